This is an optimization exercise on Yosys and OpenROAD, whose aim is small area and a short achievable clock period, not a production implementation.
Only simulation tests tie the RTL to the original design; equivalence was not proved.
Runs are listed by start time; runs that overlapped did not see each other's results, and the first one shown may already differ from the original design.
The series may have gaps, and a smaller design here may also do less where the tests do not look.
Power and IR drop assume default switching activity.

**design.v**
```verilog
package router_pkg;
    localparam int NUM_PORTS = 5;
    localparam int NUM_VCS   = 2;     
    localparam int PKT_W     = 64;    
    localparam int LINK_W    = 65;    
    localparam logic [2:0] PORT_PE = 3'd0;
    localparam logic [2:0] PORT_N  = 3'd1;
    localparam logic [2:0] PORT_E  = 3'd2;
    localparam logic [2:0] PORT_S  = 3'd3;
    localparam logic [2:0] PORT_W  = 3'd4;
    localparam int X_SIGN_BIT = 62;
    localparam int Y_SIGN_BIT = 61;
    localparam int X_HOPS_LSB = 52;
    localparam int Y_HOPS_LSB = 48;
    function automatic logic [4:0] route_onehot(input logic [63:0] pkt);
        logic x_nz, y_nz;
        logic [4:0] r;
        x_nz = pkt[X_HOPS_LSB +: 4] != 4'd0;
        y_nz = pkt[Y_HOPS_LSB +: 4] != 4'd0;
        r[0] = !x_nz && !y_nz;
        r[1] = !x_nz &&  y_nz && !pkt[Y_SIGN_BIT];
        r[2] =  x_nz && !pkt[X_SIGN_BIT];
        r[3] = !x_nz &&  y_nz &&  pkt[Y_SIGN_BIT];
        r[4] =  x_nz &&  pkt[X_SIGN_BIT];
        route_onehot = r;
    endfunction
endpackage
`timescale 1ns/100ps
module rr_arbiter (
    input  logic       enable,    
    input  logic [4:0] req,
    input  logic [2:0] ptr_cur,
    output logic [4:0] grant,
    output logic [2:0] ptr_next
);
    logic [4:0] first;       
    logic [4:0] masked;
    logic [4:0] pick;
    logic       multi_req;
    always_comb begin
        case (ptr_cur)
            3'd1:    first = 5'b11110;
            3'd2:    first = 5'b11100;
            3'd3:    first = 5'b11000;
            3'd4:    first = 5'b10000;
            default: first = 5'b11111;
        endcase
        masked = req & first;
        if (masked != 5'd0)
            pick = masked & (~masked + 5'd1);
        else
            pick = req & (~req + 5'd1);
        grant = enable ? pick : 5'd0;
    end
    assign multi_req = (req & (req - 5'd1)) != 5'd0;
    always_comb begin
        ptr_next = ptr_cur;
        if (enable && multi_req) begin
            case (1'b1)
                pick[0]: ptr_next = 3'd1;
                pick[1]: ptr_next = 3'd2;
                pick[2]: ptr_next = 3'd3;
                pick[3]: ptr_next = 3'd4;
                pick[4]: ptr_next = 3'd0;
                default: ptr_next = ptr_cur;
            endcase
        end
    end
endmodule
`timescale 1ns/100ps
module noc_input_bank (
    input  logic          clk,
    input  logic          reset,
    input  logic [324:0]  in_link,
    output logic [4:0]    in_ready,
    input  logic [4:0]    granted,     
    output logic [319:0]  head_pkt,    
    output logic [24:0]   req          
);
    logic [4:0]        full_x;     
    logic [4:0]        full_y;     
    logic [4:0][63:0]  pkt_x;
    logic [4:0][63:0]  pkt_y;
    always_ff @(posedge clk) begin
        if (reset) begin
            full_x <= '0;
            full_y <= '0;
        end else begin
            for (int i = 0; i < 5; i++) begin
                full_x[i] <= full_y[i] & ~granted[i];
                full_y[i] <= full_x[i] | in_link[65*i + 64];
            end
        end
    end
    always_ff @(posedge clk) begin
        for (int i = 0; i < 5; i++) begin
            pkt_x[i] <= pkt_y[i];
            pkt_y[i] <= full_x[i] ? pkt_x[i] : in_link[65*i +: 64];
        end
    end
    always_comb begin
        logic [4:0] r;
        req = '0;
        for (int i = 0; i < 5; i++) begin
            in_ready[i]        = ~full_x[i];
            head_pkt[64*i +: 64] = pkt_y[i];
            r = router_pkg::route_onehot(pkt_y[i]) & {5{full_y[i]}};
            for (int o = 0; o < 5; o++)
                req[5*o + i] = r[o];
        end
    end
endmodule
`timescale 1ns/100ps
module noc_output_port #(
    parameter int PORT = 0       
) (
    input  logic          clk,
    input  logic          reset,
    input  logic [319:0]  head_pkt,
    input  logic [4:0]    req,
    output logic [4:0]    grant,
    input  logic          out_ready,
    output logic [64:0]   out_link    
);
    logic          full_x;
    logic          full_y;
    logic [2:0]    ptr_x;
    logic [2:0]    ptr_y;
    logic [2:0]    ptr_next;
    logic [63:0]   pkt_x;
    logic [63:0]   pkt_y;
    logic [63:0]   sel_pkt;
    logic [63:0]   load_pkt;
    logic [63:0]   next_x;
    logic          send;
    logic [63:0]   out_pkt;
    rr_arbiter u_arb (
        .enable   (~full_y),
        .req      (req),
        .ptr_cur  (ptr_y),
        .grant    (grant),
        .ptr_next (ptr_next)
    );
    always_comb begin
        sel_pkt = '0;
        for (int i = 0; i < 5; i++)
            sel_pkt = sel_pkt | ({64{grant[i]}} & head_pkt[64*i +: 64]);
        load_pkt = sel_pkt;
        case (PORT)
            1, 3: begin                  
                load_pkt[55:52] = 4'd0;
                load_pkt[51:48] = sel_pkt[51:48] - 4'd1;
                load_pkt[61]    = (PORT == 3);
            end
            2, 4: begin                  
                load_pkt[55:52] = sel_pkt[55:52] - 4'd1;
                load_pkt[62]    = (PORT == 4);
            end
            default: begin               
                load_pkt[55:48] = 8'd0;
            end
        endcase
        next_x = full_y ? pkt_y : load_pkt;
    end
    always_ff @(posedge clk) begin
        if (reset) begin
            full_x <= 1'b0;
            full_y <= 1'b0;
            ptr_x  <= '0;
            ptr_y  <= '0;
        end else begin
            full_x <= full_y | (|grant);
            full_y <= full_x & ~out_ready;
            ptr_x  <= ptr_next;
            ptr_y  <= ptr_x;
        end
    end
    always_ff @(posedge clk) begin
        pkt_x <= next_x;
        pkt_y <= pkt_x;
    end
    assign send     = full_x & out_ready;
    always_comb begin
        out_pkt = pkt_x;
        case (PORT)
            1, 3: begin
                out_pkt[55:52] = 4'd0;
                out_pkt[61]    = (PORT == 3);
            end
            2, 4: out_pkt[62]    = (PORT == 4);
            default: out_pkt[55:48] = 8'd0;
        endcase
    end
    assign out_link = {send, out_pkt};
endmodule
`timescale 1ns/100ps
module noc_router (
    input  logic          clk,
    input  logic          reset,
    output logic          polarity,
    input  logic [324:0]  in_link,     
    output logic [4:0]    in_ready,
    output logic [324:0]  out_link,
    input  logic [4:0]    out_ready
);
    logic [319:0] head_pkt;    
    logic [24:0]  req;         
    logic [24:0]  grant;       
    logic [4:0]   granted;
    always_ff @(posedge clk) begin
        if (reset)
            polarity <= 1'b0;
        else
            polarity <= ~polarity;
    end
    always_comb begin
        granted = '0;
        for (int o = 0; o < 5; o++)
            granted = granted | grant[5*o +: 5];
    end
    noc_input_bank u_in_bank (
        .clk      (clk),
        .reset    (reset),
        .in_link  (in_link),
        .in_ready (in_ready),
        .granted  (granted),
        .head_pkt (head_pkt),
        .req      (req)
    );
    for (genvar o = 0; o < 5; o++) begin : g_out
        noc_output_port #(
            .PORT (o)
        ) u_out (
            .clk       (clk),
            .reset     (reset),
            .head_pkt  (head_pkt),
            .req       (req[5*o +: 5]),
            .grant     (grant[5*o +: 5]),
            .out_ready (out_ready[o]),
            .out_link  (out_link[65*o +: 65])
        );
    end
endmodule
```
**run.sh**
```bash
#!/bin/bash
# synth_recipe.tcl (not shown) runs the flow's synth.tcl, then flattens the netlist and writes it again
# the make line also repeats each setting of config.mk as NAME=value (left out here)
make -C /OpenROAD-flow-scripts/flow DESIGN_CONFIG=/design/flow/config.mk WORK_HOME=/design/flow/orfs CLKGATE_MAP_FILE= SYNTH_SCRIPT=/design/flow/synth_recipe.tcl finish
```
**config.mk**
```make
export PLATFORM = sky130hd
export DESIGN_NAME = noc_router
export DESIGN_NICKNAME = noc_router
export VERILOG_FILES = /design/flow/design.v
export SDC_FILE = /design/flow/constraint.sdc
export NUM_CORES = 4
export LEC_CHECK = 0
export CAP_MARGIN = 20
export CORE_MARGIN = 2
export CORE_UTILIZATION = 40
export PLACE_DENSITY = 0.6
export SLEW_MARGIN = 20
```
**constraint.sdc**
```tcl
create_clock -name core_clock -period 10.0 [get_ports {clk}]
set_input_delay 2.0000 -clock core_clock [delete_from_list [all_inputs] [get_ports {clk}]]
set_output_delay 2.0000 -clock core_clock [all_outputs]
set_load 0.01 [all_outputs]
```
==> impl_metrics.json, run 1 <==
{
  "yosys.cell_count.top_type": "sky130_fd_sc_hd__dfxtp_1",
  "hold_path_class": "register to register",
  "timing.slew.headroom_pct": 20.9,
  "hold_viol_final": 0,
  "async_reset_ff_share_pct": 0,
  "ioPinCount": 663,
  "cts_resized": 0,
  "leading_area_contributor_after_synthesis": "sky130_fd_sc_hd__dfxtp_1",
  "die-height_um": 336,
  "route.detailed.drc": 0,
  "drive_gt1_share_pct": 15.3,
  "count_of_flip_flops_with_a_built_in_enable_after_synthesis": 0,
  "final-max-slew-violation-count": 0,
  "synth_seq_area_share_pct": 58.5,
  "grt_setup_unrepaired": "false",
  "std_cell_rows": 121,
  "timing.critical_path.required_ps": 8000,
  "total_leakage_power_nw": 20.9,
  "synth_top_cells_by_area": "sky130_fd_sc_hd__dfxtp_1 (58%), sky130_fd_sc_hd__mux2_2 (8.2%), sky130_fd_sc_hd__a221o_1 (7.1%)",
  "synthToLayoutAreaGrowth_pct": 27.7,
  "placeable_core_area_sq_mm": 0.109,
  "setup.worst_path.end_class": "output port",
  "max_slew.worst_pin.slew_ps": 1190,
  "worst_setup_path_start_kind": "input pin",
  "cts-buffers-inserted": 135,
  "layout.nets": 4777,
  "yosys.cell_types.count": 83,
  "grt_pass1_wl_mm": 258,
  "worst_clock_skew_ps": 22.4,
  "grt_max_degree": 57,
  "cts_hold_buf": 0,
  "cts_tree": "done",
  "final_core_util_pct": 51.6,
  "postRouteWirelength_mm": 185,
  "die_area_sq_mm": 0.113,
  "netlist_instances": 3909,
  "synthDominantCellAreaShare_pct": 58.5,
  "syn_area_sq_mm": 0.0442,
  "die-width_um": 336,
  "gp_routability_congestion": 0.915,
  "clk_pin_slew_ps": 60,
  "clkLatencyLatePin_ps": 750,
  "cts.root.buffer_cell": "sky130_fd_sc_hd__clkbuf_16",
  "achievable-frequency_mhz": 195,
  "first_iter_violations": 4968,
  "grt.overflow.total": 0,
  "final_antenna_net_count": 0,
  "starting_utilization_of_the_core_area_pct": 40.4,
  "arrival_ps": 3130,
  "dp.final_hpwl_mm": 111,
  "port-buffer-count": 642,
  "finalSetupViolations": 0,
  "syn_avg_cell_area_sq_um": 11.3,
  "timing.max_cap.violations": 0,
  "grt_pass1_vias": 35200,
  "ir_drop_v": 0.000151,
  "layout.area.seq_sq_mm": 0.0259,
  "netlist_top_cells_count": "sky130_fd_sc_hd__dfxtp_1 (1291), sky130_fd_sc_hd__mux2_2 (322), sky130_fd_sc_hd__a221o_1 (315)",
  "fin_crit_sh_pct": 51.3,
  "drt_first_pass_iters": 6,
  "via_count": 36900,
  "avgRoutedWirePerCell_um": 30.7,
  "powerDensity_mw_per_mm2": 222,
  "cts.htree.levels": 4,
  "fillCellCount": 9873,
  "worstPathMaxFanout": 2,
  "cts.path.max_buffers": 3,
  "grt_antenna_before_repair": 17,
  "tns_ps": 0,
  "groute.usage.overall_pct": 31.5,
  "synth_top_flop_cell": "sky130_fd_sc_hd__dfxtp_1",
  "multi_input_comb_area_sq_mm": 0.0164,
  "yosys_register_bits": 1291,
  "synth-warning-count": 8,
  "post_cts.repair.setup_buffers": 0,
  "path_class": "input pin to output port",
  "detail_route.vias_per_cell": 6.12,
  "run_status": "timing/DRC/antenna clean",
  "finalWorstPathRequiredPeriod_ps": 5130,
  "numClockSinks": 1291
}
==> state kept, by name, summed over array words and instances (netlist names) <==
| name | cells |
|---|---|
| g_out.u_out.full_x | 5 |
| g_out.u_out.pkt_x | 300 |
| polarity | 1 |
| u_in_bank.pkt_x | 320 |
| g_out.u_out.pkt_y | 300 |
| u_in_bank.full_x | 5 |
| u_in_bank.pkt_y | 320 |
| g_out.u_out.ptr_y | 15 |
| g_out.u_out.full_y | 5 |
| g_out.u_out.ptr_x | 15 |
| u_in_bank.full_y | 5 |
==> through the flow <==
stage	cell area, sq um	power, mW	setup WS [ps]	cells	hold WS (ps)
after floorplan	44300	6.63	5740	3927	329
final	56400	12.5	4870	6027	340
after global routing	56400	12.9	4820	6024	340
after CTS	56400	12.6	4850	6017	343
after detailed placement	51900	7.48	4850	5780	334
after global placement	51900	7.47	4870	5780	333
==> path summary, 6_finish.rpt <==
path	to	slack, ps	cells after the start	startpoint
max	out_link[194]	4870	3	out_ready[2]
max reg2reg	g_out[0].u_out.pkt_x[27]	5140	9	u_in_bank.pkt_y[51]
min	g_out[1].u_out.pkt_y[24]	340	0	g_out[1].u_out.pkt_x[24]
min reg2reg	g_out[1].u_out.pkt_y[24]	340	0	g_out[1].u_out.pkt_x[24]
==> worst max-delay path, stage by stage <==
cell	delay [ps]
sky130_fd_sc_hd__clkdlybuf4s50_1	480
sky130_fd_sc_hd__and2_1	130
sky130_fd_sc_hd__clkdlybuf4s50_1	530
==> logic make-up after synthesis <==
logic type / Yosys count / synth area share, %
compound gates: 1289 / 23.1
xor+xnor: 5 / 0.0990
fa+ha+maj: 7 / 0.181
buf+inv: 565 / 5.08
flops: 1291 / 58.5
mux: 329 / 8.36
other cells: 2 / 0.0170
simple gates: 421 / 4.74
==> power breakdown <==
group / internal, mW / switching (mW)
sequential: 5.67 / 0.442
combinational: 0.675 / 0.623
clock: 3.03 / 2.09
==> area by class of cell <==
| type | count | share of cell area (%) |
|---|---|---|
| Inverter | 247 | 1.64 |
| Clock inverter | 36 | 0.842 |
| Tap cell | 1476 | 3.27 |
| Sequential cell | 1291 | 45.9 |
| Timing Repair Buffer | 695 | 12.1 |
| Antenna cell | 10 | 0.0443 |
| Clock buffer | 201 | 7.15 |
| Multi-Input combinational cell | 2071 | 29.1 |
==> cells in the final DEF, fill, tap and decap left out, drive strengths merged, types with 59 or more instances in the layout <==
| cell type | instances |
|---|---|
| a21oi | 240 |
| a221o | 315 |
| a221oi | 163 |
| a22oi | 108 |
| a32oi | 100 |
| clkbuf | 201 |
| clkdlybuf4s50 | 641 |
| dfxtp | 1291 |
| inv | 252 |
| mux2 | 322 |
| nand2 | 183 |
| nor2 | 59 |
| o21ai | 74 |
| o22ai | 59 |
==> per-layer routing <==
metal / vias to the layer above / global-route usage [%] / part of all wire [%]
met4: 12 / 14.2 / 4.6
met3: 527 / 8.29 / 11
li1: 15800 / - / -
met2: 2502 / 48.8 / 44
met5: - / 0 / 0.043
met1: 18000 / 41.1 / 40
==> run 2, diff against run 1 <==
--- a/config.mk
+++ b/config.mk
@@ -6,4 +6,5 @@
 export NUM_CORES = 4
 export LEC_CHECK = 0
+export ABC_AREA = 1
 export CAP_MARGIN = 20
 export CORE_MARGIN = 2
==> run 2 against run 1 <==
Critical path type is now register to register. Clock-buffer cell count down 24. Worst setup slack worse by 330 ps. Final cell count is 21% higher. Power is 5.1% higher. First-iteration DRC count rose by 8.6%. Global-route usage rose by 2.4 points. Register-to-register slack got worse by 610 ps. Sequential power rose by 2%. Sequential cell count unchanged. Largest power group unchanged. Still clean. Highest routed layer unchanged. Via count grew 10%.
==> impl_metrics.json, run 2 <==
{
  "finalWorstPathRequiredPeriod_ps": 5470,
  "layout.area.seq_sq_mm": 0.0259,
  "worst_setup_path_start_kind": "register",
  "timing.slew.headroom_pct": 13.7,
  "hold_path_class": "register to register",
  "path_class": "register to register",
  "final_core_util_pct": 51.4,
  "grt_pass1_vias": 38400,
  "final_antenna_net_count": 0,
  "yosys_register_bits": 1291,
  "hold_viol_final": 0,
  "setup.worst_path.end_class": "register",
  "synthToLayoutAreaGrowth_pct": 27.5,
  "dp.final_hpwl_mm": 121,
  "grt_antenna_before_repair": 8,
  "finalSetupViolations": 0,
  "grt.overflow.total": 0,
  "gp_routability_congestion": 0.941,
  "first_iter_violations": 5396,
  "achievable-frequency_mhz": 183,
  "multi_input_comb_area_sq_mm": 0.0153,
  "cts.htree.levels": 4,
  "numClockSinks": 1291,
  "met2_wirelength_mm": 84.1,
  "synthDominantCellAreaShare_pct": 58.9,
  "clk_pin_slew_ps": 60,
  "tns_ps": 0,
  "std_cell_rows": 121,
  "synth_top_flop_cell": "sky130_fd_sc_hd__dfxtp_1",
  "postRouteWirelength_mm": 196,
  "drt_first_pass_iters": 6,
  "leading_area_contributor_after_synthesis": "sky130_fd_sc_hd__dfxtp_1",
  "crit_path_cell_trace": "nor2_1 -> nand3_1 -> nor2_4 -> nand3_1 -> o21ai_2 -> nor2_4 -> buf_4 -> nand2_2 -> nor2_4 -> nand3_1 -> nand2_2 -> inv_2 -> nor2_4 -> buf_4 -> nand2_1 -> nand3_1 -> o21ai_1 -> inv_1",
  "layout.cells.most_common_list": "sky130_fd_sc_hd__nand2_1 (1799), sky130_fd_sc_hd__dfxtp_1 (1282), sky130_fd_sc_hd__clkdlybuf4s50_1 (642)",
  "mostFrequentLayoutCell": "sky130_fd_sc_hd__nand2_1",
  "top_regs": "u_in_bank.pkt_x x320, u_in_bank.pkt_y x320",
  "cts_tree": "done",
  "run_status": "timing/DRC/antenna clean",
  "synth_seq_area_share_pct": 58.9,
  "port-buffer-count": 642,
  "worst_path_max_delay_cell": "sky130_fd_sc_hd__buf_4",
  "netlist_instances": 5219,
  "netlist_top_cells_count": "sky130_fd_sc_hd__nand2_1 (1809), sky130_fd_sc_hd__dfxtp_1 (1291), sky130_fd_sc_hd__inv_1 (358)",
  "starting_utilization_of_the_core_area_pct": 40.3,
  "final.hold.worst_slack_ps": 348,
  "cts_hold_buf": 0,
  "cts-buffers-inserted": 135,
  "yosys.cell_count.top_type": "sky130_fd_sc_hd__nand2_1",
  "grt_max_degree": 63,
  "max_stage_delay_ps": 830,
  "avgRoutedWirePerCell_um": 26.9,
  "timing.critical_path.required_ps": 10680,
  "cts.root.buffer_cell": "sky130_fd_sc_hd__clkbuf_16",
  "final-max-slew-violation-count": 0,
  "cts_resized": 0,
  "layout.nets": 6102,
  "drive_gt1_share_pct": 6.79,
  "post_cts.repair.setup_buffers": 0,
  "yosys.cell_types.count": 44,
  "async_reset_ff_share_pct": 0,
  "worst_clock_skew_ps": 30.9,
  "route.detailed.drc": 0,
  "count_of_flip_flops_with_a_built_in_enable_after_synthesis": 0,
  "die_area_sq_mm": 0.112,
  "max_slew.worst_pin.slew_ps": 1290,
  "fin_crit_sh_pct": 54.7,
  "grt_pass1_wl_mm": 275,
  "ioPinCount": 663,
  "syn_area_sq_mm": 0.0439,
  "synth-warning-count": 8,
  "via_count": 40500,
  "clkLatencyLatePin_ps": 760,
  "die-width_um": 335,
  "detail_route.vias_per_cell": 5.56,
  "ir_drop_v": 0.000155,
  "die-height_um": 335,
  "arrival_ps": 6150,
  "fillCellCount": 10200,
  "groute.usage.overall_pct": 33.9,
  "timing.max_cap.violations": 0,
  "powerDensity_mw_per_mm2": 235,
  "placeable_core_area_sq_mm": 0.109,
  "total_leakage_power_nw": 24.4,
  "syn_avg_cell_area_sq_um": 8.41,
  "routed-wl-met3_mm": 22.1,
  "grt_setup_unrepaired": "false",
  "synth_top_cells_by_area": "sky130_fd_sc_hd__dfxtp_1 (59%), sky130_fd_sc_hd__nand2_1 (15%), sky130_fd_sc_hd__nand3_1 (3.5%)",
  "worstPathMaxFanout": 50,
  "total_routed_wire_length_on_the_met1_layer_mm": 78.4,
  "top_layer_used": "met5",
  "cts.path.max_buffers": 3
}
==> run 2: cell count changes after synthesis, sizes merged, moves of 129 or more <==
| cell | delta |
|---|---|
| nand2 | +1636 |
| mux2 | -322 |
| a221o | -315 |
| nand3 | +297 |
| a221oi | -163 |
| o22ai | +162 |
| o2111ai | +142 |
| inv | +129 |
==> run 2: cell families (layout without fill, tap and decap cells) <==
| family | Yosys count | in the layout | share of synthesized area (%) |
|---|---|---|---|
| compound gates | 793 | 793 | 11.4 |
| other cells | 2 | 22 | 0.0171 |
| simple gates | 2445 | 2445 | 22.8 |
| buf+inv | 681 | 1316 | 6.63 |
| fa+ha+maj | 5 | 5 | 0.137 |
| xor+xnor | 2 | 2 | 0.0399 |
| flops | 1291 | 1291 | 58.9 |
==> run 2: metrics by stage <==
step	power, mW	area [sq um]	worst slack (ps)	std cells
detailed placement	7.91	51200	4710	7043
global placement	7.91	51200	4850	7043
global route	13.6	55900	4360	7288
finish	13.2	55900	4530	7288
floorplan	6.83	43900	5800	5237
CTS	13.2	55900	4660	7286
==> run 2: final cells by class <==
class	count	share of cell area, %
Timing Repair Buffer	696	12.2
Multi-Input combinational cell	3265	27.4
Antenna cell	2	0.00895
Inverter	377	2.57
Clock inverter	66	1.61
Clock buffer	177	6.75
Tap cell	1414	3.16
Sequential cell	1291	46.3
==> run 2: worst paths after layout <==
check / cells past startpoint / from / slack, ps / endpoint
max: 18 / u_in_bank.pkt_y[116] / 4530 / g_out[0].u_out.pkt_x[29]
min: 0 / g_out[2].u_out.pkt_x[55] / 350 / g_out[2].u_out.pkt_y[55]
max reg2reg: 18 / u_in_bank.pkt_y[116] / 4530 / g_out[0].u_out.pkt_x[29]
min reg2reg: 0 / g_out[2].u_out.pkt_x[55] / 350 / g_out[2].u_out.pkt_y[55]
==> run 2: routing by layer <==
| layer | vias up | global-route usage [%] |
|---|---|---|
| li1 | 18200 | - |
| met1 | 19000 | 44.5 |
| met2 | 2702 | 51.4 |
| met3 | 628 | 8.33 |
| met4 | 2 | 18.3 |
| met5 | - | 0 |
==> run 2: critical path: cells and delay by family (launching register included) <==
family	cells	cell delay (ps)
AND/OR/NAND/NOR	12	2890
buffers and inverters	4	1910
flip-flops	1	390
AO/OA/AOI/OAI	2	160
==> run 2: power by group <==
group	switching, mW	internal [mW]	total [mW]	leakage (nW)
clock network	2.14	3.17	5.30	2.31
logic	0.945	0.669	1.61	11.3
registers	0.469	5.78	6.25	10.7
==> run 3, diff against run 2 <==
==> flow/run.sh (new file) <==
#!/bin/bash
# Own layout flow: the standard flow, with
#  - the standard flow's synthesis script, but an area-oriented ABC mapping script
#  - small buffers on the ports instead of the clkdlybuf4s50 cells that
#    buffer_ports picks by default
# Each tool's output goes to a log file in the work folder.
set -euo pipefail
WORK=$(pwd)
export FLOW_FLOW_DIR=$WORK/flow
{ head -n 1 synth_recipe.tcl; cat flow/abc_override.tcl; tail -n +2 synth_recipe.tcl; } > own_synth.tcl
export BUFFER_PORTS_ARGS="-buffer_cell sky130_fd_sc_hd__buf_1"
bash standard.sh SYNTH_SCRIPT=$WORK/own_synth.tcl finish > standard_flow.log 2>&1
==> flow/abc_override.tcl (new file) <==
# Map with an area-oriented ABC script instead of ORFS's; everything else in
# the synthesis is the standard one
proc abc {args} {
  set i [lsearch -exact $args -script]
  if { $i >= 0 } {
    lset args [expr {$i + 1}] $::env(FLOW_FLOW_DIR)/area.abc
  }
  yosys abc {*}$args
}
==> flow/area.abc (new file) <==
&get -n
&st
&dch -f
&nf -a -R 1000
&put
==> standard.sh (new file) <==
#!/bin/bash
# synth_recipe.tcl (not shown) runs the flow's synth.tcl, then flattens the netlist and writes it again
# the make line also repeats each setting of config.mk as NAME=value (left out here)
make -C /OpenROAD-flow-scripts/flow DESIGN_CONFIG=/design/flow/config.mk WORK_HOME=/design/flow/orfs CLKGATE_MAP_FILE= SYNTH_SCRIPT=/design/flow/synth_recipe.tcl "${@:-finish}"
--- a/config.mk
+++ b/config.mk
@@ -6,5 +6,4 @@
 export NUM_CORES = 4
 export LEC_CHECK = 0
-export ABC_AREA = 1
 export CAP_MARGIN = 20
 export CORE_MARGIN = 2
removed: run.sh
==> run 3 against run 2 <==
Clock-buffer cell count up 8. Highest routed layer unchanged. Die area is 8.6% lower. Design area shrank 12%. Power decreased by 7.7%.
==> impl_metrics.json, run 3 <==
{
  "detail_route.vias_per_cell": 5.93,
  "mostFrequentLayoutCell": "sky130_fd_sc_hd__dfxtp_1",
  "r2r-start": "u_in_bank.pkt_y[179]",
  "fillCellCount": 9132,
  "total_leakage_power_nw": 18.6,
  "cts-buffers-inserted": 133,
  "max_slew.worst_pin.slew_ps": 1180,
  "layout.area.seq_sq_mm": 0.0259,
  "synth_top_cells_by_area": "sky130_fd_sc_hd__dfxtp_1 (65%), sky130_fd_sc_hd__mux2_1 (9.0%), sky130_fd_sc_hd__nand2_1 (8.9%)",
  "min_delay_worst_endpoint": "g_out[2].u_out.pkt_y[6]",
  "syn_avg_cell_area_sq_um": 11.3,
  "achievable-frequency_mhz": 202,
  "synthToLayoutAreaGrowth_pct": 22.5,
  "postRouteWirelength_mm": 159,
  "path_class": "register to register",
  "ioPinCount": 663,
  "p_sw_share_pct": 26.0,
  "grt_setup_unrepaired": "false",
  "route.detailed.drc": 0,
  "grt_max_degree": 56,
  "synth_top_flop_cell": "sky130_fd_sc_hd__dfxtp_1",
  "max_stage_delay_ps": 950,
  "worst_path_dominant_cell_family": "simple AND/OR/NAND/NOR gates",
  "layout.cells.most_common_list": "sky130_fd_sc_hd__dfxtp_1 (1281), sky130_fd_sc_hd__nand2_1 (947), sky130_fd_sc_hd__buf_1 (641)",
  "worst_setup_path_start_kind": "register",
  "layout.nets": 4691,
  "final_antenna_net_count": 0,
  "drt_first_pass_iters": 13,
  "design_power_total_mw": 12.2,
  "internal_power_mw": 8.99,
  "final_setup_slack_of_the_worst_path_ps": 5060,
  "die-height_um": 320,
  "top_layer_used": "met5",
  "cts_tree": "done",
  "ir_drop_v": 0.000167,
  "timing.max_cap.violations": 0,
  "run_status": "timing/DRC/antenna clean",
  "via_count": 34200,
  "grt.overflow.total": 0,
  "reg2reg_depth": 10,
  "clk_pin_slew_ps": 60,
  "finalSetupViolations": 0,
  "tns_ps": 0,
  "setup.worst_path.end_class": "register",
  "synthDominantCellAreaShare_pct": 64.5,
  "min_path_cells": 0,
  "numClockSinks": 1291,
  "avgRoutedWirePerCell_um": 27.5,
  "p_clk_share_pct": 42.0,
  "pwr-share-seq_pct": 50.5,
  "yosys_register_bits": 1291,
  "cts.path.max_buffers": 3,
  "yosys.cell_count.top_type": "sky130_fd_sc_hd__dfxtp_1",
  "crit_path_cell_trace": "nor4_1 -> nand3_1 -> a211oi_1 -> nor4_1 -> and2_0 -> a21oi_1 -> nor2b_4 -> buf_4 -> a222oi_1 -> nand4_1",
  "worst_path_max_delay_cell": "sky130_fd_sc_hd__nor2b_4",
  "drive_gt1_share_pct": 6.66,
  "top_regs": "u_in_bank.pkt_x x320, u_in_bank.pkt_y x320",
  "syn_area_sq_mm": 0.0401,
  "synth-warning-count": 8,
  "hp-start": "g_out[2].u_out.pkt_x[6]",
  "first_iter_violations": 6297,
  "post_cts.repair.setup_buffers": 0,
  "gp_routability_congestion": 0.897,
  "arrival_ps": 5630,
  "cts_hold_buf": 0,
  "net_switching_mw": 3.17,
  "synth_seq_area_share_pct": 64.5,
  "routed-wl-met3_mm": 18.5,
  "netlist_instances": 3538,
  "std_cell_rows": 116,
  "die-width_um": 320,
  "hold_path_class": "register to register",
  "clkLatencyLatePin_ps": 760,
  "critical_path_buf_inv_count": 1,
  "worst_clock_skew_ps": 26.6,
  "finalWorstPathRequiredPeriod_ps": 4940,
  "die_area_sq_mm": 0.103,
  "placeable_core_area_sq_mm": 0.0997,
  "hold_viol_final": 0,
  "p_comb_share_pct": 7.5,
  "multi_input_comb_area_sq_mm": 0.0142,
  "starting_utilization_of_the_core_area_pct": 40.2,
  "grt_pass1_vias": 32400,
  "yosys.cell_types.count": 43,
  "dpl_worst_slack_ps": 5330,
  "cts.htree.levels": 4,
  "count_of_flip_flops_with_a_built_in_enable_after_synthesis": 0,
  "cts_resized": 0,
  "worstPathMaxFanout": 30,
  "cts.root.buffer_cell": "sky130_fd_sc_hd__clkbuf_16",
  "async_reset_ff_share_pct": 0,
  "met2_wirelength_mm": 70.1,
  "groute.usage.overall_pct": 29.9,
  "total_routed_wire_length_on_the_met1_layer_mm": 63.3,
  "timing.slew.headroom_pct": 21.3,
  "dp.final_hpwl_mm": 94.6,
  "grt_pass1_wl_mm": 225,
  "port-buffer-count": 642,
  "final-max-slew-violation-count": 0,
  "timing.critical_path.required_ps": 10690,
  "fin_crit_sh_pct": 49.4,
  "r2r-end": "g_out[0].u_out.pkt_x[17]",
  "grt_antenna_before_repair": 11,
  "powerDensity_mw_per_mm2": 248,
  "netlist_top_cells_count": "sky130_fd_sc_hd__dfxtp_1 (1291), sky130_fd_sc_hd__nand2_1 (947), sky130_fd_sc_hd__mux2_1 (320)",
  "crit_top_cell": "sky130_fd_sc_hd__nor4_1",
  "leading_area_contributor_after_synthesis": "sky130_fd_sc_hd__dfxtp_1",
  "r2r_setup_slack_ps": 5060
}
## run 3: cells by family (layout without fill, tap and decap cells)
logic type / Yosys count / in the layout / synth area share, %
AO/OA/AOI/OAI: 401 / 401 / 9.05
buffers and inverters: 46 / 949 / 0.665
AND/OR/NAND/NOR: 1458 / 1458 / 16.3
multiplexers: 322 / 322 / 9.04
adder cells (fa/ha/maj): 6 / 6 / 0.175
flip-flops: 1291 / 1291 / 64.5
XOR/XNOR: 12 / 12 / 0.262
other: 2 / 26 / 0.0187
## run 3: power groups by stage
| stage | Sequential [mW] | Combinational [mW] | Clock, mW |
|---|---|---|---|
| 3_3_place_gp | 6.23 | 0.883 | 0 |
| 3_5_place_dp | 6.23 | 0.889 | 0 |
| 5_1_grt | 6.19 | 0.970 | 5.39 |
| 4_1_cts | 6.13 | 0.897 | 5.16 |
| 6_report | 6.14 | 0.908 | 5.10 |
| 2_1_floorplan | 6.14 | 0.402 | 0 |
## run 3: worst max-delay path by stage
stage / start / slack (ps) / endpoint / cells past startpoint
5_1_grt: u_in_bank.pkt_y[244] / 4950 / g_out[4].u_out.pkt_x[54] / 15
2_1_floorplan: u_in_bank.pkt_y[119] / 4490 / g_out[4].u_out.pkt_x[54] / 14
6_report: u_in_bank.pkt_y[179] / 5060 / g_out[0].u_out.pkt_x[17] / 10
3_3_place_gp: u_in_bank.pkt_y[179] / 5420 / g_out[0].u_out.full_x / 11
3_5_place_dp: u_in_bank.pkt_y[179] / 5330 / g_out[0].u_out.full_x / 11
4_1_cts: u_in_bank.pkt_y[179] / 5320 / g_out[0].u_out.full_x / 11
## run 3: layer usage
layer	vias up	track usage [%]
met5	-	0
met4	12	12.9
met3	424	7.84
met2	2397	45.7
met1	16600	39.8
li1	14800	-
## run 3: per-stage QoR
stage	cells	utilization [%]	hold WS, ps	cell area (sq um)
floorplan	3556	-	362	40100
global placement	5518	44.7	332	44600
detailed placement	5518	44.7	333	44600
CTS	5757	49.2	333	49100
global route	5760	49.2	342	49100
finish	5763	49.2	338	49100
## run 3: layout make-up
type	count	share of cell area, %
clock buffer	185	7.84
antenna	6	0.0306
tap	1298	3.31
clock inverter	54	1.36
timing repair buffer	689	5.63
inverter	21	0.161
sequential	1291	52.7
multi-input combinational	2219	28.9
==> run 4, diff against run 3 <==
--- a/design.v
+++ b/design.v
@@ -13,14 +13,12 @@
     localparam int X_HOPS_LSB = 52;
     localparam int Y_HOPS_LSB = 48;
-    function automatic logic [4:0] route_onehot(input logic [63:0] pkt);
-        logic x_nz, y_nz;
+    function automatic logic [4:0] route_onehot(input logic x_nz, input logic y_nz,
+                                                input logic x_sign, input logic y_sign);
         logic [4:0] r;
-        x_nz = pkt[X_HOPS_LSB +: 4] != 4'd0;
-        y_nz = pkt[Y_HOPS_LSB +: 4] != 4'd0;
         r[0] = !x_nz && !y_nz;
-        r[1] = !x_nz &&  y_nz && !pkt[Y_SIGN_BIT];
-        r[2] =  x_nz && !pkt[X_SIGN_BIT];
-        r[3] = !x_nz &&  y_nz &&  pkt[Y_SIGN_BIT];
-        r[4] =  x_nz &&  pkt[X_SIGN_BIT];
+        r[1] = !x_nz &&  y_nz && !y_sign;
+        r[2] =  x_nz && !x_sign;
+        r[3] = !x_nz &&  y_nz &&  y_sign;
+        r[4] =  x_nz &&  x_sign;
         route_onehot = r;
     endfunction
@@ -82,4 +80,6 @@
     logic [4:0][63:0]  pkt_x;
     logic [4:0][63:0]  pkt_y;
+    logic [4:0]        xnz_x, ynz_x;    
+    logic [4:0]        xnz_y, ynz_y;    
     always_ff @(posedge clk) begin
         if (reset) begin
@@ -96,5 +96,15 @@
         for (int i = 0; i < 5; i++) begin
             pkt_x[i] <= pkt_y[i];
-            pkt_y[i] <= full_x[i] ? pkt_x[i] : in_link[65*i +: 64];
+            xnz_x[i] <= xnz_y[i];
+            ynz_x[i] <= ynz_y[i];
+            if (full_x[i]) begin
+                pkt_y[i] <= pkt_x[i];
+                xnz_y[i] <= xnz_x[i];
+                ynz_y[i] <= ynz_x[i];
+            end else begin
+                pkt_y[i] <= in_link[65*i +: 64];
+                xnz_y[i] <= in_link[65*i + 52 +: 4] != 4'd0;
+                ynz_y[i] <= in_link[65*i + 48 +: 4] != 4'd0;
+            end
         end
     end
@@ -105,5 +115,5 @@
             in_ready[i]        = ~full_x[i];
             head_pkt[64*i +: 64] = pkt_y[i];
-            r = router_pkg::route_onehot(pkt_y[i]) & {5{full_y[i]}};
+            r = router_pkg::route_onehot(xnz_y[i], ynz_y[i], pkt_y[i][62], pkt_y[i][61]) & {5{full_y[i]}};
             for (int o = 0; o < 5; o++)
                 req[5*o + i] = r[o];
@@ -161,5 +171,6 @@
             end
         endcase
-        next_x = full_y ? pkt_y : load_pkt;
+        next_x = ({64{full_y}} & pkt_y) | load_pkt;
+        next_x[55:48] = full_y ? pkt_y[55:48] : load_pkt[55:48];
     end
     always_ff @(posedge clk) begin
--- a/flow/run.sh
+++ b/flow/run.sh
@@ -4,4 +4,5 @@
 #  - small buffers on the ports instead of the clkdlybuf4s50 cells that
 #    buffer_ports picks by default
+#  - timing repair aiming well past the 10 ns target
 # Each tool's output goes to a log file in the work folder.
 set -euo pipefail
@@ -10,3 +11,6 @@
 { head -n 1 synth_recipe.tcl; cat flow/abc_override.tcl; tail -n +2 synth_recipe.tcl; } > own_synth.tcl
 export BUFFER_PORTS_ARGS="-buffer_cell sky130_fd_sc_hd__buf_1"
+# The clock target is 10 ns, so without a margin timing repair never runs;
+# ask it to aim for a shorter achieved period
+export SETUP_SLACK_MARGIN=5.6
 bash standard.sh SYNTH_SCRIPT=$WORK/own_synth.tcl finish > standard_flow.log 2>&1
--- a/config.mk
+++ b/config.mk
@@ -9,4 +9,5 @@
 export CORE_MARGIN = 2
 export CORE_UTILIZATION = 40
+export CTS_BUF_LIST = sky130_fd_sc_hd__clkbuf_4 sky130_fd_sc_hd__clkbuf_8
 export PLACE_DENSITY = 0.6
 export SLEW_MARGIN = 20
==> run 4 against run 3 <==
Critical endpoint is now out_link[129]. Clock power fell by 5.5%. Highest routed layer unchanged. Critical path depth shrank 7. Sequential cell count grew 20. Largest cell class unchanged.
==> impl_metrics.json, run 4 <==
{
  "mostFrequentLayoutCell": "sky130_fd_sc_hd__dfxtp_1",
  "design_power_total_mw": 12.3,
  "r2r-end": "g_out[0].u_out.full_x",
  "post_cts.repair.setup_buffers": 0,
  "layout.nets": 4588,
  "finalWorstPathRequiredPeriod_ps": 4380,
  "groute.usage.overall_pct": 30.3,
  "use_met2_pct": 48.0,
  "syn_avg_cell_area_sq_um": 12.0,
  "fillCellCount": 9189,
  "final_cell_area_sq_mm": 0.0494,
  "grt_util_met3_pct": 7.86,
  "synth_seq_area_share_pct": 65.2,
  "port-buffer-count": 642,
  "top_regs": "u_in_bank.pkt_x x320, u_in_bank.pkt_y x320",
  "r2r_setup_slack_ps": 5910,
  "hp-start": "g_out[1].u_out.pkt_x[0]",
  "count_of_flip_flops_with_a_built_in_enable_after_synthesis": 0,
  "route.detailed.drc": 0,
  "netlist_top_cells_count": "sky130_fd_sc_hd__dfxtp_1 (1311), sky130_fd_sc_hd__nand2_1 (503), sky130_fd_sc_hd__mux2_1 (320)",
  "placeable_core_area_sq_mm": 0.0999,
  "min_path_cells": 0,
  "worst_setup_path_start_kind": "input pin",
  "synthDominantCellAreaShare_pct": 65.2,
  "arrival_ps": 2380,
  "r2r-start": "u_in_bank.full_y[0]",
  "setup.worst_path.end_class": "output port",
  "numClockSinks": 1311,
  "grt_antenna_before_repair": 23,
  "hold_path_class": "register to register",
  "final-max-slew-violation-count": 0,
  "clk_pin_slew_ps": 50,
  "detail_route.vias_per_cell": 5.90,
  "via_count": 33700,
  "async_reset_ff_share_pct": 0,
  "drive_gt1_share_pct": 10.7,
  "cts.root.buffer_cell": "sky130_fd_sc_hd__clkbuf_8",
  "max_stage_delay_ps": 140,
  "tns_ps": 0,
  "max_slew.worst_pin.slew_ps": 1230,
  "finalSetupViolations": 0,
  "grt_setup_unrepaired": "false",
  "std_cell_rows": 116,
  "yosys_register_bits": 1311,
  "synth_top_flop_cell": "sky130_fd_sc_hd__dfxtp_1",
  "clkLatencyLatePin_ps": 900,
  "first_iter_violations": 5411,
  "postRouteWirelength_mm": 163,
  "globalRouteMet1Util_pct": 39.0,
  "total_leakage_power_nw": 19.4,
  "cts.htree.levels": 4,
  "cts.path.max_buffers": 3,
  "die-height_um": 321,
  "drt_first_pass_iters": 9,
  "die-width_um": 321,
  "reg2reg_depth": 12,
  "placed_cells": 5343,
  "starting_utilization_of_the_core_area_pct": 40.3,
  "busiest_layer": "met2",
  "crit_top_cell": "sky130_fd_sc_hd__buf_2",
  "worst_clock_skew_ps": 39.6,
  "ioPinCount": 663,
  "powerDensity_mw_per_mm2": 250,
  "ir_drop_v": 0.000124,
  "min_delay_worst_endpoint": "g_out[1].u_out.pkt_y[0]",
  "layout.cells.most_common_list": "sky130_fd_sc_hd__dfxtp_1 (1300), sky130_fd_sc_hd__buf_1 (635), sky130_fd_sc_hd__nand2_1 (503)",
  "synthToLayoutAreaGrowth_pct": 22.7,
  "crit_path_cell_trace": "buf_2 -> and2_4 -> buf_2",
  "path_class": "input pin to output port",
  "yosys.cell_types.count": 43,
  "timing.max_cap.violations": 0,
  "timing.critical_path.required_ps": 8000,
  "worstPathMaxFanout": 2,
  "syn_area_sq_mm": 0.0402,
  "grt.overflow.total": 0,
  "grt_pass1_wl_mm": 228,
  "finish.cell_count_without_fillers": 5715,
  "cts_tree": "done",
  "gp_routability_congestion": 0.847,
  "netlist_instances": 3353,
  "yosys.cell_count.top_type": "sky130_fd_sc_hd__dfxtp_1",
  "grt_pass1_vias": 32400,
  "run_status": "timing/DRC/antenna clean",
  "hold_viol_final": 0,
  "achievable-frequency_mhz": 228,
  "timing.slew.headroom_pct": 18.0,
  "worst_path_max_delay_cell": "sky130_fd_sc_hd__and2_4",
  "die_area_sq_mm": 0.103,
  "placed_area_sq_mm": 0.0449,
  "avgRoutedWirePerCell_um": 28.4,
  "fin_crit_sh_pct": 43.8,
  "synth-warning-count": 8,
  "final_antenna_net_count": 0,
  "grt_max_degree": 62,
  "dp.final_hpwl_mm": 94.7,
  "cts-buffers-inserted": 205,
  "leading_area_contributor_after_synthesis": "sky130_fd_sc_hd__dfxtp_1",
  "synth_top_cells_by_area": "sky130_fd_sc_hd__dfxtp_1 (65%), sky130_fd_sc_hd__mux2_1 (9.0%), sky130_fd_sc_hd__a222oi_1 (7.5%)"
}
run 4: worst max path at each step:
stage | from | to | slack, ps
floorplan | u_in_bank.ynz_y[0] | g_out[1].u_out.pkt_x[50] | 5600
global placement | out_ready[1] | out_link[129] | 5510
detailed placement | out_ready[1] | out_link[129] | 5480
CTS | out_ready[1] | out_link[129] | 5610
global route | out_ready[0] | out_link[64] | 5610
finish | out_ready[1] | out_link[129] | 5620
run 4: layer usage:
metal	wire length [um]	vias up	part of all wire, %
li1	-	14600	-
met1	64100	16300	39
met2	73600	2327	45
met3	17800	469	11
met4	6930	20	4.3
met5	125	-	0.077
run 4: per-stage QoR:
step	hold slack [ps]	util [%]	setup WS, ps
finish	340	49.4	5620
global route	347	49.4	5610
CTS	332	49.4	5610
detailed placement	334	45.0	5480
global placement	332	44.9	5510
floorplan	345	-	5600
run 4: where the power goes:
part | internal [mW] | total (mW) | switching, mW | leakage [nW]
sequential | 5.88 | 6.36 | 0.478 | 10.9
combinational | 0.404 | 1.15 | 0.751 | 6.13
clock | 2.69 | 4.82 | 2.13 | 2.34
run 4: what timing repair did:
item,4_1_cts,5_1_grt
hold buffers,0,0
setup endpoints to repair,2,4
pin swaps,1,0
resized for setup,7,4
run 4: worst max-delay path: cells and delay by family:
family                 cells  cell delay, ps
buffers and inverters      2             240
AND/OR/NAND/NOR            1             140
run 4: cell families after synthesis:
group	synth area share (%)
xor+xnor	0.239
other cells	0.0187
simple gates	10.7
buf+inv	0.644
mux	8.98
compound gates	14.0
flops	65.2
fa+ha+maj	0.174
run 4: cell type report:
| type | count | area [sq um] | area share, % |
|---|---|---|---|
| Sequential cell | 1311 | 26300 | 53.2 |
| Multi-Input combinational cell | 2016 | 14100 | 28.5 |
| Clock buffer | 318 | 3980 | 8.05 |
| Timing Repair Buffer | 699 | 2870 | 5.82 |
| Tap cell | 1298 | 1620 | 3.29 |
| Clock inverter | 41 | 448 | 0.907 |
| Inverter | 19 | 71.3 | 0.144 |
| Antenna cell | 13 | 32.5 | 0.0659 |
==> run 5, diff against run 4 <==
--- a/design.v
+++ b/design.v
@@ -78,4 +78,5 @@
     logic [4:0]        full_x;     
     logic [4:0]        full_y;     
+    logic [4:0]        empty_x;    
     logic [4:0][63:0]  pkt_x;
     logic [4:0][63:0]  pkt_y;
@@ -84,9 +85,11 @@
     always_ff @(posedge clk) begin
         if (reset) begin
-            full_x <= '0;
-            full_y <= '0;
+            full_x  <= '0;
+            empty_x <= '1;
+            full_y  <= '0;
         end else begin
             for (int i = 0; i < 5; i++) begin
-                full_x[i] <= full_y[i] & ~granted[i];
+                full_x[i]  <= full_y[i] & ~granted[i];
+                empty_x[i] <= ~full_y[i] | granted[i];
                 full_y[i] <= full_x[i] | in_link[65*i + 64];
             end
@@ -98,13 +101,7 @@
             xnz_x[i] <= xnz_y[i];
             ynz_x[i] <= ynz_y[i];
-            if (full_x[i]) begin
-                pkt_y[i] <= pkt_x[i];
-                xnz_y[i] <= xnz_x[i];
-                ynz_y[i] <= ynz_x[i];
-            end else begin
-                pkt_y[i] <= in_link[65*i +: 64];
-                xnz_y[i] <= in_link[65*i + 52 +: 4] != 4'd0;
-                ynz_y[i] <= in_link[65*i + 48 +: 4] != 4'd0;
-            end
+            pkt_y[i] <= ({64{full_x[i]}} & pkt_x[i]) | ({64{empty_x[i]}} & in_link[65*i +: 64]);
+            xnz_y[i] <= (full_x[i] & xnz_x[i]) | (empty_x[i] & (in_link[65*i + 52 +: 4] != 4'd0));
+            ynz_y[i] <= (full_x[i] & ynz_x[i]) | (empty_x[i] & (in_link[65*i + 48 +: 4] != 4'd0));
         end
     end
@@ -113,5 +110,5 @@
         req = '0;
         for (int i = 0; i < 5; i++) begin
-            in_ready[i]        = ~full_x[i];
+            in_ready[i]        = empty_x[i];
             head_pkt[64*i +: 64] = pkt_y[i];
             r = router_pkg::route_onehot(xnz_y[i], ynz_y[i], pkt_y[i][62], pkt_y[i][61]) & {5{full_y[i]}};
@@ -122,4 +119,11 @@
 endmodule
 `timescale 1ns/100ps
+module noc_aoi222 (
+    input  logic [2:0] a,
+    input  logic [2:0] b,
+    output logic       y
+);
+    assign y = ~((a[0] & b[0]) | (a[1] & b[1]) | (a[2] & b[2]));
+endmodule
 module noc_output_port #(
     parameter int PORT = 0       
@@ -152,4 +156,18 @@
         .ptr_next (ptr_next)
     );
+    logic [63:0] half_a;
+    logic [63:0] half_b;
+    for (genvar k = 0; k < 64; k++) begin : g_bit
+        noc_aoi222 u_a (
+            .a ({grant[2], grant[1], grant[0]}),
+            .b ({head_pkt[128 + k], head_pkt[64 + k], head_pkt[k]}),
+            .y (half_a[k])
+        );
+        noc_aoi222 u_b (
+            .a ({full_y, grant[4], grant[3]}),
+            .b ({pkt_y[k], head_pkt[256 + k], head_pkt[192 + k]}),
+            .y (half_b[k])
+        );
+    end
     always_comb begin
         sel_pkt = '0;
@@ -171,5 +189,5 @@
             end
         endcase
-        next_x = ({64{full_y}} & pkt_y) | load_pkt;
+        next_x = ~(half_a & half_b);
         next_x[55:48] = full_y ? pkt_y[55:48] : load_pkt[55:48];
     end
--- a/config.mk
+++ b/config.mk
@@ -8,6 +8,6 @@
 export CAP_MARGIN = 20
 export CORE_MARGIN = 2
-export CORE_UTILIZATION = 40
+export CORE_UTILIZATION = 55
 export CTS_BUF_LIST = sky130_fd_sc_hd__clkbuf_4 sky130_fd_sc_hd__clkbuf_8
-export PLACE_DENSITY = 0.6
+export PLACE_DENSITY = 0.7
 export SLEW_MARGIN = 20
==> run 5 against run 4 <==
Still clean. Global-route usage rose by 11 points. Clock power down 6.0%. Final cell count is 11% lower. Design area down 4.3%. Area after synthesis fell by 3.2%. Sequential cell count rose by 5. Wire length down 1.5%.
==> impl_metrics.json, run 5 <==
{
  "leading_area_contributor_after_synthesis": "sky130_fd_sc_hd__dfxtp_1",
  "fin_crit_sh_pct": 43.7,
  "synth_top_cells_by_area": "sky130_fd_sc_hd__dfxtp_1 (68%), sky130_fd_sc_hd__a222oi_1 (13%), sky130_fd_sc_hd__a22o_1 (7.5%)",
  "grt_antenna_before_repair": 16,
  "grt_max_degree": 58,
  "arrival_ps": 2370,
  "hold_path_class": "register to register",
  "route.detailed.drc": 0,
  "drive_gt1_share_pct": 11.0,
  "syn_area_sq_mm": 0.0389,
  "synth_seq_area_share_pct": 67.6,
  "total_leakage_power_nw": 19.6,
  "path_class": "input pin to output port",
  "reg2reg_depth": 14,
  "netlist_instances": 3092,
  "cts_tree": "done",
  "cts.root.buffer_cell": "sky130_fd_sc_hd__clkbuf_8",
  "ir_drop_v": 0.000174,
  "die_area_sq_mm": 0.0730,
  "grt_pass1_vias": 32800,
  "worst_path_max_delay_cell": "sky130_fd_sc_hd__buf_1",
  "layout.cells.most_common_list": "sky130_fd_sc_hd__dfxtp_1 (1294), sky130_fd_sc_hd__buf_1 (639), sky130_fd_sc_hd__a222oi_1 (496)",
  "avgRoutedWirePerCell_um": 31.6,
  "r2r-end": "g_out[1].u_out.pkt_x[51]",
  "synth_top_flop_cell": "sky130_fd_sc_hd__dfxtp_1",
  "netlist_top_cells_count": "sky130_fd_sc_hd__dfxtp_1 (1316), sky130_fd_sc_hd__a222oi_1 (496), sky130_fd_sc_hd__nand2_1 (399)",
  "tns_ps": 0,
  "count_of_flip_flops_with_a_built_in_enable_after_synthesis": 0,
  "grt.overflow.total": 0,
  "internal_power_mw": 8.83,
  "fillCellCount": 5547,
  "yosys.cell_count.top_type": "sky130_fd_sc_hd__dfxtp_1",
  "detail_route.vias_per_cell": 6.81,
  "clkLatencyLatePin_ps": 850,
  "r2r-start": "u_in_bank.xnz_y[0]",
  "via_count": 34500,
  "final_antenna_net_count": 0,
  "run_status": "timing/DRC/antenna clean",
  "synthToLayoutAreaGrowth_pct": 21.3,
  "pwr-share-seq_pct": 53.1,
  "drt_first_pass_iters": 13,
  "groute.usage.overall_pct": 41.8,
  "cts-buffers-inserted": 194,
  "finalSetupViolations": 0,
  "top_regs": "u_in_bank.pkt_x x320, u_in_bank.pkt_y x320",
  "min_delay_worst_endpoint": "g_out[0].u_out.pkt_y[24]",
  "layout.nets": 4303,
  "mostFrequentLayoutCell": "sky130_fd_sc_hd__dfxtp_1",
  "worstPathMaxFanout": 2,
  "min_path_cells": 0,
  "async_reset_ff_share_pct": 0,
  "cts_hold_buf": 0,
  "std_cell_rows": 97,
  "synth-warning-count": 8,
  "yosys.cell_types.count": 40,
  "gp_routability_congestion": 0.885,
  "p_clk_share_pct": 37.0,
  "worst_clock_skew_ps": 55.3,
  "placed_cells": 4711,
  "achievable-frequency_mhz": 229,
  "syn_avg_cell_area_sq_um": 12.6,
  "final-max-slew-violation-count": 0,
  "final_cell_area_sq_mm": 0.0473,
  "die-width_um": 270,
  "yosys_register_bits": 1316,
  "first_iter_violations": 6933,
  "grt_setup_unrepaired": "false",
  "r2r_setup_slack_ps": 6150,
  "starting_utilization_of_the_core_area_pct": 55.6,
  "final_setup_slack_of_the_worst_path_ps": 5630,
  "worst_path_dominant_cell_family": "buffers and inverters",
  "max_slew.worst_pin.slew_ps": 1260,
  "design_power_total_mw": 12.2,
  "finalWorstPathRequiredPeriod_ps": 4370,
  "postRouteWirelength_mm": 160,
  "max_stage_delay_ps": 150,
  "hold_viol_final": 0,
  "timing.slew.headroom_pct": 15.5,
  "p_comb_share_pct": 9.9,
  "grt_pass1_wl_mm": 224,
  "port-buffer-count": 642,
  "placeable_core_area_sq_mm": 0.0700,
  "powerDensity_mw_per_mm2": 259,
  "finish.cell_count_without_fillers": 5060,
  "dp.final_hpwl_mm": 90.7,
  "hp-start": "g_out[0].u_out.pkt_x[24]",
  "cts.htree.levels": 4,
  "timing.critical_path.required_ps": 8000,
  "final_core_util_pct": 67.5,
  "p_sw_share_pct": 27.8,
  "timing.max_cap.violations": 0,
  "clk_pin_slew_ps": 60,
  "critical_path_buf_inv_count": 2,
  "setup.worst_path.end_class": "output port",
  "die-height_um": 270,
  "numClockSinks": 1316,
  "synthDominantCellAreaShare_pct": 67.6,
  "ioPinCount": 663,
  "final.hold.worst_slack_ps": 342,
  "placed_area_sq_mm": 0.0431,
  "dpl_worst_slack_ps": 5630,
  "worst_setup_path_start_kind": "input pin",
  "number_of_cells_on_the_critical_path": 3,
  "crit_top_cell": "sky130_fd_sc_hd__buf_1",
  "cts.path.max_buffers": 3,
  "net_switching_mw": 3.39,
  "crit_path_cell_trace": "buf_1 -> and2_0 -> buf_1"
}
==> run 5: cell types whose count changed after synthesis, moves of 21 or more <==
| cell | previous run | this run |
|---|---|---|
| sky130_fd_sc_hd__mux2_1 | 320 | 0 |
| sky130_fd_sc_hd__a21oi_1 | 60 | 39 |
| sky130_fd_sc_hd__a222oi_1 | 300 | 496 |
| sky130_fd_sc_hd__nand2_1 | 503 | 399 |
| sky130_fd_sc_hd__a22o_1 | 0 | 335 |
| sky130_fd_sc_hd__a22oi_1 | 250 | 79 |
| sky130_fd_sc_hd__nand3_1 | 259 | 88 |
==> run 5: power groups by stage <==
| stage | Sequential (mW) | Combinational (mW) | Clock [mW] |
|---|---|---|---|
| 4_1_cts | 6.46 | 1.17 | 4.54 |
| 2_1_floorplan | 6.48 | 0.518 | 0 |
| 3_5_place_dp | 6.56 | 1.17 | 0 |
| 5_1_grt | 6.54 | 1.26 | 4.77 |
| 6_report | 6.49 | 1.21 | 4.53 |
| 3_3_place_gp | 6.54 | 1.15 | 0 |
==> run 5: routing by layer <==
metal | up-vias | GRT usage [%] | part of all wire [%]
met5 | - | 0 | 0.027
met4 | 8 | 25.6 | 6.6
met3 | 685 | 12.7 | 15
met2 | 2985 | 63.7 | 44
met1 | 16400 | 52.1 | 35
li1 | 14400 | - | -
==> run 5: how the worst max path moves through the flow <==
stage | from | to | slack (ps)
global route | out_ready[2] | out_link[194] | 5600
finish | out_ready[0] | out_link[64] | 5630
detailed placement | out_ready[0] | out_link[64] | 5630
floorplan | u_in_bank.full_y[0] | g_out[1].u_out.pkt_x[50] | 5570
CTS | out_ready[0] | out_link[64] | 5630
global placement | out_ready[0] | out_link[64] | 5640
==> run 5: worst register-to-register path, cell delays in order, from the launching register on <==
cell and delay (ps):
sky130_fd_sc_hd__dfxtp_1 450, sky130_fd_sc_hd__nor2b_4 90, sky130_fd_sc_hd__nand2_1 100, sky130_fd_sc_hd__or2_1 170, sky130_fd_sc_hd__o21ai_1 90, sky130_fd_sc_hd__nor2b_1 150
sky130_fd_sc_hd__nor2b_1 190, sky130_fd_sc_hd__nor2b_4 200, sky130_fd_sc_hd__a31oi_1 200, sky130_fd_sc_hd__nor2_4 670, sky130_fd_sc_hd__buf_4 900, sky130_fd_sc_hd__a22oi_1 150
sky130_fd_sc_hd__nand2_1 140, sky130_fd_sc_hd__xnor2_1 110, sky130_fd_sc_hd__o21ai_0 80
==> run 5: layout make-up <==
class | count | area [sq um] | share of cell area (%)
antenna | 15 | 37.5 | 0.0794
clock buffer | 296 | 3680 | 7.79
clock inverter | 38 | 395 | 0.837
inverter | 16 | 60.1 | 0.127
multi-input combinational | 1753 | 12700 | 27.0
sequential | 1316 | 26400 | 55.9
tap | 940 | 1180 | 2.49
timing repair buffer | 686 | 2760 | 5.83
==> run 5: kinds of logic after synthesis <==
logic type / synth area share, %
AOI/OAI and AO/OA: 23.6
adders and majority gates: 0.129
DFF: 67.6
other: 0.0193
buffers and inverters: 0.636
and+or+nand+nor: 7.69
xor gates and xnor gates: 0.270
==> run 5: repair_timing <==
action,4_1_cts,5_1_grt
resized for setup,0,2
endpoints found under the setup margin,0,2
setup buffers,0,0
==> run 6, diff against run 5 <==
--- a/flow/run.sh
+++ b/flow/run.sh
@@ -13,4 +13,4 @@
 # The clock target is 10 ns, so without a margin timing repair never runs;
 # ask it to aim for a shorter achieved period
-export SETUP_SLACK_MARGIN=5.6
+export SETUP_SLACK_MARGIN=5.7
 bash standard.sh SYNTH_SCRIPT=$WORK/own_synth.tcl finish > standard_flow.log 2>&1
--- a/config.mk
+++ b/config.mk
@@ -9,5 +9,7 @@
 export CORE_MARGIN = 2
 export CORE_UTILIZATION = 55
-export CTS_BUF_LIST = sky130_fd_sc_hd__clkbuf_4 sky130_fd_sc_hd__clkbuf_8
+export CTS_BUF_LIST = sky130_fd_sc_hd__clkbuf_16
+export CTS_CLUSTER_DIAMETER = 80
+export CTS_CLUSTER_SIZE = 25
 export PLACE_DENSITY = 0.7
 export SLEW_MARGIN = 20
==> run 6 against run 5 <==
Still clean on timing, DRC and antenna. Worst setup slack gained 23 ps. Clock power shrank about 40%. Clock skew fell by 15 ps. Critical path depth stayed put. Non-clock buffer count grew 10. Combinational power barely moved. Clock-buffer cell count fell by 236. Power is 15% lower. Fmax is 0.53% higher. Worst hold slack better by 6.8 ps. Synthesized cell count is the same. Via count is 2.9% lower. Critical endpoint is now out_link[259]. Largest cell class unchanged. Highest routed layer unchanged.
==> impl_metrics.json, run 6 <==
{
  "grt.overflow.total": 0,
  "layout.nets": 4178,
  "hold_viol_final": 0,
  "internal_power_mw": 7.45,
  "clk_pin_slew_ps": 100,
  "finalWorstPathRequiredPeriod_ps": 4350,
  "dp.final_hpwl_mm": 90.0,
  "synth_top_cells_by_area": "sky130_fd_sc_hd__dfxtp_1 (68%), sky130_fd_sc_hd__a222oi_1 (13%), sky130_fd_sc_hd__a22o_1 (7.5%)",
  "final-max-slew-violation-count": 0,
  "min_path_cells": 0,
  "min_delay_worst_endpoint": "g_out[0].u_out.pkt_y[30]",
  "synth-warning-count": 8,
  "std_cell_rows": 97,
  "placed_cells": 4714,
  "yosys.area_share.xor_xnor_pct": 0.270,
  "netlist_instances": 3092,
  "yosys-mux-area-fraction_pct": 0,
  "yosys.cell_count.top_type": "sky130_fd_sc_hd__dfxtp_1",
  "synth_simple_gate_area_share_pct": 7.69,
  "async_reset_ff_share_pct": 0,
  "clkLatencyLatePin_ps": 700,
  "finalSetupViolations": 0,
  "yosys.cell_types.count": 40,
  "yosys.area_share.adder_pct": 0.129,
  "drt_first_pass_iters": 15,
  "avgRoutedWirePerCell_um": 32.2,
  "synthDominantCellAreaShare_pct": 67.6,
  "leading_area_contributor_after_synthesis": "sky130_fd_sc_hd__dfxtp_1",
  "count_of_flip_flops_with_a_built_in_enable_after_synthesis": 0,
  "cts-buffers-inserted": 59,
  "fillCellCount": 5692,
  "max_stage_delay_ps": 130,
  "worst_path_dominant_cell_family": "buffers and inverters",
  "setup.worst_path.end_class": "output port",
  "critical_path_buf_inv_count": 2,
  "hold_path_class": "register to register",
  "die_area_sq_mm": 0.0730,
  "grt_max_degree": 66,
  "crit_path_cell_trace": "clkbuf_2 -> and2_4 -> buf_2",
  "hp-start": "g_out[0].u_out.pkt_x[30]",
  "max_slew.worst_pin.slew_ps": 1300,
  "timing.max_cap.violations": 0,
  "drive_gt1_share_pct": 5.32,
  "ir_drop_v": 0.000166,
  "via_count": 33500,
  "worstPathMaxFanout": 2,
  "tns_ps": 0,
  "achievable-frequency_mhz": 230,
  "p_sw_share_pct": 28.3,
  "net_switching_mw": 2.93,
  "design_power_total_mw": 10.4,
  "syn_area_sq_mm": 0.0389,
  "synth_top_flop_cell": "sky130_fd_sc_hd__dfxtp_1",
  "p_clk_share_pct": 26.1,
  "numClockSinks": 1316,
  "top_regs": "u_in_bank.pkt_x x320, u_in_bank.pkt_y x320",
  "timing.critical_path.required_ps": 8000,
  "gp_routability_congestion": 0.915,
  "arrival_ps": 2350,
  "number_of_cells_on_the_critical_path": 3,
  "groute.usage.overall_pct": 40.4,
  "grt_pass1_vias": 31900,
  "die-width_um": 270,
  "grt_setup_unrepaired": "true",
  "synthToLayoutAreaGrowth_pct": 15.1,
  "pwr-share-seq_pct": 62.5,
  "cts.htree.levels": 2,
  "synth_seq_area_share_pct": 67.6,
  "port-buffer-count": 642,
  "powerDensity_mw_per_mm2": 232,
  "reg2reg_depth": 16,
  "worst_path_max_delay_cell": "sky130_fd_sc_hd__and2_4",
  "synth-compound-area-share_pct": 23.6,
  "cts.root.buffer_cell": "sky130_fd_sc_hd__clkbuf_16",
  "run_status": "timing/DRC/antenna clean",
  "path_class": "input pin to output port",
  "grt_pass1_wl_mm": 218,
  "dominant_combinational_cell_family_by_area_after_synthesis": "compound AO/OA/AOI/OAI gates",
  "p_comb_share_pct": 11.5,
  "grt_antenna_before_repair": 13,
  "cts_tree": "done",
  "final_antenna_net_count": 0,
  "ioPinCount": 663,
  "yosys_register_bits": 1316,
  "total_leakage_power_nw": 18.3,
  "first_iter_violations": 6367,
  "finish.cell_count_without_fillers": 4796,
  "mostFrequentLayoutCell": "sky130_fd_sc_hd__dfxtp_1",
  "fin_crit_sh_pct": 43.5,
  "syn_avg_cell_area_sq_um": 12.6,
  "detail_route.vias_per_cell": 6.98,
  "starting_utilization_of_the_core_area_pct": 55.6,
  "r2r-end": "g_out[1].u_out.pkt_x[49]",
  "worst_setup_path_start_kind": "input pin",
  "r2r-start": "u_in_bank.full_y[0]",
  "cts_hold_buf": 0,
  "placeable_core_area_sq_mm": 0.0700,
  "timing.slew.headroom_pct": 13.6,
  "worst_clock_skew_ps": 40.2,
  "postRouteWirelength_mm": 155,
  "cts.path.max_buffers": 3,
  "final_core_util_pct": 64.0,
  "route.detailed.drc": 0,
  "layout.cells.most_common_list": "sky130_fd_sc_hd__dfxtp_1 (1292), sky130_fd_sc_hd__buf_1 (634), sky130_fd_sc_hd__a222oi_1 (496)",
  "r2r_setup_slack_ps": 5870,
  "die-height_um": 270,
  "netlist_top_cells_count": "sky130_fd_sc_hd__dfxtp_1 (1316), sky130_fd_sc_hd__a222oi_1 (496), sky130_fd_sc_hd__nand2_1 (399)"
}
[run 6: layer usage]
| layer | wire length (um) | GRT usage, % |
|---|---|---|
| met1 | 54700 | 50.8 |
| met4 | 10200 | 24.2 |
| met2 | 67500 | 61.6 |
| met5 | 123 | 0 |
| met3 | 22000 | 11.8 |
[run 6: logic make-up after synthesis]
| family | after synthesis |
|---|---|
| fa+ha+maj | 4 |
| compound gates | 1023 |
| xor+xnor | 12 |
| buf+inv | 41 |
| simple gates | 694 |
| flops | 1316 |
| other cells | 2 |
[run 6: worst max path at each step]
stage	start	endpoint	slack, ps
finish	out_ready[3]	out_link[259]	5650
global route	out_ready[1]	out_link[129]	5630
CTS	out_ready[3]	out_link[259]	5650
detailed placement	out_ready[3]	out_link[259]	5610
global placement	out_ready[1]	out_link[129]	5640
floorplan	u_in_bank.full_y[0]	g_out[1].u_out.pkt_x[50]	5570
[run 6: worst reg2reg max path: stages (launching register included)]
cell	delay, ps
sky130_fd_sc_hd__dfxtp_2	370
sky130_fd_sc_hd__nor2b_4	190
sky130_fd_sc_hd__nand2_1	80
sky130_fd_sc_hd__or2_1	270
sky130_fd_sc_hd__o21ai_1	180
sky130_fd_sc_hd__nor2b_1	80
sky130_fd_sc_hd__nor2b_1	140
sky130_fd_sc_hd__nor2b_4	130
sky130_fd_sc_hd__nand2_1	80
sky130_fd_sc_hd__o21ai_1	110
sky130_fd_sc_hd__nor2_4	710
sky130_fd_sc_hd__buf_4	740
sky130_fd_sc_hd__a222oi_1	320
sky130_fd_sc_hd__nand2_1	100
sky130_fd_sc_hd__a21oi_1	70
sky130_fd_sc_hd__ha_2	350
sky130_fd_sc_hd__o21ai_0	70
[run 6: area by class of cell]
type | instances | area, sq um | share of cell area [%]
clock buffer | 60 | 1500 | 3.35
timing repair buffer | 696 | 2830 | 6.32
tap | 940 | 1180 | 2.62
multi-input combinational | 1753 | 12800 | 28.5
inverter | 16 | 60.1 | 0.134
antenna | 5 | 12.5 | 0.0279
sequential | 1316 | 26400 | 58.9
clock inverter | 10 | 83.8 | 0.187
[run 6: power groups by stage]
stage          sequential, mW  combinational (mW)  clock [mW]
4_1_cts                  6.46                1.16        2.69
3_3_place_gp             6.56                1.14           0
6_report                 6.49                1.19        2.71
2_1_floorplan            6.48               0.519           0
5_1_grt                  6.54                1.25        2.89
3_5_place_dp             6.57                1.15           0
[run 6: through the flow]
stage / setup WS (ps) / hold WS, ps / instance area, sq um
2_1_floorplan: 5570 / 345 / 39200
3_3_place_gp: 5640 / 333 / 43200
3_5_place_dp: 5610 / 333 / 43200
4_1_cts: 5650 / 353 / 44800
5_1_grt: 5630 / 350 / 44800
6_report: 5650 / 348 / 44800
[run 6: repair_timing]
action	CTS	global route
resized for setup	6	5
setup endpoints to repair	5	5
pin swaps	5	0
setup buffers	5	2
endpoints found under the hold margin	0	0
==> run 7, diff against run 6 <==
--- a/design.v
+++ b/design.v
@@ -144,6 +144,4 @@
     logic [63:0]   pkt_x;
     logic [63:0]   pkt_y;
-    logic [63:0]   sel_pkt;
-    logic [63:0]   load_pkt;
     logic [63:0]   next_x;
     logic          send;
@@ -170,26 +168,5 @@
         );
     end
-    always_comb begin
-        sel_pkt = '0;
-        for (int i = 0; i < 5; i++)
-            sel_pkt = sel_pkt | ({64{grant[i]}} & head_pkt[64*i +: 64]);
-        load_pkt = sel_pkt;
-        case (PORT)
-            1, 3: begin                  
-                load_pkt[55:52] = 4'd0;
-                load_pkt[51:48] = sel_pkt[51:48] - 4'd1;
-                load_pkt[61]    = (PORT == 3);
-            end
-            2, 4: begin                  
-                load_pkt[55:52] = sel_pkt[55:52] - 4'd1;
-                load_pkt[62]    = (PORT == 4);
-            end
-            default: begin               
-                load_pkt[55:48] = 8'd0;
-            end
-        endcase
-        next_x = ~(half_a & half_b);
-        next_x[55:48] = full_y ? pkt_y[55:48] : load_pkt[55:48];
-    end
+    assign next_x = ~(half_a & half_b);
     always_ff @(posedge clk) begin
         if (reset) begin
@@ -213,10 +190,14 @@
         out_pkt = pkt_x;
         case (PORT)
-            1, 3: begin
+            1, 3: begin                  
                 out_pkt[55:52] = 4'd0;
+                out_pkt[51:48] = pkt_x[51:48] - 4'd1;
                 out_pkt[61]    = (PORT == 3);
             end
-            2, 4: out_pkt[62]    = (PORT == 4);
-            default: out_pkt[55:48] = 8'd0;
+            2, 4: begin                  
+                out_pkt[55:52] = pkt_x[55:52] - 4'd1;
+                out_pkt[62]    = (PORT == 4);
+            end
+            default: out_pkt[55:48] = 8'd0;    
         endcase
     end
==> run 7 against run 6 <==
Critical path depth unchanged. Still clean. Die area increased by 3.9%. Power increased by 0.98%. Sequential share of layout area increased by 0.11 points. Worst hold slack improved by 2.2 ps. Non-clock buffer count increased by 7. Area after synthesis increased by 4.0%.
==> impl_metrics.json, run 7 <==
{
  "run_status": "timing/DRC/antenna clean",
  "route.detailed.drc": 0,
  "die-width_um": 275,
  "grt_antenna_before_repair": 30,
  "grt_pass1_wl_mm": 217,
  "fin_crit_sh_pct": 43.6,
  "async_reset_ff_share_pct": 0,
  "placed_cells": 4676,
  "cts_tree": "done",
  "syn_avg_cell_area_sq_um": 12.4,
  "netlist_instances": 3257,
  "path_class": "input pin to output port",
  "timing.max_cap.violations": 0,
  "max_slew.worst_pin.slew_ps": 1250,
  "leading_area_contributor_after_synthesis": "sky130_fd_sc_hd__dfxtp_1",
  "starting_utilization_of_the_core_area_pct": 55.5,
  "multi_input_comb_area_sq_mm": 0.0124,
  "synth-warning-count": 8,
  "grt_pass1_vias": 31400,
  "mostFrequentLayoutCell": "sky130_fd_sc_hd__dfxtp_1",
  "finalWorstPathRequiredPeriod_ps": 4360,
  "syn_area_sq_mm": 0.0405,
  "final-max-slew-violation-count": 0,
  "layout.nets": 4122,
  "synthToLayoutAreaGrowth_pct": 10.5,
  "dp.final_hpwl_mm": 91.1,
  "ir_drop_v": 0.000212,
  "clkLatencyLatePin_ps": 670,
  "placeable_core_area_sq_mm": 0.0730,
  "yosys.cell_count.top_type": "sky130_fd_sc_hd__dfxtp_1",
  "top_regs": "u_in_bank.pkt_x x320, u_in_bank.pkt_y x320",
  "port-buffer-count": 642,
  "total_leakage_power_nw": 18.4,
  "hold_path_class": "register to register",
  "first_iter_violations": 7389,
  "finish.cell_count_without_fillers": 4776,
  "grt_max_degree": 60,
  "cts-buffers-inserted": 59,
  "timing.critical_path.required_ps": 8000,
  "worstPathMaxFanout": 2,
  "avgRoutedWirePerCell_um": 33.0,
  "grt_setup_unrepaired": "true",
  "tns_ps": 0,
  "yosys_register_bits": 1316,
  "synth_seq_area_share_pct": 65.1,
  "fillCellCount": 6114,
  "cts.htree.levels": 2,
  "arrival_ps": 2360,
  "cts_hold_buf": 0,
  "synthDominantCellAreaShare_pct": 65.1,
  "design_power_total_mw": 10.5,
  "clk_pin_slew_ps": 100,
  "via_count": 33400,
  "setup.worst_path.end_class": "output port",
  "cts.root.buffer_cell": "sky130_fd_sc_hd__clkbuf_16",
  "count_of_flip_flops_with_a_built_in_enable_after_synthesis": 0,
  "yosys.cell_types.count": 44,
  "layout.area.seq_sq_mm": 0.0264,
  "final_antenna_net_count": 0,
  "cts.path.max_buffers": 3,
  "postRouteWirelength_mm": 158,
  "numClockSinks": 1316,
  "die_area_sq_mm": 0.0758,
  "synth_top_flop_cell": "sky130_fd_sc_hd__dfxtp_1",
  "timing.slew.headroom_pct": 17.0,
  "detail_route.vias_per_cell": 7.00,
  "layout.cells.most_common_list": "sky130_fd_sc_hd__dfxtp_1 (1299), sky130_fd_sc_hd__buf_1 (633), sky130_fd_sc_hd__a222oi_1 (528)",
  "die-height_um": 275,
  "hold_viol_final": 0,
  "drive_gt1_share_pct": 4.77,
  "worst_setup_path_start_kind": "input pin",
  "powerDensity_mw_per_mm2": 234,
  "netlist_top_cells_count": "sky130_fd_sc_hd__dfxtp_1 (1316), sky130_fd_sc_hd__a222oi_1 (528), sky130_fd_sc_hd__nand2_1 (368)",
  "synth_top_cells_by_area": "sky130_fd_sc_hd__dfxtp_1 (65%), sky130_fd_sc_hd__a222oi_1 (13%), sky130_fd_sc_hd__a22o_1 (7.0%)",
  "gp_routability_congestion": 0.869,
  "finalSetupViolations": 0,
  "groute.usage.overall_pct": 39.4,
  "std_cell_rows": 99,
  "grt.overflow.total": 0,
  "drt_first_pass_iters": 13,
  "achievable-frequency_mhz": 230,
  "worst_clock_skew_ps": 19.4,
  "ioPinCount": 663
}
-- run 7: kinds of logic after synthesis --
logic type	after synthesis	synth area share, %
buffers and inverters	277	4.91
AND/OR/NAND/NOR	647	6.97
AO/OA/AOI/OAI	998	22.6
flip-flops	1316	65.1
adder cells (fa/ha/maj)	5	0.148
other	2	0.0185
XOR/XNOR	12	0.260
-- run 7: timing repair --
item                       CTS  global route
resized for setup            5            10
pin swaps                    5             2
setup endpoints to repair    5             5
setup buffers                5             2
-- run 7: final timing paths --
path | from | endpoint | slack [ps] | cells after the start
worst max register to register | u_in_bank.full_y[1] | g_out[1].u_out.pkt_x[34] | 6020 | 12
worst min-delay path | g_out[4].u_out.pkt_x[49] | g_out[4].u_out.pkt_y[49] | 350 | 0
worst min register to register | g_out[4].u_out.pkt_x[49] | g_out[4].u_out.pkt_y[49] | 350 | 0
worst max-delay path | out_ready[0] | out_link[64] | 5640 | 3
-- run 7: critical path, cell delays in order --
cell	delay (ps)
sky130_fd_sc_hd__buf_6	90
sky130_fd_sc_hd__and2_0	130
sky130_fd_sc_hd__buf_2	130
-- run 7: per-stage QoR --
step | util, % | area (sq um) | worst slack [ps] | hold slack [ps]
2_1_floorplan | - | 40600 | 5230 | 332
3_3_place_gp | 58.8 | 42900 | 5630 | 332
3_5_place_dp | 58.8 | 42900 | 5640 | 334
4_1_cts | 61.1 | 44600 | 5660 | 347
5_1_grt | 61.3 | 44700 | 5630 | 357
6_report | 61.3 | 44700 | 5640 | 351
-- run 7: final cells by class --
| cell class | count | share of cell area [%] |
|---|---|---|
| sequential | 1316 | 59.0 |
| multi-input combinational | 1682 | 27.8 |
| timing repair buffer | 703 | 6.52 |
| clock buffer | 61 | 3.41 |
| tap | 959 | 2.68 |
| clock inverter | 11 | 0.266 |
| inverter | 24 | 0.201 |
| antenna | 20 | 0.112 |
-- run 7: power breakdown --
group	switching (mW)	internal (mW)
clock	1.62	1.15
sequential	0.527	5.93
combinational	0.824	0.435
-- run 7: metal layers --
metal	wire, um	up-vias	track usage (%)
met5	173	-	0
met4	9360	26	21.4
met3	22000	597	12.2
met2	68700	2754	59.9
met1	57500	16200	50.4
li1	-	13900	-
==> run 8, diff against run 7 <==
--- a/config.mk
+++ b/config.mk
@@ -6,5 +6,5 @@
 export NUM_CORES = 4
 export LEC_CHECK = 0
-export CAP_MARGIN = 20
+export CAP_MARGIN = 10
 export CORE_MARGIN = 2
 export CORE_UTILIZATION = 55
@@ -13,3 +13,3 @@
 export CTS_CLUSTER_SIZE = 25
 export PLACE_DENSITY = 0.7
-export SLEW_MARGIN = 20
+export SLEW_MARGIN = 10
==> run 8 against run 7 <==
Design area about the same. Die area stayed put. Sequential share of layout area barely moved. Wire length is 0.10% higher. Non-clock buffer count down 1. Utilization about the same. Clock-buffer cell count unchanged. Largest cell class unchanged.
==> impl_metrics.json, run 8 <==
{
  "synth-warning-count": 8,
  "timing.slew.headroom_pct": 16.3,
  "total_leakage_power_nw": 18.3,
  "syn_avg_cell_area_sq_um": 12.4,
  "grt_antenna_before_repair": 30,
  "std_cell_rows": 99,
  "tns_ps": 0,
  "clkLatencyLatePin_ps": 670,
  "avgRoutedWirePerCell_um": 33.1,
  "port-buffer-count": 642,
  "die-height_um": 275,
  "timing.max_cap.violations": 0,
  "async_reset_ff_share_pct": 0,
  "yosys.cell_count.top_type": "sky130_fd_sc_hd__dfxtp_1",
  "grt_pass1_vias": 31400,
  "layout.nets": 4121,
  "top_regs": "u_in_bank.pkt_x x320, u_in_bank.pkt_y x320",
  "cts-buffers-inserted": 59,
  "starting_utilization_of_the_core_area_pct": 55.5,
  "syn_area_sq_mm": 0.0405,
  "final-max-slew-violation-count": 0,
  "synth_top_cells_by_area": "sky130_fd_sc_hd__dfxtp_1 (65%), sky130_fd_sc_hd__a222oi_1 (13%), sky130_fd_sc_hd__a22o_1 (7.0%)",
  "final.hold.worst_slack_ps": 349,
  "design_power_total_mw": 10.5,
  "route.detailed.drc": 0,
  "placeable_core_area_sq_mm": 0.0730,
  "synth_top_flop_cell": "sky130_fd_sc_hd__dfxtp_1",
  "netlist_instances": 3257,
  "timing.critical_path.required_ps": 8000,
  "ioPinCount": 663,
  "die_area_sq_mm": 0.0758,
  "mostFrequentLayoutCell": "sky130_fd_sc_hd__dfxtp_1",
  "finalWorstPathRequiredPeriod_ps": 4360,
  "groute.usage.overall_pct": 39.4,
  "detail_route.vias_per_cell": 7.00,
  "numClockSinks": 1316,
  "final_core_util_pct": 61.3,
  "arrival_ps": 2360,
  "netlist_top_cells_count": "sky130_fd_sc_hd__dfxtp_1 (1316), sky130_fd_sc_hd__a222oi_1 (528), sky130_fd_sc_hd__nand2_1 (368)",
  "drive_gt1_share_pct": 4.74,
  "finalSetupViolations": 0,
  "synth_seq_area_share_pct": 65.1,
  "cts.path.max_buffers": 3,
  "worst_setup_path_start_kind": "input pin",
  "via_count": 33400,
  "synthDominantCellAreaShare_pct": 65.1,
  "first_iter_violations": 7394,
  "yosys_register_bits": 1316,
  "setup.worst_path.end_class": "output port",
  "grt_setup_unrepaired": "true",
  "grt_pass1_wl_mm": 217,
  "powerDensity_mw_per_mm2": 235,
  "cts_tree": "done",
  "fin_crit_sh_pct": 43.6,
  "path_class": "input pin to output port",
  "dp.final_hpwl_mm": 91.1,
  "gp_routability_congestion": 0.869,
  "worstPathMaxFanout": 2,
  "achievable-frequency_mhz": 230,
  "synthToLayoutAreaGrowth_pct": 10.4,
  "cts.root.buffer_cell": "sky130_fd_sc_hd__clkbuf_16",
  "postRouteWirelength_mm": 158,
  "leading_area_contributor_after_synthesis": "sky130_fd_sc_hd__dfxtp_1",
  "layout.cells.most_common_list": "sky130_fd_sc_hd__dfxtp_1 (1299), sky130_fd_sc_hd__buf_1 (633), sky130_fd_sc_hd__a222oi_1 (528)",
  "hold_path_class": "register to register",
  "max_slew.worst_pin.slew_ps": 1250,
  "die-width_um": 275,
  "count_of_flip_flops_with_a_built_in_enable_after_synthesis": 0,
  "grt.overflow.total": 0,
  "cts.htree.levels": 2,
  "yosys.cell_types.count": 44,
  "final_antenna_net_count": 0,
  "run_status": "timing/DRC/antenna clean",
  "hold_viol_final": 0,
  "worst_clock_skew_ps": 16.5,
  "clk_pin_slew_ps": 100,
  "grt_max_degree": 60,
  "drt_first_pass_iters": 14,
  "ir_drop_v": 0.000212
}
[run 8: final cells by class]
type | instances | area, sq um
clock buffer | 61 | 1530
sequential | 1316 | 26400
timing repair buffer | 702 | 2890
multi-input combinational | 1682 | 12400
clock inverter | 11 | 119
tap | 959 | 1200
fill | 6117 | 28300
inverter | 24 | 90.1
antenna | 19 | 47.5
[run 8: where the power goes]
group	internal (mW)	total, mW	switching [mW]
Clock	1.15	2.77	1.62
Sequential	5.93	6.46	0.527
Combinational	0.434	1.26	0.823
[run 8: layer usage]
layer / wire length (um) / part of all wire, % / track usage (%) / vias up
li1: - / - / - / 13800
met1: 56900 / 36 / 50.4 / 16200
met2: 68800 / 44 / 59.9 / 2801
met3: 22900 / 15 / 12.2 / 589
met4: 9090 / 5.8 / 21.4 / 26
met5: 185 / 0.12 / 0 / -
[run 8: stage by stage]
stage | std cells | cell area, sq um | worst slack (ps)
detailed placement | 4676 | 42900 | 5640
finish | 4774 | 44700 | 5640
global route | 4772 | 44700 | 5630
floorplan | 3275 | 40600 | 5230
CTS | 4753 | 44600 | 5660
global placement | 4676 | 42900 | 5630
[run 8: cell families (layout without fill, tap and decap cells)]
logic type      after synthesis  in the layout  synth area share [%]
compound gates              998            998                  22.6
simple gates                647            647                  6.97
xor+xnor                     12             12                 0.260
flops                      1316           1316                  65.1
other cells                   2             39                0.0185
buf+inv                     277            798                  4.91
fa+ha+maj                     5              5                 0.148
[run 8: worst max-delay path: stages]
cell and delay (ps):
sky130_fd_sc_hd__buf_6 90, sky130_fd_sc_hd__and2_0 130, sky130_fd_sc_hd__buf_2 130
[run 8: path summary, 6_finish.rpt]
| check | startpoint | to | slack, ps | depth (start not counted) |
|---|---|---|---|---|
| setup / recovery | out_ready[0] | out_link[64] | 5640 | 3 |
| hold / removal | g_out[4].u_out.pkt_x[49] | g_out[4].u_out.pkt_y[49] | 350 | 0 |
| setup reg to reg | u_in_bank.full_y[1] | g_out[1].u_out.full_x | 6010 | 13 |
| hold reg to reg | g_out[4].u_out.pkt_x[49] | g_out[4].u_out.pkt_y[49] | 350 | 0 |
[run 8: timing repair]
action	in CTS	in global routing
endpoints found under the setup margin	5	5
hold buffers	0	0
pin swaps	5	2
setup buffers	5	2
gates resized for setup	5	10
==> run 9, diff against run 8 <==
--- a/config.mk
+++ b/config.mk
@@ -6,10 +6,10 @@
 export NUM_CORES = 4
 export LEC_CHECK = 0
-export CAP_MARGIN = 10
+export CAP_MARGIN = 20
 export CORE_MARGIN = 2
-export CORE_UTILIZATION = 55
+export CORE_UTILIZATION = 62
 export CTS_BUF_LIST = sky130_fd_sc_hd__clkbuf_16
 export CTS_CLUSTER_DIAMETER = 80
 export CTS_CLUSTER_SIZE = 25
-export PLACE_DENSITY = 0.7
-export SLEW_MARGIN = 10
+export PLACE_DENSITY = 0.78
+export SLEW_MARGIN = 20
==> run 9 against run 8 <==
Highest routed layer unchanged. Largest power group unchanged. Synthesized cell count stayed put. Critical endpoint is now out_link[259]. Fmax down 0.81%. Still clean. Sequential share of layout area rose by 0.37 points.
==> impl_metrics.json, run 9 <==
{
  "via_count": 33900,
  "synthDominantCellAreaShare_pct": 65.1,
  "gp_routability_congestion": 0.920,
  "fillCellCount": 4797,
  "die_area_sq_mm": 0.0674,
  "async_reset_ff_share_pct": 0,
  "hold_viol_final": 0,
  "powerDensity_mw_per_mm2": 233,
  "final.hold.worst_slack_ps": 348,
  "count_of_flip_flops_with_a_built_in_enable_after_synthesis": 0,
  "grt_pass1_vias": 31700,
  "ioPinCount": 663,
  "starting_utilization_of_the_core_area_pct": 62.8,
  "total_leakage_power_nw": 18.3,
  "clk_pin_slew_ps": 90,
  "hp-start": "g_out[3].u_out.pkt_x[43]",
  "cts-buffers-inserted": 58,
  "yosys.cell_types.count": 44,
  "first_iter_violations": 8143,
  "yosys.cell_count.top_type": "sky130_fd_sc_hd__dfxtp_1",
  "cts_tree": "done",
  "finalSetupViolations": 0,
  "yosys.area_share.adder_pct": 0.148,
  "grt_pass1_wl_mm": 215,
  "placeable_core_area_sq_mm": 0.0645,
  "yosys.area_share.xor_xnor_pct": 0.260,
  "yosys_register_bits": 1316,
  "detail_route.vias_per_cell": 7.26,
  "die-height_um": 260,
  "synth_simple_gate_area_share_pct": 6.97,
  "clkLatencyLatePin_ps": 680,
  "synth_seq_area_share_pct": 65.1,
  "synth_top_cells_by_area": "sky130_fd_sc_hd__dfxtp_1 (65%), sky130_fd_sc_hd__a222oi_1 (13%), sky130_fd_sc_hd__a22o_1 (7.0%)",
  "port-buffer-count": 642,
  "max_slew.worst_pin.slew_ps": 1260,
  "timing.critical_path.required_ps": 8000,
  "netlist_top_cells_count": "sky130_fd_sc_hd__dfxtp_1 (1316), sky130_fd_sc_hd__a222oi_1 (528), sky130_fd_sc_hd__nand2_1 (368)",
  "tns_ps": 0,
  "dominant_combinational_cell_family_by_area_after_synthesis": "compound AO/OA/AOI/OAI gates",
  "cts.path.max_buffers": 3,
  "final-max-slew-violation-count": 0,
  "ir_drop_v": 0.000169,
  "worstPathMaxFanout": 2,
  "dp.final_hpwl_mm": 89.2,
  "worst_clock_skew_ps": 27.7,
  "synth-compound-area-share_pct": 22.6,
  "path_class": "input pin to output port",
  "leading_area_contributor_after_synthesis": "sky130_fd_sc_hd__dfxtp_1",
  "run_status": "timing/DRC/antenna clean",
  "setup.worst_path.end_class": "output port",
  "route.detailed.drc": 0,
  "timing.max_cap.violations": 0,
  "grt_setup_unrepaired": "true",
  "hold_path_class": "register to register",
  "postRouteWirelength_mm": 154,
  "avgRoutedWirePerCell_um": 33.0,
  "cts.htree.levels": 2,
  "arrival_ps": 2390,
  "yosys-mux-area-fraction_pct": 0,
  "syn_avg_cell_area_sq_um": 12.4,
  "r2r-end": "g_out[4].u_out.full_x",
  "r2r-start": "g_out[4].u_out.ptr_y[0]",
  "grt_antenna_before_repair": 24,
  "top_regs": "u_in_bank.pkt_x x320, u_in_bank.pkt_y x320",
  "grt_max_degree": 68,
  "netlist_instances": 3257,
  "fin_crit_sh_pct": 43.9,
  "mostFrequentLayoutCell": "sky130_fd_sc_hd__dfxtp_1",
  "drive_gt1_share_pct": 4.59,
  "grt.overflow.total": 0,
  "die-width_um": 260,
  "layout.nets": 4117,
  "achievable-frequency_mhz": 228,
  "min_delay_worst_endpoint": "g_out[3].u_out.pkt_y[43]",
  "timing.slew.headroom_pct": 15.7,
  "finalWorstPathRequiredPeriod_ps": 4390,
  "final_core_util_pct": 68.9,
  "groute.usage.overall_pct": 43.5,
  "reg2reg_depth": 12,
  "worst_setup_path_start_kind": "input pin",
  "cts.root.buffer_cell": "sky130_fd_sc_hd__clkbuf_16",
  "numClockSinks": 1316,
  "final_antenna_net_count": 0,
  "synth_top_flop_cell": "sky130_fd_sc_hd__dfxtp_1",
  "r2r_setup_slack_ps": 6100,
  "syn_area_sq_mm": 0.0405,
  "std_cell_rows": 93,
  "synth-warning-count": 8,
  "min_path_cells": 0,
  "drt_first_pass_iters": 17,
  "layout.cells.most_common_list": "sky130_fd_sc_hd__dfxtp_1 (1299), sky130_fd_sc_hd__buf_1 (634), sky130_fd_sc_hd__a222oi_1 (528)",
  "synthToLayoutAreaGrowth_pct": 9.70
}
==> run 9: changes by cell type in the layout (fill, tap and decap cells not counted), sizes merged <==
| cell | delta |
|---|---|
| buf | -3 |
| clkbuf | -3 |
| bufinv | -2 |
| inv | +2 |
| clkinv | +1 |
| diode | +1 |
==> run 9: routing by layer <==
| metal | track usage (%) | vias to the layer above | part of all wire (%) |
|---|---|---|---|
| li1 | - | 13800 | - |
| met1 | 55.1 | 16100 | 34 |
| met2 | 65.8 | 3139 | 43 |
| met3 | 13.1 | 738 | 16 |
| met4 | 26.1 | 18 | 7.0 |
| met5 | 0 | - | 0.081 |
==> run 9: what timing repair did <==
item / in CTS / in global routing
setup buffers: 4 / 3
pin swaps: 5 / 0
endpoints found under the setup margin: 5 / 5
resized for setup: 10 / 5
hold buffers: 0 / 0
==> run 9: power by group <==
| group | total, mW | internal [mW] | switching, mW |
|---|---|---|---|
| combinational | 1.24 | 0.433 | 0.806 |
| sequential | 6.48 | 5.94 | 0.544 |
| clock | 2.64 | 1.05 | 1.59 |
| total | 10.4 | 7.42 | 2.94 |
==> run 9: layout make-up <==
cell class	instances	area, sq um	share of cell area [%]
antenna	20	50.0	0.113
clock buffer	58	1450	3.27
clock inverter	12	70.1	0.158
inverter	24	90.1	0.203
multi-input combinational	1682	12400	28.0
sequential	1316	26400	59.4
tap	855	1070	2.41
timing repair buffer	699	2860	6.44
==> run 9: per-stage QoR <==
stage	power [mW]	instance area, sq um	std cells	setup WS [ps]
floorplan	7.26	40600	3275	5230
global placement	7.70	42800	4569	5640
detailed placement	7.74	42800	4569	5570
CTS	10.3	44300	4643	5670
global route	10.6	44400	4660	5610
finish	10.4	44400	4666	5610
==> run 9: how the worst max path moves through the flow <==
stage / from / end / slack (ps) / cells past startpoint
2_1_floorplan: u_in_bank.pkt_y[126] / g_out[4].u_out.full_x / 5230 / 8
3_3_place_gp: out_ready[1] / out_link[129] / 5640 / 3
3_5_place_dp: out_ready[4] / out_link[324] / 5570 / 3
4_1_cts: out_ready[2] / out_link[194] / 5670 / 3
5_1_grt: out_ready[3] / out_link[259] / 5610 / 3
6_report: out_ready[3] / out_link[259] / 5610 / 3
==> run 9: cells by family after synthesis <==
logic type / count (synthesis)
buffers and inverters: 277
other: 2
AOI/OAI and AO/OA: 998
adders and majority gates: 5
DFF: 1316
xor gates and xnor gates: 12
and+or+nand+nor: 647
==> run 9: worst max-delay path, stage by stage <==
cell                     delay, ps
sky130_fd_sc_hd__buf_1         110
sky130_fd_sc_hd__and2_0        140
sky130_fd_sc_hd__buf_2         140
==> run 10, diff against run 9 <==
--- a/design.v
+++ b/design.v
@@ -112,5 +112,5 @@
             in_ready[i]        = empty_x[i];
             head_pkt[64*i +: 64] = pkt_y[i];
-            r = router_pkg::route_onehot(xnz_y[i], ynz_y[i], pkt_y[i][62], pkt_y[i][61]) & {5{full_y[i]}};
+            r = router_pkg::route_onehot(xnz_y[i], ynz_y[i], head_pkt[64*i + 62], head_pkt[64*i + 61]) & {5{full_y[i]}};
             for (int o = 0; o < 5; o++)
                 req[5*o + i] = r[o];
--- a/config.mk
+++ b/config.mk
@@ -6,10 +6,10 @@
 export NUM_CORES = 4
 export LEC_CHECK = 0
-export CAP_MARGIN = 20
+export CAP_MARGIN = 10
 export CORE_MARGIN = 2
-export CORE_UTILIZATION = 62
+export CORE_UTILIZATION = 55
 export CTS_BUF_LIST = sky130_fd_sc_hd__clkbuf_16
 export CTS_CLUSTER_DIAMETER = 80
 export CTS_CLUSTER_SIZE = 25
-export PLACE_DENSITY = 0.78
-export SLEW_MARGIN = 20
+export PLACE_DENSITY = 0.7
+export SLEW_MARGIN = 10
==> run 10 against run 9 <==
Still clean on timing, DRC and antenna. Fmax rose by 0.82%. Utilization fell by 7.6 points. Sequential power barely moved. Non-clock buffer count rose by 3.
==> impl_metrics.json, run 10 <==
{
  "synthToLayoutAreaGrowth_pct": 10.4,
  "layout.nets": 4121,
  "final_antenna_net_count": 0,
  "grt_max_degree": 60,
  "drive_gt1_share_pct": 4.74,
  "run_status": "timing/DRC/antenna clean",
  "leading_area_contributor_after_synthesis": "sky130_fd_sc_hd__dfxtp_1",
  "timing.critical_path.required_ps": 8000,
  "achievable-frequency_mhz": 230,
  "fillCellCount": 6117,
  "first_iter_violations": 7394,
  "avgRoutedWirePerCell_um": 33.1,
  "async_reset_ff_share_pct": 0,
  "cts_tree": "done",
  "groute.usage.overall_pct": 39.4,
  "final-max-slew-violation-count": 0,
  "ioPinCount": 663,
  "r2r-start": "u_in_bank.full_y[1]",
  "mostFrequentLayoutCell": "sky130_fd_sc_hd__dfxtp_1",
  "use_met2_pct": 59.9,
  "busiest_layer": "met2",
  "grt_util_met3_pct": 12.2,
  "synth_simple_gate_area_share_pct": 6.97,
  "yosys.cell_count.top_type": "sky130_fd_sc_hd__dfxtp_1",
  "route.detailed.drc": 0,
  "std_cell_rows": 99,
  "net_switching_mw": 2.97,
  "final.hold.worst_slack_ps": 349,
  "yosys_register_bits": 1316,
  "grt_antenna_before_repair": 30,
  "tns_ps": 0,
  "p_sw_share_pct": 28.3,
  "hp-start": "g_out[4].u_out.pkt_x[49]",
  "grt_pass1_vias": 31400,
  "synth-warning-count": 8,
  "netlist_instances": 3257,
  "via_count": 33400,
  "p_clk_share_pct": 26.4,
  "path_class": "input pin to output port",
  "synth_top_flop_cell": "sky130_fd_sc_hd__dfxtp_1",
  "syn_avg_cell_area_sq_um": 12.4,
  "timing.max_cap.violations": 0,
  "grt_setup_unrepaired": "true",
  "synth_seq_area_share_pct": 65.1,
  "drt_first_pass_iters": 14,
  "synth-compound-area-share_pct": 22.6,
  "r2r_setup_slack_ps": 6010,
  "timing.slew.headroom_pct": 16.3,
  "worst_setup_path_start_kind": "input pin",
  "yosys-mux-area-fraction_pct": 0,
  "min_delay_worst_endpoint": "g_out[4].u_out.pkt_y[49]",
  "grt_pass1_wl_mm": 217,
  "cts.root.buffer_cell": "sky130_fd_sc_hd__clkbuf_16",
  "netlist_top_cells_count": "sky130_fd_sc_hd__dfxtp_1 (1316), sky130_fd_sc_hd__a222oi_1 (528), sky130_fd_sc_hd__nand2_1 (368)",
  "synthDominantCellAreaShare_pct": 65.1,
  "placeable_core_area_sq_mm": 0.0730,
  "yosys.area_share.adder_pct": 0.148,
  "port-buffer-count": 642,
  "reg2reg_depth": 13,
  "yosys.area_share.xor_xnor_pct": 0.260,
  "top_regs": "u_in_bank.pkt_x x320, u_in_bank.pkt_y x320",
  "count_of_flip_flops_with_a_built_in_enable_after_synthesis": 0,
  "postRouteWirelength_mm": 158,
  "ir_drop_v": 0.000212,
  "globalRouteMet1Util_pct": 50.4,
  "r2r-end": "g_out[1].u_out.full_x",
  "pwr-share-seq_pct": 61.6,
  "clk_pin_slew_ps": 100,
  "die_area_sq_mm": 0.0758,
  "yosys.cell_types.count": 44,
  "die-width_um": 275,
  "worst_clock_skew_ps": 16.5,
  "starting_utilization_of_the_core_area_pct": 55.5,
  "detail_route.vias_per_cell": 7.00,
  "hold_path_class": "register to register",
  "arrival_ps": 2360,
  "cts_hold_buf": 0,
  "min_path_cells": 0,
  "grt.overflow.total": 0,
  "die-height_um": 275,
  "finalWorstPathRequiredPeriod_ps": 4360,
  "dominant_combinational_cell_family_by_area_after_synthesis": "compound AO/OA/AOI/OAI gates",
  "numClockSinks": 1316,
  "p_comb_share_pct": 12.0,
  "cts.path.max_buffers": 3,
  "max_slew.worst_pin.slew_ps": 1250,
  "layout.cells.most_common_list": "sky130_fd_sc_hd__dfxtp_1 (1299), sky130_fd_sc_hd__buf_1 (633), sky130_fd_sc_hd__a222oi_1 (528)",
  "cts-buffers-inserted": 59,
  "synth_top_cells_by_area": "sky130_fd_sc_hd__dfxtp_1 (65%), sky130_fd_sc_hd__a222oi_1 (13%), sky130_fd_sc_hd__a22o_1 (7.0%)",
  "worstPathMaxFanout": 2,
  "finalSetupViolations": 0,
  "gp_routability_congestion": 0.869,
  "fin_crit_sh_pct": 43.6,
  "internal_power_mw": 7.52,
  "syn_area_sq_mm": 0.0405,
  "cts.htree.levels": 2,
  "powerDensity_mw_per_mm2": 235,
  "setup.worst_path.end_class": "output port",
  "clkLatencyLatePin_ps": 670,
  "hold_viol_final": 0,
  "dp.final_hpwl_mm": 91.1,
  "total_leakage_power_nw": 18.3
}
==> run 10: routing by layer <==
| layer | part of all wire [%] | up-vias | wire, um |
|---|---|---|---|
| met5 | 0.12 | - | 185 |
| met4 | 5.8 | 26 | 9090 |
| met3 | 15 | 589 | 22900 |
| met2 | 44 | 2801 | 68800 |
| met1 | 36 | 16200 | 56900 |
| li1 | - | 13800 | - |
==> run 10: final cells by class <==
cell class                      count  area, sq um  share of cell area (%)
Multi-Input combinational cell   1682        12400                    27.8
Inverter                           24         90.1                   0.202
Clock inverter                     11          119                   0.266
Tap cell                          959         1200                    2.68
Timing Repair Buffer              702         2890                    6.47
Sequential cell                  1316        26400                    59.1
Antenna cell                       19         47.5                   0.106
Clock buffer                       61         1530                    3.41
==> run 10: critical path: stages <==
cell and delay, ps:
sky130_fd_sc_hd__buf_6 90, sky130_fd_sc_hd__and2_0 130, sky130_fd_sc_hd__buf_2 130
==> run 10: timing repair <==
item                       CTS  global route
setup buffers                5             2
setup endpoints to repair    5             5
gates resized for setup      5            10
pin swaps                    5             2
hold endpoints to repair     0             0
==> run 10: worst max-delay path by stage <==
stage                         startpoint                     to  slack, ps  depth (start not counted)
global route                out_ready[0]           out_link[64]       5630                          3
floorplan           u_in_bank.pkt_y[126]  g_out[4].u_out.full_x       5230                          8
finish                      out_ready[0]           out_link[64]       5640                          3
global placement            out_ready[4]          out_link[324]       5630                          3
detailed placement          out_ready[3]          out_link[259]       5640                          3
CTS                         out_ready[3]          out_link[259]       5660                          3
==> run 10: cell families (layout without fill, tap and decap cells) <==
group	after synthesis	after routing
and+or+nand+nor	647	647
DFF	1316	1316
AOI/OAI and AO/OA	998	998
other	2	39
adders and majority gates	5	5
xor gates and xnor gates	12	12
buffers and inverters	277	798
==> run 10: power by group through the flow <==
| stage | registers [mW] | clock network, mW | logic [mW] |
|---|---|---|---|
| global placement | 6.53 | 0 | 1.20 |
| global route | 6.52 | 2.95 | 1.32 |
| detailed placement | 6.55 | 0 | 1.21 |
| finish | 6.46 | 2.77 | 1.26 |
| floorplan | 6.37 | 0 | 0.884 |
| CTS | 6.44 | 2.77 | 1.22 |
==> run 10: stage by stage <==
stage | setup WS [ps] | power, mW | instance area [sq um] | utilization (%) | std cells
final | 5640 | 10.5 | 44700 | 61.3 | 4774
after global routing | 5630 | 10.8 | 44700 | 61.3 | 4772
after CTS | 5660 | 10.4 | 44600 | 61.1 | 4753
after detailed placement | 5640 | 7.76 | 42900 | 58.8 | 4676
after global placement | 5630 | 7.73 | 42900 | 58.8 | 4676
after floorplan | 5230 | 7.26 | 40600 | - | 3275
==> run 11, diff against run 10 <==
--- a/config.mk
+++ b/config.mk
@@ -11,5 +11,5 @@
 export CTS_BUF_LIST = sky130_fd_sc_hd__clkbuf_16
 export CTS_CLUSTER_DIAMETER = 80
-export CTS_CLUSTER_SIZE = 25
+export CTS_CLUSTER_SIZE = 30
 export PLACE_DENSITY = 0.7
 export SLEW_MARGIN = 10
==> run 11 against run 10 <==
Still clean on timing, DRC and antenna. Die area did not move. Utilization fell by 0.23 points. Sequential cell count did not move. Critical path depth did not move. Sequential share of layout area is 0.22 points higher. Sequential power hardly changed. Area after synthesis unchanged. Final cell count is essentially flat. Via count is 0.27% lower. Worst hold slack lost 5.2 ps. Clock power fell by 5%. Wire length is essentially flat. Critical endpoint unchanged. Highest routed layer unchanged.
==> impl_metrics.json, run 11 <==
{
  "die-width_um": 275,
  "setup.worst_path.end_class": "output port",
  "timing.max_cap.violations": 0,
  "port-buffer-count": 642,
  "arrival_ps": 2360,
  "finish.cell_count_without_fillers": 4772,
  "multi_input_comb_area_sq_mm": 0.0124,
  "grt_setup_unrepaired": "true",
  "worst_path_dominant_cell_family": "buffers and inverters",
  "tns_ps": 0,
  "path_class": "input pin to output port",
  "avgRoutedWirePerCell_um": 33.1,
  "cts_tree": "done",
  "clkLatencyLatePin_ps": 670,
  "worst_clock_skew_ps": 26.1,
  "hold_viol_final": 0,
  "yosys.cell_types.count": 44,
  "detail_route.vias_per_cell": 6.99,
  "grt.overflow.total": 0,
  "worst_setup_path_start_kind": "input pin",
  "leading_area_contributor_after_synthesis": "sky130_fd_sc_hd__dfxtp_1",
  "layout.cells.most_common_list": "sky130_fd_sc_hd__dfxtp_1 (1299), sky130_fd_sc_hd__buf_1 (633), sky130_fd_sc_hd__a222oi_1 (528)",
  "synth_top_cells_by_area": "sky130_fd_sc_hd__dfxtp_1 (65%), sky130_fd_sc_hd__a222oi_1 (13%), sky130_fd_sc_hd__a22o_1 (7.0%)",
  "globalRouteMet1Util_pct": 50.4,
  "cts_hold_buf": 0,
  "dp.final_hpwl_mm": 91.1,
  "synth_seq_area_share_pct": 65.1,
  "crit_path_cell_trace": "buf_6 -> and2_0 -> buf_2",
  "fillCellCount": 6107,
  "final_setup_slack_of_the_worst_path_ps": 5640,
  "grt_util_met3_pct": 11.6,
  "yosys.cell_count.top_type": "sky130_fd_sc_hd__dfxtp_1",
  "starting_utilization_of_the_core_area_pct": 55.5,
  "clk_pin_slew_ps": 110,
  "mostFrequentLayoutCell": "sky130_fd_sc_hd__dfxtp_1",
  "drive_gt1_share_pct": 4.62,
  "std_cell_rows": 99,
  "timing.slew.headroom_pct": 14.9,
  "critical_path_buf_inv_count": 2,
  "postRouteWirelength_mm": 158,
  "final-max-slew-violation-count": 0,
  "cts.path.max_buffers": 3,
  "max_slew.worst_pin.slew_ps": 1270,
  "grt_pass1_wl_mm": 217,
  "timing.critical_path.required_ps": 8000,
  "max_stage_delay_ps": 130,
  "layout.nets": 4113,
  "busiest_layer": "met2",
  "synth-warning-count": 8,
  "worst_path_max_delay_cell": "sky130_fd_sc_hd__and2_0",
  "yosys_register_bits": 1316,
  "syn_avg_cell_area_sq_um": 12.4,
  "route.detailed.drc": 0,
  "gp_routability_congestion": 0.869,
  "powerDensity_mw_per_mm2": 232,
  "ir_drop_v": 0.000219,
  "worstPathMaxFanout": 2,
  "finalSetupViolations": 0,
  "fin_crit_sh_pct": 43.6,
  "achievable-frequency_mhz": 230,
  "groute.usage.overall_pct": 39.4,
  "die_area_sq_mm": 0.0758,
  "use_met2_pct": 59.3,
  "via_count": 33300,
  "grt_max_degree": 60,
  "async_reset_ff_share_pct": 0,
  "top_regs": "u_in_bank.pkt_x x320, u_in_bank.pkt_y x320",
  "placed_cells": 4676,
  "synthDominantCellAreaShare_pct": 65.1,
  "synth_top_flop_cell": "sky130_fd_sc_hd__dfxtp_1",
  "synthToLayoutAreaGrowth_pct": 9.98,
  "netlist_instances": 3257,
  "netlist_top_cells_count": "sky130_fd_sc_hd__dfxtp_1 (1316), sky130_fd_sc_hd__a222oi_1 (528), sky130_fd_sc_hd__nand2_1 (368)",
  "final_antenna_net_count": 0,
  "finalWorstPathRequiredPeriod_ps": 4360,
  "numClockSinks": 1316,
  "drt_first_pass_iters": 13,
  "syn_area_sq_mm": 0.0405,
  "cts.htree.levels": 2,
  "count_of_flip_flops_with_a_built_in_enable_after_synthesis": 0,
  "total_leakage_power_nw": 18.2,
  "placeable_core_area_sq_mm": 0.0730,
  "cts.root.buffer_cell": "sky130_fd_sc_hd__clkbuf_16",
  "grt_antenna_before_repair": 32,
  "ioPinCount": 663,
  "grt_pass1_vias": 31500,
  "hold_path_class": "register to register",
  "cts-buffers-inserted": 51,
  "dpl_worst_slack_ps": 5640,
  "first_iter_violations": 7180,
  "design_power_total_mw": 10.4,
  "die-height_um": 275,
  "layout.area.seq_sq_mm": 0.0264,
  "run_status": "timing/DRC/antenna clean"
}
-- run 11: layout make-up --
| type | instances | area share (%) |
|---|---|---|
| tap | 959 | 2.69 |
| antenna | 24 | 0.135 |
| inverter | 24 | 0.202 |
| clock buffer | 54 | 3.03 |
| multi-input combinational | 1682 | 27.9 |
| sequential | 1316 | 59.3 |
| clock inverter | 11 | 0.253 |
| timing repair buffer | 702 | 6.49 |
-- run 11: metal layers --
layer / share of wire (%) / vias to the layer above
met1: 36 / 16100
met5: 0.086 / -
li1: - / 13800
met4: 6.0 / 20
met3: 14 / 621
met2: 44 / 2787
-- run 11: kinds of logic after synthesis --
family | after synthesis | synth area share [%]
AO/OA/AOI/OAI | 998 | 22.6
XOR/XNOR | 12 | 0.260
adder cells (fa/ha/maj) | 5 | 0.148
buffers and inverters | 277 | 4.91
flip-flops | 1316 | 65.1
other | 2 | 0.0185
AND/OR/NAND/NOR | 647 | 6.97
-- run 11: where the power goes --
group	switching, mW	leakage (nW)	internal (mW)	total, mW
clock	1.62	0.730	1.02	2.63
combinational	0.821	6.55	0.434	1.26
sequential	0.528	11.0	5.94	6.46
total	2.97	18.2	7.39	10.4
-- run 11: repair_timing --
item,in CTS,in global routing
resized for setup,5,10
pin swaps,5,2
setup endpoints to repair,5,5
setup buffers,5,2
-- run 11: worst paths after layout --
check,startpoint,end,slack [ps],cells past startpoint
setup / recovery,out_ready[0],out_link[64],5640,3
hold reg to reg,g_out[1].u_out.pkt_x[26],g_out[1].u_out.pkt_y[26],340,0
hold / removal,g_out[1].u_out.pkt_x[26],g_out[1].u_out.pkt_y[26],340,0
setup reg to reg,u_in_bank.full_y[1],g_out[1].u_out.pkt_x[7],6030,12
-- run 11: per-stage QoR --
| step | hold slack, ps | cell area [sq um] | utilization, % |
|---|---|---|---|
| floorplan | 332 | 40600 | - |
| global placement | 332 | 42900 | 58.8 |
| detailed placement | 334 | 42900 | 58.8 |
| CTS | 348 | 44400 | 60.9 |
| global route | 346 | 44500 | 61.0 |
| finish | 344 | 44500 | 61.0 |

-- separate check: timing with driven ports --
The results above use ideal ports. As a check the final layouts listed here were re-extracted and re-timed, cells and wires unchanged.
Step 1 assumes that a clkbuf_16 drives the clock port and a buf_2 every other input.
Step 2 moves the port delays by t, midway between the first and last clock arrival at a register: inputs arrive t later, outputs are due t later. That takes back most of the time a late clock gives input paths.
a / b / c = ideal / step 1 / step 2; a / b = the first two.
run | t, ns | slack for setup (ns) | cell pins on the clock port's net
run 1 | 0.817 | 4.865 / 4.842 / 4.842 | 1
run 2 | 0.816 | 4.531 / 4.531 / 4.531 | 1
run 3 | 0.816 | 5.059 / 5.059 / 5.059 | 1
run 4 | 0.948 | 5.616 / 5.596 / 5.596 | 1
run 5 | 0.894 | 5.632 / 5.610 / 5.610 | 1
run 6 | 0.746 | 5.655 / 5.628 / 5.628 | 1
run 7 | 0.731 | 5.645 / 5.607 / 5.607 | 1
run 8 | 0.733 | 5.645 / 5.603 / 5.603 | 1
run 9 | 0.732 | 5.609 / 5.583 / 5.583 | 1
run 10 | 0.733 | 5.645 / 5.603 / 5.603 | 1
run 11 | 0.722 | 5.645 / 5.601 / 5.601 | 1
After both steps every run listed still meets setup and hold. The setup slack of run 11, which loses most, moves by -0.044 ns with the drivers and by -0.044 ns with both steps.
